Source: an optimization exercise on an open RTL-to-GDS flow (aim: a short achievable clock period and few clock cycles). Production flows keep margins and buffers that such runs may drop. RTL that was checked went through simulation tests only; none was proved equivalent to the original. Runs are listed by start time; runs that overlapped did not see each other's results, and the first one shown may already differ from the original design. The series may have gaps, and a smaller design here may also do less where the tests do not look. Function not checked in runs 2 and 3: the RTL went through the layout flow alone. Power is estimated from default activity; no workload was simulated.

[flow/design.v]
package otter_pkg;
    typedef logic [31:0] xlen_t;
    typedef logic [4:0]  reg_addr_t;
    localparam xlen_t RESET_VEC = 32'h0000_0000;
    localparam int    NUM_REGS  = 32;
    typedef enum logic [6:0] {
        OPC_LUI    = 7'b0110111,
        OPC_AUIPC  = 7'b0010111,
        OPC_JAL    = 7'b1101111,
        OPC_JALR   = 7'b1100111,
        OPC_BRANCH = 7'b1100011,
        OPC_LOAD   = 7'b0000011,
        OPC_STORE  = 7'b0100011,
        OPC_OP_IMM = 7'b0010011,
        OPC_OP     = 7'b0110011
    } opcode_e;
    localparam logic [2:0] F3_BEQ  = 3'b000;
    localparam logic [2:0] F3_BNE  = 3'b001;
    localparam logic [2:0] F3_BLT  = 3'b100;
    localparam logic [2:0] F3_BGE  = 3'b101;
    localparam logic [2:0] F3_BLTU = 3'b110;
    localparam logic [2:0] F3_BGEU = 3'b111;
    localparam logic [2:0] F3_SR   = 3'b101;
    typedef enum logic [3:0] {
        ALU_ADD      = 4'b0000,
        ALU_SUB      = 4'b1000,
        ALU_SLL      = 4'b0001,
        ALU_SLT      = 4'b0010,
        ALU_SLTU     = 4'b0011,
        ALU_XOR      = 4'b0100,
        ALU_SRL      = 4'b0101,
        ALU_SRA      = 4'b1101,
        ALU_OR       = 4'b0110,
        ALU_AND      = 4'b0111,
        ALU_LUI_COPY = 4'b1001
    } alu_func_e;
    typedef enum logic [2:0] {IMM_I, IMM_S, IMM_B, IMM_U, IMM_J} imm_sel_e;
    typedef enum logic [1:0] {WB_PC_PLUS4, WB_DMEM, WB_ALU} wb_sel_e;
    typedef enum logic [1:0] {PC_RESET, PC_INC, PC_TARGET} pc_src_e;
    typedef enum logic [1:0] {ST_INIT, ST_EXEC, ST_WR_BK} state_e;
    typedef struct packed {
        logic [6:0] funct7;
        reg_addr_t  rs2;
        reg_addr_t  rs1;
        logic [2:0] funct3;
        reg_addr_t  rd;
        logic [6:0] opcode;
    } r_fmt_t;
    typedef struct packed {
        logic [11:0] imm_11_0;
        reg_addr_t   rs1;
        logic [2:0]  funct3;
        reg_addr_t   rd;
        logic [6:0]  opcode;
    } i_fmt_t;
    typedef struct packed {
        logic [6:0] imm_11_5;
        reg_addr_t  rs2;
        reg_addr_t  rs1;
        logic [2:0] funct3;
        logic [4:0] imm_4_0;
        logic [6:0] opcode;
    } s_fmt_t;
    typedef struct packed {
        logic       imm_12;
        logic [5:0] imm_10_5;
        reg_addr_t  rs2;
        reg_addr_t  rs1;
        logic [2:0] funct3;
        logic [3:0] imm_4_1;
        logic       imm_11;
        logic [6:0] opcode;
    } b_fmt_t;
    typedef struct packed {
        logic [19:0] imm_31_12;
        reg_addr_t   rd;
        logic [6:0]  opcode;
    } u_fmt_t;
    typedef struct packed {
        logic       imm_20;
        logic [9:0] imm_10_1;
        logic       imm_11;
        logic [7:0] imm_19_12;
        reg_addr_t  rd;
        logic [6:0] opcode;
    } j_fmt_t;
    typedef union packed {
        r_fmt_t r;
        i_fmt_t i;
        s_fmt_t s;
        b_fmt_t b;
        u_fmt_t u;
        j_fmt_t j;
    } instr_u;
endpackage
`timescale 1ns/100ps
module otter_decoder (
    input  otter_pkg::instr_u  i_instr,
    output logic    o_lui,
    output logic    o_auipc,
    output logic    o_jal,
    output logic    o_jalr,
    output logic    o_br,
    output logic    o_ld,
    output logic    o_st,
    output logic    o_opi,
    output logic    o_op,
    output logic    o_wb,
    output logic    o_use1,
    output logic    o_use2,
    output logic    o_useimm,
    output logic [8:0] o_rsel,
    output logic    o_sub,
    output logic    o_sra
);
    logic [6:0] opc;
    logic [2:0] f3;
    logic       alt;
    assign opc = i_instr.r.opcode;
    assign f3  = i_instr.r.funct3;
    assign alt = i_instr.r.funct7[5];
    assign o_lui   = (opc == otter_pkg::OPC_LUI);
    assign o_auipc = (opc == otter_pkg::OPC_AUIPC);
    assign o_jal   = (opc == otter_pkg::OPC_JAL);
    assign o_jalr  = (opc == otter_pkg::OPC_JALR);
    assign o_br    = (opc == otter_pkg::OPC_BRANCH);
    assign o_ld    = (opc == otter_pkg::OPC_LOAD);
    assign o_st    = (opc == otter_pkg::OPC_STORE);
    assign o_opi   = (opc == otter_pkg::OPC_OP_IMM);
    assign o_op    = (opc == otter_pkg::OPC_OP);
    assign o_wb     = o_lui | o_auipc | o_jal | o_jalr | o_ld | o_opi | o_op;
    assign o_use1   = o_jalr | o_br | o_ld | o_st | o_opi | o_op;
    assign o_use2   = o_br | o_st | o_op;
    assign o_useimm = !o_op;
    always_comb begin
        o_rsel = '0;
        if (o_opi || o_op) o_rsel[f3] = 1'b1;
        else               o_rsel[8]  = 1'b1;
    end
    assign o_sub = o_op && alt && (f3 == 3'd0);
    assign o_sra = alt && (f3 == otter_pkg::F3_SR);
endmodule
`timescale 1ns/100ps
`timescale 1ns/100ps
module otter_pc (
    input  logic     i_clk,
    input  logic     i_rst,
    input  otter_pkg::xlen_t    i_pc,
    output otter_pkg::xlen_t    o_pred,
    input  logic     i_we,
    input  logic     i_inv,
    input  otter_pkg::xlen_t    i_wpc,
    input  otter_pkg::xlen_t    i_wtgt
);
    logic [31:0] valid;
    logic [4:0]  tag [32];
    logic [9:0]  tgt [32];
    logic [4:0]  ridx, widx;
    logic        hit;
    assign ridx = i_pc[6:2];
    assign widx = i_wpc[6:2];
    assign hit  = valid[ridx] && (tag[ridx] == i_pc[11:7]);
    assign o_pred = hit ? {i_pc[31:12], tgt[ridx], 2'b00} : (i_pc + 32'd4);
    always_ff @(posedge i_clk) begin
        if (!i_rst) begin
            valid <= '0;
        end else if (i_we) begin
            valid[widx] <= 1'b1;
        end else if (i_inv && (tag[widx] == i_wpc[11:7])) begin
            valid[widx] <= 1'b0;
        end
    end
    always_ff @(posedge i_clk) begin
        if (i_we) begin
            tag[widx] <= i_wpc[11:7];
            tgt[widx] <= i_wtgt[11:2];
        end
    end
endmodule
`timescale 1ns/100ps
module otter_rfile (
    input  logic       i_clk,
    input  otter_pkg::reg_addr_t  i_rs1_addr,
    input  otter_pkg::reg_addr_t  i_rs2_addr,
    input  otter_pkg::reg_addr_t  i_rd_addr,
    input  logic       i_we,
    input  otter_pkg::xlen_t      i_w_data,
    output otter_pkg::xlen_t      o_rs1,
    output otter_pkg::xlen_t      o_rs2
);
    otter_pkg::xlen_t regs [otter_pkg::NUM_REGS];
    always_ff @(posedge i_clk) begin
        if (i_we && (i_rd_addr != '0)) begin
            regs[i_rd_addr] <= i_w_data;
        end
    end
    assign o_rs1 = (i_rs1_addr == '0) ? '0 : regs[i_rs1_addr];
    assign o_rs2 = (i_rs2_addr == '0) ? '0 : regs[i_rs2_addr];
endmodule
`timescale 1ns/100ps
module otter_imm_gen (
    input  otter_pkg::instr_u    i_instr,
    output otter_pkg::xlen_t     o_imm
);
    always_comb begin
        case (i_instr.r.opcode)
            otter_pkg::OPC_STORE: o_imm = {{20{i_instr.s.imm_11_5[6]}}, i_instr.s.imm_11_5,
                                           i_instr.s.imm_4_0};
            otter_pkg::OPC_BRANCH: o_imm = {{19{i_instr.b.imm_12}}, i_instr.b.imm_12, i_instr.b.imm_11,
                                            i_instr.b.imm_10_5, i_instr.b.imm_4_1, 1'b0};
            otter_pkg::OPC_LUI,
            otter_pkg::OPC_AUIPC: o_imm = {i_instr.u.imm_31_12, 12'b0};
            otter_pkg::OPC_JAL: o_imm = {{11{i_instr.j.imm_20}}, i_instr.j.imm_20, i_instr.j.imm_19_12,
                                         i_instr.j.imm_11, i_instr.j.imm_10_1, 1'b0};
            default: o_imm = {{20{i_instr.i.imm_11_0[11]}}, i_instr.i.imm_11_0};
        endcase
    end
endmodule
`timescale 1ns/100ps
module otter_alu (
    input  otter_pkg::xlen_t  i_a,
    input  otter_pkg::xlen_t  i_b,
    input  logic [8:0]        i_sel,
    input  logic              i_sub,
    input  logic              i_sra,
    input  otter_pkg::xlen_t  i_cres,
    output otter_pkg::xlen_t  o_result
);
    logic [4:0]  shamt;
    logic [31:0] addsub, sll, srx;
    assign shamt  = i_b[4:0];
    assign addsub = i_sub ? (i_a - i_b) : (i_a + i_b);
    assign sll    = i_a << shamt;
    assign srx    = i_sra ? 32'($signed(i_a) >>> shamt) : (i_a >> shamt);
    assign o_result = ({32{i_sel[0]}} & addsub)
                    | ({32{i_sel[1]}} & sll)
                    | ({32{i_sel[2]}} & {31'b0, $signed(i_a) < $signed(i_b)})
                    | ({32{i_sel[3]}} & {31'b0, i_a < i_b})
                    | ({32{i_sel[4]}} & (i_a ^ i_b))
                    | ({32{i_sel[5]}} & srx)
                    | ({32{i_sel[6]}} & (i_a | i_b))
                    | ({32{i_sel[7]}} & (i_a & i_b))
                    | ({32{i_sel[8]}} & i_cres);
endmodule
`timescale 1ns/100ps
module otter_branch_unit (
    input  logic [2:0]        i_f3,
    input  otter_pkg::xlen_t  i_rs1,
    input  otter_pkg::xlen_t  i_rs2,
    output logic              o_br_taken
);
    always_comb begin
        case (i_f3)
            otter_pkg::F3_BEQ:  o_br_taken = (i_rs1 == i_rs2);
            otter_pkg::F3_BNE:  o_br_taken = (i_rs1 != i_rs2);
            otter_pkg::F3_BLT:  o_br_taken = ($signed(i_rs1) < $signed(i_rs2));
            otter_pkg::F3_BGE:  o_br_taken = ($signed(i_rs1) >= $signed(i_rs2));
            otter_pkg::F3_BLTU: o_br_taken = (i_rs1 < i_rs2);
            otter_pkg::F3_BGEU: o_br_taken = (i_rs1 >= i_rs2);
            default: o_br_taken = 1'b0;
        endcase
    end
endmodule
`timescale 1ns/100ps
module otter_mcu (
    input  logic   i_clk,
    input  logic   i_rst,
    input  otter_pkg::xlen_t  i_imem_r_data,
    output otter_pkg::xlen_t  o_imem_addr,
    input  otter_pkg::xlen_t  i_dmem_r_data,
    output logic   o_dmem_re,
    output logic   o_dmem_we,
    output otter_pkg::xlen_t  o_dmem_addr,
    output otter_pkg::xlen_t  o_dmem_w_data
);
    logic [31:0] pc_f;
    logic        v_f2;
    logic [31:0] pc_f2;
    logic        v_d;
    logic [31:0] pc_d;
    logic [31:0] ir_d;
    logic        v_e;
    logic [31:0] pc_e;
    logic [31:0] pc4_e;
    logic [31:0] tgt_e;
    logic [31:0] imm_e;
    logic [31:0] opa_e;
    logic [31:0] opb_e;
    logic [31:0] rs2_e;
    logic [31:0] cres_e;
    logic        fwda_e;
    logic        fwdb_e;
    logic        fwdb_alu_e;
    logic [4:0]  rd_e;
    logic        wb_e;
    logic        ld_e;
    logic        st_e;
    logic        br_e;
    logic        jal_e;
    logic        jalr_e;
    logic [2:0]  f3_e;
    logic [8:0]  rsel_e;
    logic        sub_e;
    logic        sra_e;
    logic        wb_m;
    logic        ld_m;
    logic [4:0]  rd_m;
    logic [31:0] res_m;
    logic        re_m;
    logic        we_m;
    logic [31:0] addr_m;
    logic [31:0] wd_m;
    logic        wb_l;
    logic        ld_l;
    logic [4:0]  rd_l;
    logic [31:0] res_l;
    logic [31:0] pred_f;
    logic        btb_we;
    logic        btb_inv;
    logic [31:0] btb_wpc;
    logic [31:0] btb_wtgt;
    otter_pc u_pc (
        .i_clk    (i_clk),
        .i_rst    (i_rst),
        .i_pc     (pc_f),
        .o_pred   (pred_f),
        .i_we     (btb_we),
        .i_inv    (btb_inv),
        .i_wpc    (btb_wpc),
        .i_wtgt   (btb_wtgt)
    );
    assign o_imem_addr = pc_f;
    logic        d_lui, d_auipc, d_jal, d_jalr, d_br, d_ld, d_st, d_opi, d_op;
    logic        d_wb, d_use1, d_use2, d_useimm;
    logic [4:0]  d_rs1, d_rs2, d_rd;
    logic [2:0]  d_f3;
    logic [31:0] d_imm;
    logic [8:0]  d_rsel;
    logic        d_sub, d_sra;
    otter_decoder u_decoder (
        .i_instr  (ir_d),
        .o_lui    (d_lui),
        .o_auipc  (d_auipc),
        .o_jal    (d_jal),
        .o_jalr   (d_jalr),
        .o_br     (d_br),
        .o_ld     (d_ld),
        .o_st     (d_st),
        .o_opi    (d_opi),
        .o_op     (d_op),
        .o_wb     (d_wb),
        .o_use1   (d_use1),
        .o_use2   (d_use2),
        .o_useimm (d_useimm),
        .o_rsel   (d_rsel),
        .o_sub    (d_sub),
        .o_sra    (d_sra)
    );
    assign d_rs1 = ir_d[19:15];
    assign d_rs2 = ir_d[24:20];
    assign d_rd  = ir_d[11:7];
    assign d_f3  = ir_d[14:12];
    otter_imm_gen u_imm_gen (
        .i_instr (ir_d),
        .o_imm   (d_imm)
    );
    logic [31:0] rf_rs1, rf_rs2;
    logic [31:0] l_wdata;
    assign l_wdata = ld_l ? i_dmem_r_data : res_l;
    otter_rfile u_rfile (
        .i_clk      (i_clk),
        .i_rs1_addr (d_rs1),
        .i_rs2_addr (d_rs2),
        .i_rd_addr  (rd_l),
        .i_we       (wb_l),
        .i_w_data   (l_wdata),
        .o_rs1      (rf_rs1),
        .o_rs2      (rf_rs2)
    );
    logic [31:0] d_rs1v, d_rs2v;
    always_comb begin
        if (d_rs1 == 5'd0)                              d_rs1v = '0;
        else if (wb_m && !ld_m && rd_m == d_rs1)        d_rs1v = res_m;
        else if (wb_l && rd_l == d_rs1)                 d_rs1v = l_wdata;
        else                                            d_rs1v = rf_rs1;
        if (d_rs2 == 5'd0)                              d_rs2v = '0;
        else if (wb_m && !ld_m && rd_m == d_rs2)        d_rs2v = res_m;
        else if (wb_l && rd_l == d_rs2)                 d_rs2v = l_wdata;
        else                                            d_rs2v = rf_rs2;
    end
    logic d_stall;
    logic haz_e1, haz_e2, haz_m1, haz_m2;
    assign haz_e1 = v_e && wb_e && ld_e && (rd_e == d_rs1) && d_use1;
    assign haz_e2 = v_e && wb_e && ld_e && (rd_e == d_rs2) && d_use2;
    assign haz_m1 = wb_m && ld_m && (rd_m == d_rs1) && d_use1;
    assign haz_m2 = wb_m && ld_m && (rd_m == d_rs2) && d_use2;
    assign d_stall = v_d && (haz_e1 || haz_e2 || haz_m1 || haz_m2);
    logic d_fwda, d_fwdb;
    assign d_fwda = v_e && wb_e && (rd_e == d_rs1);
    assign d_fwdb = v_e && wb_e && (rd_e == d_rs2);
    logic [31:0] d_tgt, d_pc4, d_cres;
    assign d_tgt  = pc_d + d_imm;
    assign d_pc4  = pc_d + 32'd4;
    assign d_cres = d_lui ? d_imm : (d_auipc ? d_tgt : d_pc4);
    logic        d_pred;
    logic [31:0] d_ptgt;
    assign d_pred = d_jal || (d_br && ir_d[31]);
    assign d_ptgt = {pc_d[31:12], pc_d[11:2] + (d_jal ? {ir_d[20], ir_d[30:22]}
                                                      : {ir_d[7], ir_d[30:25], ir_d[11:9]}), 2'b00};
    logic [31:0] e_a, e_b, e_sd;
    logic [31:0] e_sum, e_addr, e_res;
    logic        e_taken;
    assign e_a  = fwda_e     ? res_m : opa_e;
    assign e_b  = fwdb_alu_e ? res_m : opb_e;
    assign e_sd = fwdb_e     ? res_m : rs2_e;
    otter_alu u_alu (
        .i_a      (e_a),
        .i_b      (e_b),
        .i_sel    (rsel_e),
        .i_sub    (sub_e),
        .i_sra    (sra_e),
        .i_cres   (cres_e),
        .o_result (e_res)
    );
    assign e_addr = e_a + imm_e;
    otter_branch_unit u_branch_unit (
        .i_f3       (f3_e),
        .i_rs1      (e_a),
        .i_rs2      (e_sd),
        .o_br_taken (e_taken)
    );
    logic        e_jump;
    logic [31:0] e_next;
    logic        mt_d, mt_f2, mt_f, ms_d, ms_f2, ms_f;
    logic        e_md, e_mf2, e_mf;
    logic        e_kill_d, e_kill_f2, e_redir;
    assign e_jump = jal_e || (br_e && e_taken);
    assign e_next = jalr_e ? {e_addr[31:1], 1'b0} : (e_jump ? tgt_e : pc4_e);
    assign mt_d  = v_d  && (pc_d[31:2]  == tgt_e[31:2]);
    assign mt_f2 = v_f2 && (pc_f2[31:2] == tgt_e[31:2]);
    assign mt_f  =         (pc_f[31:2]  == tgt_e[31:2]);
    assign ms_d  = v_d  && (pc_d[31:2]  == pc4_e[31:2]);
    assign ms_f2 = v_f2 && (pc_f2[31:2] == pc4_e[31:2]);
    assign ms_f  =         (pc_f[31:2]  == pc4_e[31:2]);
    assign e_md  = !jalr_e && (e_jump ? mt_d  : ms_d);
    assign e_mf2 = !jalr_e && (e_jump ? mt_f2 : ms_f2);
    assign e_mf  = !jalr_e && (e_jump ? mt_f  : ms_f);
    assign e_kill_d  = v_e && !e_md;
    assign e_kill_f2 = v_e && !e_md && !e_mf2;
    assign e_redir   = v_e && !e_md && !e_mf2 && !e_mf;
    assign btb_we   = v_e && (jal_e || jalr_e || (br_e && e_taken));
    assign btb_inv  = v_e && br_e && !e_taken;
    assign btb_wpc  = pc_e;
    assign btb_wtgt = e_next;
    logic d_act, d_stall_act, d_kill_f2, d_redir;
    logic dm_f2, dm_f;
    assign d_act       = v_d && !e_kill_d;
    assign d_stall_act = d_act && d_stall;
    assign dm_f2       = v_f2 && (pc_f2[31:2] == d_ptgt[31:2]);
    assign dm_f        = (pc_f[31:2] == d_ptgt[31:2]);
    assign d_kill_f2   = d_act && !d_stall && d_pred && !dm_f2;
    assign d_redir     = d_act && !d_stall && d_pred && !dm_f2 && !dm_f;
    logic [31:0] pc_f_nxt;
    logic        kill_f;
    logic        kill_f2;
    always_comb begin
        if (e_redir)            pc_f_nxt = e_next;
        else if (d_stall_act)   pc_f_nxt = v_f2 ? pc_f2 : pc_f;
        else if (d_redir)       pc_f_nxt = d_ptgt;
        else                    pc_f_nxt = pred_f;
    end
    assign kill_f  = e_redir || d_stall_act || d_redir;
    assign kill_f2 = e_kill_f2 || d_stall_act || d_kill_f2;
    always_ff @(posedge i_clk) begin
        if (!i_rst) begin
            pc_f <= otter_pkg::RESET_VEC;
            v_f2 <= 1'b0;
            v_d  <= 1'b0;
            v_e  <= 1'b0;
        end else begin
            pc_f <= pc_f_nxt;
            v_f2 <= !kill_f;
            if (!d_stall_act) v_d <= v_f2 && !kill_f2;
            v_e  <= v_d && !e_kill_d && !d_stall;
        end
    end
    always_ff @(posedge i_clk) begin
        pc_f2 <= pc_f;
        if (!d_stall_act) begin
            pc_d <= pc_f2;
            ir_d <= i_imem_r_data;
        end
    end
    always_ff @(posedge i_clk) begin
        pc_e       <= pc_d;
        pc4_e      <= d_pc4;
        tgt_e      <= d_tgt;
        imm_e      <= d_imm;
        opa_e      <= d_rs1v;
        opb_e      <= d_useimm ? d_imm : d_rs2v;
        rs2_e      <= d_rs2v;
        cres_e     <= d_cres;
        fwda_e     <= d_fwda && d_use1;
        fwdb_e     <= d_fwdb && d_use2;
        fwdb_alu_e <= d_fwdb && d_use2 && !d_useimm;
        rd_e       <= d_rd;
        wb_e       <= d_wb && (d_rd != 5'd0);
        ld_e       <= d_ld;
        st_e       <= d_st;
        br_e       <= d_br;
        jal_e      <= d_jal;
        jalr_e     <= d_jalr;
        f3_e       <= d_f3;
        rsel_e     <= d_rsel;
        sub_e      <= d_sub;
        sra_e      <= d_sra;
    end
    always_ff @(posedge i_clk) begin
        if (!i_rst) begin
            wb_m <= 1'b0;
            re_m <= 1'b0;
            we_m <= 1'b0;
            wb_l <= 1'b0;
        end else begin
            wb_m <= v_e && wb_e;
            re_m <= v_e && ld_e;
            we_m <= v_e && st_e;
            wb_l <= wb_m;
        end
    end
    always_ff @(posedge i_clk) begin
        ld_m  <= ld_e;
        rd_m  <= rd_e;
        res_m <= e_res;
        if (v_e && (ld_e || st_e)) addr_m <= e_addr;
        if (v_e && st_e)           wd_m   <= e_sd;
        ld_l  <= ld_m;
        rd_l  <= rd_m;
        res_l <= res_m;
    end
    assign o_dmem_re     = re_m;
    assign o_dmem_we     = we_m;
    assign o_dmem_addr   = addr_m;
    assign o_dmem_w_data = wd_m;
endmodule
[flow/run.sh]
#!/bin/bash
# synth_recipe.tcl (not shown) runs the flow's synth.tcl, then flattens the netlist and writes it again
# the make line also repeats each setting of config.mk as NAME=value (left out here)
make -C /OpenROAD-flow-scripts/flow DESIGN_CONFIG=/design/flow/config.mk WORK_HOME=/design/flow/orfs CLKGATE_MAP_FILE= SYNTH_SCRIPT=/design/flow/synth_recipe.tcl finish
[flow/config.mk]
export PLATFORM = sky130hd
export DESIGN_NAME = otter_mcu
export DESIGN_NICKNAME = otter_mcu
export VERILOG_FILES = /design/flow/design.v
export SDC_FILE = /design/flow/constraint.sdc
export NUM_CORES = 4
export LEC_CHECK = 0
export CAP_MARGIN = 20
export CORE_MARGIN = 2
export CORE_UTILIZATION = 40
export SETUP_SLACK_MARGIN = 0.5
export SLEW_MARGIN = 20
[flow/constraint.sdc]
create_clock -name core_clock -period 14.0 [get_ports {i_clk}]
set_input_delay 2.8000 -clock core_clock [delete_from_list [all_inputs] [get_ports {i_clk}]]
set_output_delay 2.8000 -clock core_clock [all_outputs]
set_load 0.01 [all_outputs]
==> out/metrics.yaml, run 1 <==
run_status: "finished clean"
cts_hold_buf: 0
cts.repair.resized: 0
dieArea_sq_um: 261200
finClkSkew_ns: 0.09507
grt_pass1_vias: 66915
top_regs: "u_rfile.regs (1024), u_pc.tgt (320), u_pc.tag (160)"
synthesis.instances: 7105
slowest_delay_ns: 0.82
synth_common_cells: "1632 x edfxtp_1, 840 x mux4_2, 575 x nor2_1"
final_area_sq_um: 116400
ys_ff_latch: 2088
fin_tns_setup_ns: 0
arrival_ns: 10.07
dp_hpwl_um: 259300
grt_pass1_wl_um: 535000
cts_buffers: 215
drt-initial-drc-count: 9273
setup_viol: 0
root_buffer: "clkbuf_16"
io_buffers: 163
gr-usage-all-layers: 0.2908
ir_drop_v: 0.0001164
crit_slowest_cell: "mux2i_1"
syn2layout_area_growth_pct: 13.17
pre_cts_slack_ns: 4.515
via_count: 68596
worstPathRequired_ns: 14.74
path_max_fanout: 63
first_pass_iters: 6
final_nets: 7507
drive_gt1_frac: 0.2123
cts_tree: "done"
yosys_warnings: 6
yosysMostFrequentCell: "edfxtp_1"
place_congestion: 1.013
synthFlopType: "edfxtp_1"
synth_top_area_frac: 0.4764
yosysSeqAreaShare: 0.5651
finalHoldViolCount: 0
start_util: 0.4015
crit_path_frequent_cell: "buf_4"
htreeDepth: 4
path_cells: "buf_4 -> mux2i_1 -> inv_1 -> ha_1 -> nand4_1 -> or4_4 -> o41ai_1 -> and3_1 -> o32ai_1 -> o2111a_1 -> o21ai_4 -> buf_4 -> mux2i_1 -> a211o_1 -> o31ai_4 -> buf_4 -> nand2_4 -> buf_4 -> nor2_2 -> a41oi_4 -> o221ai_1 -> o221a_2"
die_x_um: 511.1
ctsLongestPathBuffers: 3
path_buf_inv: 5
synth_top_cell_by_area: "edfxtp_1"
final_util: 0.4544
fin_crit_ns: 9.327
clk_pin_slew_ns: 0.06
synth.distinct_cells: 94
worst_slew_pin_slew_ns: 1.179
netlist_area_sq_um: 102900
rows: 186
synth_area_leaders: "edfxtp_1 48%, mux4_2 18%, dfxtp_1 8.9%"
crit_type: "reg -> reg"
hp-class: "reg -> reg"
post-cts-setup-buffers: 0
vias_per_cell: 6.341
final_antenna_net_count: 0
fin_crit_sh: 0.6662
top_register: "u_rfile.regs"
grt_max_degree: 127
power_leakage_nw: 39.84
worstSkewPairLatency_ns: 0.93
finalPower_mw: 15.00
synth_edf_count: 1632
placed_cell_area_sq_um: 109100
critPathLaunchType: "register"
synthArstFlopShare: 0
fmax_ghz: 0.1072
wire_per_inst_um: 35.78
dieHeight_um: 511.1
setup_slack_ns: 4.673
antenna_found_initial: 33
pwr_density_cell_nw_per_um2: 128.8
largest_reg_flops: 1024
clock_sinks: 2088
coreArea_sq_um: 256200
grt-ovfl-total: 0
rsz0062_at_grt: "false"
cp_top_family: "compound AO/OA/AOI/OAI gates"
routed_wl_um: 387000
worst_setup_path_end_kind: "register"
avgSynthCellArea_sq_um: 14.48
io_pins: 164
drc: 0
slew_headroom: 0.2142
final_max_slew_viol_count: 0
max_cap_viol_count: 0
cell type report:
| cell class | instances | area [sq um] |
|---|---|---|
| diodes | 25 | 62.56 |
| clock buffers | 273 | 5784 |
| clock inverters | 127 | 1475 |
| fillers | 22401 | 139800 |
| inverters | 232 | 870.8 |
| multi-input cells | 4330 | 42630 |
| flip-flops and latches | 2088 | 58200 |
| well taps | 3384 | 4234 |
| repair buffers | 359 | 3164 |
worst register-to-register path: cells and delay by family (launching register included):
kind            cells  cell delay, ns
mux                 2            1.26
flops               1            0.31
buf+inv             5            2.41
simple gates        5            1.76
fa+ha+maj           1            0.42
compound gates      9            3.03
final timing paths:
path                                startpoint                    end  slack, ns  cells past startpoint
worst max register to register  fwda_e$_DFF_P_  pc_f[31]$_SDFFE_PN0P_       4.67                     22
worst min-delay path              ld_m$_DFF_P_           ld_l$_DFF_P_       0.37                      0
worst max-delay path            fwda_e$_DFF_P_  pc_f[31]$_SDFFE_PN0P_       4.67                     22
worst min register to register    ld_m$_DFF_P_           ld_l$_DFF_P_       0.37                      0
per-stage QoR:
stage                     instances  hold WS (ns)
after global placement        10391        0.3619
final                         10818        0.3681
after detailed placement      10392        0.3553
after global routing          10805        0.3732
after CTS                     10792        0.3681
after floorplan                7136        0.3434
power breakdown:
| part | internal, mW | leakage (nW) | switching [mW] | total, mW |
|---|---|---|---|---|
| combinational | 0.798 | 17.3 | 1.39 | 2.19 |
| clock | 3.30 | 3.51 | 2.58 | 5.88 |
| sequential | 6.77 | 19.1 | 0.156 | 6.93 |
| total | 10.9 | 39.8 | 4.13 | 15.0 |
cell families (layout without fill, tap and decap cells):
kind of cell             count (synthesis)  in the layout  share of synthesized area
multiplexers                          1170           1170                     0.2169
AND/OR/NAND/NOR                       1394           1394                    0.06079
adder cells (fa/ha/maj)                215            215                    0.02651
other                                    1             57                 0.00003645
AO/OA/AOI/OAI                         1208           1208                    0.07754
flip-flops                            2088           2088                     0.5651
XOR/XNOR                               311            311                    0.02648
buffers and inverters                  718            991                    0.02656
per-layer routing:
layer  routed length (um)  vias to the layer above  part of all wire  global-route usage
li1                     -                    28267                 -                   -
met1               151700                    35661              0.39              0.3863
met2               177100                     3909              0.46              0.4498
met3                34230                      749             0.088             0.05755
met4                23910                       10             0.062              0.1585
met5                   92                        -           0.00024                   0
cell usage in the layout (no fill, tap or decap), types with 31 or more instances in the layout:
master	count
nand2_1	354
a221oi_1	36
a21oi_1	339
mux4_2	840
xor2_1	122
a22oi_1	39
a211oi_1	122
mux2_2	77
buf_4	191
nor2b_1	31
clkinv_1	47
o211ai_1	43
clkbuf_1	45
clkdlybuf4s50_1	163
inv_1	221
nand4_1	38
nand3_1	119
ha_1	210
dfxtp_1	430
nor3_1	66
clkbuf_16	220
edfxtp_1	1632
a31oi_1	36
conb_1	32
xnor2_1	188
nor2_1	531
a21o_1	46
clkinv_2	38
o31ai_1	36
o22ai_1	39
nor2_4	40
o21ai_0	219
nor4_1	38
mux2i_1	248
Testbench counts, summed over its fixed seeds: cycles 147,930.
==> inputs of run 2 (changes only) <==
--- a/flow/design.v
+++ b/flow/design.v
@@ -141,26 +141,77 @@
     assign o_sra = alt && (f3 == otter_pkg::F3_SR);
 endmodule
 `timescale 1ns/100ps
+module otter_fsm (
+    input  logic        i_v_e,
+    input  logic        i_e_t,
+    input  logic        i_e_j,
+    input  logic        i_ms_d,
+    input  logic        i_ms_f,
+    input  logic        i_mt_d,
+    input  logic        i_mt_f,
+    input  logic [11:2] i_nxt_e,
+    input  logic [11:2] i_tgt_e,
+    input  logic [11:2] i_j_next,
+    input  logic        i_v_d,
+    input  logic        i_d_sel_jal,
+    input  logic        i_d_sel_br,
+    input  logic        i_d_sel_l,
+    input  logic        i_d_sel_c,
+    input  logic [11:2] i_t_jal,
+    input  logic [11:2] i_t_br,
+    input  logic [11:2] i_t_l,
+    input  logic [11:2] i_t_c,
+    input  logic [11:2] i_f_pred,
+    output logic [11:2] o_pc_f,
+    output logic        o_v_d,
+    output logic        o_v_e
+);
+    logic e_n, e_t, e_j;
+    logic s_n, s_t, s_j;
+    logic d_ok, s_jal, s_br, s_l, s_c, s_f;
+    assign e_t = i_v_e && i_e_t;
+    assign e_j = i_v_e && i_e_j;
+    assign e_n = i_v_e && !i_e_t && !i_e_j;
+    assign s_n = e_n && !i_ms_d && !i_ms_f;
+    assign s_t = e_t && !i_mt_d && !i_mt_f;
+    assign s_j = e_j;
+    assign d_ok  = i_v_d && (!i_v_e || (e_n && i_ms_d) || (e_t && i_mt_d));
+    assign s_jal = d_ok && i_d_sel_jal;
+    assign s_br  = d_ok && i_d_sel_br;
+    assign s_l   = d_ok && i_d_sel_l;
+    assign s_c   = d_ok && i_d_sel_c;
+    assign s_f   = !(s_n || s_t || s_j || s_jal || s_br || s_l || s_c);
+    assign o_pc_f = ({10{s_n}}   & i_nxt_e)
+                  | ({10{s_t}}   & i_tgt_e)
+                  | ({10{s_j}}   & i_j_next)
+                  | ({10{s_jal}} & i_t_jal)
+                  | ({10{s_br}}  & i_t_br)
+                  | ({10{s_l}}   & i_t_l)
+                  | ({10{s_c}}   & i_t_c)
+                  | ({10{s_f}}   & i_f_pred);
+    assign o_v_d = s_f;
+    assign o_v_e = d_ok;
+endmodule
 `timescale 1ns/100ps
 module otter_pc (
-    input  logic     i_clk,
-    input  logic     i_rst,
-    input  otter_pkg::xlen_t    i_pc,
-    output otter_pkg::xlen_t    o_pred,
-    input  logic     i_we,
-    input  logic     i_inv,
-    input  otter_pkg::xlen_t    i_wpc,
-    input  otter_pkg::xlen_t    i_wtgt
+    input  logic         i_clk,
+    input  logic         i_rst,
+    input  logic [11:2]  i_pc,
+    output logic [11:2]  o_pred,
+    output logic         o_hit,
+    input  logic         i_we,
+    input  logic         i_inv,
+    input  logic [11:2]  i_wpc,
+    input  logic [11:2]  i_wtgt
 );
     logic [31:0] valid;
     logic [4:0]  tag [32];
     logic [9:0]  tgt [32];
     logic [4:0]  ridx, widx;
-    logic        hit;
-    assign ridx = i_pc[6:2];
-    assign widx = i_wpc[6:2];
-    assign hit  = valid[ridx] && (tag[ridx] == i_pc[11:7]);
-    assign o_pred = hit ? {i_pc[31:12], tgt[ridx], 2'b00} : (i_pc + 32'd4);
+    assign ridx  = i_pc[6:2];
+    assign widx  = i_wpc[6:2];
+    assign o_hit = valid[ridx] && (tag[ridx] == i_pc[11:7]);
+    assign o_pred = o_hit ? tgt[ridx] : (i_pc + 10'd1);
     always_ff @(posedge i_clk) begin
         if (!i_rst) begin
             valid <= '0;
@@ -173,7 +224,7 @@
     always_ff @(posedge i_clk) begin
         if (i_we) begin
             tag[widx] <= i_wpc[11:7];
-            tgt[widx] <= i_wtgt[11:2];
+            tgt[widx] <= i_wtgt;
         end
     end
 endmodule
@@ -216,6 +267,18 @@
         endcase
     end
 endmodule
+module otter_pred_off (
+    input  logic [31:0] i_instr,
+    output logic        o_pred,
+    output logic [11:2] o_off
+);
+    logic is_jal, is_br;
+    assign is_jal = (i_instr[6:0] == otter_pkg::OPC_JAL);
+    assign is_br  = (i_instr[6:0] == otter_pkg::OPC_BRANCH);
+    assign o_pred = is_jal || (is_br && i_instr[31]);
+    assign o_off  = is_jal ? {i_instr[20], i_instr[30:22]}
+                           : {i_instr[7], i_instr[30:25], i_instr[11:9]};
+endmodule
 `timescale 1ns/100ps
 module otter_alu (
     input  otter_pkg::xlen_t  i_a,
@@ -273,24 +336,21 @@
     output otter_pkg::xlen_t  o_dmem_addr,
     output otter_pkg::xlen_t  o_dmem_w_data
 );
-    logic [31:0] pc_f;
-    logic        v_f2;
-    logic [31:0] pc_f2;
+    logic [11:2] pc_f;
     logic        v_d;
-    logic [31:0] pc_d;
-    logic [31:0] ir_d;
+    logic [11:2] pc_d;
     logic        v_e;
-    logic [31:0] pc_e;
-    logic [31:0] pc4_e;
-    logic [31:0] tgt_e;
+    logic [11:2] pc_e;
+    logic [11:2] nxt_e;
+    logic [11:2] tgt_e;
     logic [31:0] imm_e;
     logic [31:0] opa_e;
     logic [31:0] opb_e;
     logic [31:0] rs2_e;
     logic [31:0] cres_e;
-    logic        fwda_e;
-    logic        fwdb_e;
-    logic        fwdb_alu_e;
+    logic        fa_e;       
+    logic        fb_e;       
+    logic        fbalu_e;    
     logic [4:0]  rd_e;
     logic        wb_e;
     logic        ld_e;
@@ -298,6 +358,9 @@
     logic        br_e;
     logic        jal_e;
     logic        jalr_e;
+    logic        jv_e;
+    logic [11:0] jchk_e;
+    logic        hz_e;
     logic [2:0]  f3_e;
     logic [8:0]  rsel_e;
     logic        sub_e;
@@ -314,22 +377,29 @@
     logic        ld_l;
     logic [4:0]  rd_l;
     logic [31:0] res_l;
-    logic [31:0] pred_f;
-    logic        btb_we;
-    logic        btb_inv;
-    logic [31:0] btb_wpc;
-    logic [31:0] btb_wtgt;
+    logic [11:2] pc_f_nxt;
+    logic        v_d_nxt, v_e_nxt;
+    logic        bw_we;
+    logic        bw_inv;
+    logic [11:2] bw_pc;
+    logic [11:2] bw_tgt;
+    logic [11:2] pred_f;
+    logic        hit_f;
+    logic        hit_d;      
     otter_pc u_pc (
         .i_clk    (i_clk),
         .i_rst    (i_rst),
         .i_pc     (pc_f),
         .o_pred   (pred_f),
-        .i_we     (btb_we),
-        .i_inv    (btb_inv),
-        .i_wpc    (btb_wpc),
-        .i_wtgt   (btb_wtgt)
+        .o_hit    (hit_f),
+        .i_we     (bw_we),
+        .i_inv    (bw_inv),
+        .i_wpc    (bw_pc),
+        .i_wtgt   (bw_tgt)
     );
-    assign o_imem_addr = pc_f;
+    assign o_imem_addr = {20'b0, pc_f, 2'b00};
+    logic [31:0] ir_d;
+    assign ir_d = i_imem_r_data;
     logic        d_lui, d_auipc, d_jal, d_jalr, d_br, d_ld, d_st, d_opi, d_op;
     logic        d_wb, d_use1, d_use2, d_useimm;
     logic [4:0]  d_rs1, d_rs2, d_rd;
@@ -377,42 +447,73 @@
         .o_rs1      (rf_rs1),
         .o_rs2      (rf_rs2)
     );
+    logic        e_wr;
+    logic        d_fa, d_fb;
     logic [31:0] d_rs1v, d_rs2v;
+    assign e_wr = v_e && wb_e && !hz_e;
+    assign d_fa = e_wr && (rd_e == d_rs1);
+    assign d_fb = e_wr && (rd_e == d_rs2);
+    always_comb begin
+        if (wb_m && !ld_m && rd_m == d_rs1) d_rs1v = res_m;
+        else if (wb_l && rd_l == d_rs1)     d_rs1v = l_wdata;
+        else                                d_rs1v = rf_rs1;
+        if (wb_m && !ld_m && rd_m == d_rs2) d_rs2v = res_m;
+        else if (wb_l && rd_l == d_rs2)     d_rs2v = l_wdata;
+        else                                d_rs2v = rf_rs2;
+    end
+    logic d_haz;
+    assign d_haz =
+        (e_wr && ld_e && (((rd_e == d_rs1) && d_use1) || ((rd_e == d_rs2) && d_use2))) ||
+        (wb_m && ld_m && (((rd_m == d_rs1) && d_use1) || ((rd_m == d_rs2) && d_use2)));
+    logic [11:2] d_offj, d_offb, d_ioff;
+    logic [11:2] t_jal, t_br;
+    logic        d_sel_jal, d_sel_br;
+    assign d_offj = {ir_d[20], ir_d[30:22]};
+    assign d_offb = {ir_d[7], ir_d[30:25], ir_d[11:9]};
+    assign d_ioff = ir_d[31:22];
+    assign t_jal  = pc_d + d_offj;
+    assign t_br   = pc_d + d_offb;
+    assign d_sel_jal = d_jal && !hit_d && (d_offj != 10'd1);
+    assign d_sel_br  = d_br && ir_d[31] && !hit_d;
+    logic        lc_v, cc_v;
+    logic [4:0]  lc_reg, cc_reg;
+    logic [11:2] lc_val, cc_val;
+    logic        h_l, h_c, m_l, m_c;
+    logic [11:2] t_l, t_c;
+    logic        d_jv, d_sel_l, d_sel_c;
+    logic [11:2] d_jval;
+    assign h_l = lc_v && (lc_reg == d_rs1);
+    assign h_c = cc_v && (cc_reg == d_rs1);
+    assign m_l = ((pc_f - lc_val) == d_ioff);
+    assign m_c = ((pc_f - cc_val) == d_ioff);
+    assign t_l = lc_val + d_ioff;
+    assign t_c = cc_val + d_ioff;
+    assign d_jv    = d_jalr && (h_l || h_c);
+    assign d_sel_l = d_jalr && h_l && !m_l;
+    assign d_sel_c = d_jalr && !h_l && h_c && !m_c;
+    assign d_jval  = h_l ? lc_val : cc_val;
+    logic [11:2] d_tgt;
+    logic [12:2] d_pc4;
+    logic [31:0] d_cres;
     always_comb begin
-        if (d_rs1 == 5'd0)                              d_rs1v = '0;
-        else if (wb_m && !ld_m && rd_m == d_rs1)        d_rs1v = res_m;
-        else if (wb_l && rd_l == d_rs1)                 d_rs1v = l_wdata;
-        else                                            d_rs1v = rf_rs1;
-        if (d_rs2 == 5'd0)                              d_rs2v = '0;
-        else if (wb_m && !ld_m && rd_m == d_rs2)        d_rs2v = res_m;
-        else if (wb_l && rd_l == d_rs2)                 d_rs2v = l_wdata;
-        else                                            d_rs2v = rf_rs2;
-    end
-    logic d_stall;
-    logic haz_e1, haz_e2, haz_m1, haz_m2;
-    assign haz_e1 = v_e && wb_e && ld_e && (rd_e == d_rs1) && d_use1;
-    assign haz_e2 = v_e && wb_e && ld_e && (rd_e == d_rs2) && d_use2;
-    assign haz_m1 = wb_m && ld_m && (rd_m == d_rs1) && d_use1;
-    assign haz_m2 = wb_m && ld_m && (rd_m == d_rs2) && d_use2;
-    assign d_stall = v_d && (haz_e1 || haz_e2 || haz_m1 || haz_m2);
-    logic d_fwda, d_fwdb;
-    assign d_fwda = v_e && wb_e && (rd_e == d_rs1);
-    assign d_fwdb = v_e && wb_e && (rd_e == d_rs2);
-    logic [31:0] d_tgt, d_pc4, d_cres;
-    assign d_tgt  = pc_d + d_imm;
-    assign d_pc4  = pc_d + 32'd4;
-    assign d_cres = d_lui ? d_imm : (d_auipc ? d_tgt : d_pc4);
-    logic        d_pred;
-    logic [31:0] d_ptgt;
-    assign d_pred = d_jal || (d_br && ir_d[31]);
-    assign d_ptgt = {pc_d[31:12], pc_d[11:2] + (d_jal ? {ir_d[20], ir_d[30:22]}
-                                                      : {ir_d[7], ir_d[30:25], ir_d[11:9]}), 2'b00};
+        if (d_jal)       d_tgt = t_jal;
+        else if (d_br)   d_tgt = t_br;
+        else if (h_l)    d_tgt = t_l;
+        else             d_tgt = t_c;
+    end
+    assign d_pc4 = {1'b0, pc_d} + 11'd1;
+    always_comb begin
+        if (d_lui)        d_cres = d_imm;
+        else if (d_auipc) d_cres = {d_imm[31:12], pc_d, 2'b00};
+        else              d_cres = {19'b0, d_pc4, 2'b00};
+    end
     logic [31:0] e_a, e_b, e_sd;
-    logic [31:0] e_sum, e_addr, e_res;
+    logic [31:0] e_addr, e_res;
+    logic [11:0] e_jaddr;
     logic        e_taken;
-    assign e_a  = fwda_e     ? res_m : opa_e;
-    assign e_b  = fwdb_alu_e ? res_m : opb_e;
-    assign e_sd = fwdb_e     ? res_m : rs2_e;
+    assign e_a  = fa_e    ? res_m : opa_e;
+    assign e_b  = fbalu_e ? res_m : opb_e;
+    assign e_sd = fb_e    ? res_m : rs2_e;
     otter_alu u_alu (
         .i_a      (e_a),
         .i_b      (e_b),
@@ -422,98 +523,126 @@
         .i_cres   (cres_e),
         .o_result (e_res)
     );
-    assign e_addr = e_a + imm_e;
+    assign e_addr  = e_a + imm_e;
+    assign e_jaddr = e_a[11:0] + imm_e[11:0];
     otter_branch_unit u_branch_unit (
         .i_f3       (f3_e),
         .i_rs1      (e_a),
         .i_rs2      (e_sd),
         .o_br_taken (e_taken)
     );
-    logic        e_jump;
-    logic [31:0] e_next;
-    logic        mt_d, mt_f2, mt_f, ms_d, ms_f2, ms_f;
-    logic        e_md, e_mf2, e_mf;
-    logic        e_kill_d, e_kill_f2, e_redir;
-    assign e_jump = jal_e || (br_e && e_taken);
-    assign e_next = jalr_e ? {e_addr[31:1], 1'b0} : (e_jump ? tgt_e : pc4_e);
-    assign mt_d  = v_d  && (pc_d[31:2]  == tgt_e[31:2]);
-    assign mt_f2 = v_f2 && (pc_f2[31:2] == tgt_e[31:2]);
-    assign mt_f  =         (pc_f[31:2]  == tgt_e[31:2]);
-    assign ms_d  = v_d  && (pc_d[31:2]  == pc4_e[31:2]);
-    assign ms_f2 = v_f2 && (pc_f2[31:2] == pc4_e[31:2]);
-    assign ms_f  =         (pc_f[31:2]  == pc4_e[31:2]);
-    assign e_md  = !jalr_e && (e_jump ? mt_d  : ms_d);
-    assign e_mf2 = !jalr_e && (e_jump ? mt_f2 : ms_f2);
-    assign e_mf  = !jalr_e && (e_jump ? mt_f  : ms_f);
-    assign e_kill_d  = v_e && !e_md;
-    assign e_kill_f2 = v_e && !e_md && !e_mf2;
-    assign e_redir   = v_e && !e_md && !e_mf2 && !e_mf;
-    assign btb_we   = v_e && (jal_e || jalr_e || (br_e && e_taken));
-    assign btb_inv  = v_e && br_e && !e_taken;
-    assign btb_wpc  = pc_e;
-    assign btb_wtgt = e_next;
-    logic d_act, d_stall_act, d_kill_f2, d_redir;
-    logic dm_f2, dm_f;
-    assign d_act       = v_d && !e_kill_d;
-    assign d_stall_act = d_act && d_stall;
-    assign dm_f2       = v_f2 && (pc_f2[31:2] == d_ptgt[31:2]);
-    assign dm_f        = (pc_f[31:2] == d_ptgt[31:2]);
-    assign d_kill_f2   = d_act && !d_stall && d_pred && !dm_f2;
-    assign d_redir     = d_act && !d_stall && d_pred && !dm_f2 && !dm_f;
-    logic [31:0] pc_f_nxt;
-    logic        kill_f;
-    logic        kill_f2;
-    always_comb begin
-        if (e_redir)            pc_f_nxt = e_next;
-        else if (d_stall_act)   pc_f_nxt = v_f2 ? pc_f2 : pc_f;
-        else if (d_redir)       pc_f_nxt = d_ptgt;
-        else                    pc_f_nxt = pred_f;
-    end
-    assign kill_f  = e_redir || d_stall_act || d_redir;
-    assign kill_f2 = e_kill_f2 || d_stall_act || d_kill_f2;
+    logic e_jok, e_t, e_j;
+    assign e_jok = jv_e && (e_a[11:0] == jchk_e);
+    assign e_t   = !hz_e && (jal_e || (br_e && e_taken) || (jalr_e && e_jok));
+    assign e_j   = hz_e || (jalr_e && !e_jok);
+    logic ms_d, ms_f, mt_d, mt_f;
+    assign ms_d = v_d && (pc_d == nxt_e);
+    assign ms_f =        (pc_f == nxt_e);
+    assign mt_d = v_d && (pc_d == tgt_e);
+    assign mt_f =        (pc_f == tgt_e);
+    otter_fsm u_fsm (
+        .i_v_e       (v_e),
+        .i_e_t       (e_t),
+        .i_e_j       (e_j),
+        .i_ms_d      (ms_d),
+        .i_ms_f      (ms_f),
+        .i_mt_d      (mt_d),
+        .i_mt_f      (mt_f),
+        .i_nxt_e     (nxt_e),
+        .i_tgt_e     (tgt_e),
+        .i_j_next    (hz_e ? pc_e : e_jaddr[11:2]),
+        .i_v_d       (v_d),
+        .i_d_sel_jal (d_sel_jal),
+        .i_d_sel_br  (d_sel_br),
+        .i_d_sel_l   (d_sel_l),
+        .i_d_sel_c   (d_sel_c),
+        .i_t_jal     (t_jal),
+        .i_t_br      (t_br),
+        .i_t_l       (t_l),
+        .i_t_c       (t_c),
+        .i_f_pred    (pred_f),
+        .o_pc_f      (pc_f_nxt),
+        .o_v_d       (v_d_nxt),
+        .o_v_e       (v_e_nxt)
+    );
     always_ff @(posedge i_clk) begin
         if (!i_rst) begin
-            pc_f <= otter_pkg::RESET_VEC;
-            v_f2 <= 1'b0;
+            pc_f <= '0;
             v_d  <= 1'b0;
             v_e  <= 1'b0;
         end else begin
             pc_f <= pc_f_nxt;
-            v_f2 <= !kill_f;
-            if (!d_stall_act) v_d <= v_f2 && !kill_f2;
-            v_e  <= v_d && !e_kill_d && !d_stall;
+            v_d  <= v_d_nxt;
+            v_e  <= v_e_nxt;
+        end
+    end
+    always_ff @(posedge i_clk) begin
+        pc_d <= pc_f;
+    end
+    always_ff @(posedge i_clk) begin
+        if (!i_rst) begin
+            bw_we  <= 1'b0;
+            bw_inv <= 1'b0;
+        end else begin
+            bw_we  <= v_e && !hz_e && (e_t || e_j);
+            bw_inv <= v_e && !hz_e && br_e && !e_taken;
+        end
+    end
+    always_ff @(posedge i_clk) begin
+        bw_pc  <= pc_e;
+        bw_tgt <= jalr_e && !e_jok ? e_jaddr[11:2] : tgt_e;
+    end
+    always_ff @(posedge i_clk) begin
+        if (!i_rst) begin
+            hit_d <= 1'b0;
+            lc_v  <= 1'b0;
+            cc_v  <= 1'b0;
+        end else begin
+            hit_d <= hit_f && v_d_nxt;
+            if (v_d && d_wb && (d_rd != 5'd0)) begin
+                if (d_jal || d_jalr)        lc_v <= 1'b1;
+                else if (d_rd == lc_reg)    lc_v <= 1'b0;
+                if (d_lui || d_auipc)       cc_v <= 1'b1;
+                else if (d_rd == cc_reg)    cc_v <= 1'b0;
+            end
         end
     end
     always_ff @(posedge i_clk) begin
-        pc_f2 <= pc_f;
-        if (!d_stall_act) begin
-            pc_d <= pc_f2;
-            ir_d <= i_imem_r_data;
+        if (v_d && (d_jal || d_jalr) && (d_rd != 5'd0)) begin
+            lc_reg <= d_rd;
+            lc_val <= d_pc4[11:2];
+        end
+        if (v_d && (d_lui || d_auipc) && (d_rd != 5'd0)) begin
+            cc_reg <= d_rd;
+            cc_val <= d_auipc ? pc_d : 10'd0;
         end
     end
     always_ff @(posedge i_clk) begin
-        pc_e       <= pc_d;
-        pc4_e      <= d_pc4;
-        tgt_e      <= d_tgt;
-        imm_e      <= d_imm;
-        opa_e      <= d_rs1v;
-        opb_e      <= d_useimm ? d_imm : d_rs2v;
-        rs2_e      <= d_rs2v;
-        cres_e     <= d_cres;
-        fwda_e     <= d_fwda && d_use1;
-        fwdb_e     <= d_fwdb && d_use2;
-        fwdb_alu_e <= d_fwdb && d_use2 && !d_useimm;
-        rd_e       <= d_rd;
-        wb_e       <= d_wb && (d_rd != 5'd0);
-        ld_e       <= d_ld;
-        st_e       <= d_st;
-        br_e       <= d_br;
-        jal_e      <= d_jal;
-        jalr_e     <= d_jalr;
-        f3_e       <= d_f3;
-        rsel_e     <= d_rsel;
-        sub_e      <= d_sub;
-        sra_e      <= d_sra;
+        pc_e    <= pc_d;
+        nxt_e   <= d_pc4[11:2];
+        tgt_e   <= d_tgt;
+        imm_e   <= d_imm;
+        opa_e   <= d_rs1v;
+        opb_e   <= d_useimm ? d_imm : d_rs2v;
+        rs2_e   <= d_rs2v;
+        cres_e  <= d_cres;
+        fa_e    <= d_use1 && d_fa;
+        fb_e    <= d_use2 && d_fb;
+        fbalu_e <= d_use2 && !d_useimm && d_fb;
+        rd_e    <= d_rd;
+        wb_e    <= d_wb && (d_rd != 5'd0);
+        ld_e    <= d_ld;
+        st_e    <= d_st;
+        br_e    <= d_br;
+        jal_e   <= d_jal;
+        jalr_e  <= d_jalr;
+        jv_e    <= d_jv;
+        jchk_e  <= {d_jval, 2'b00};
+        hz_e    <= d_haz;
+        f3_e    <= d_f3;
+        rsel_e  <= d_rsel;
+        sub_e   <= d_sub;
+        sra_e   <= d_sra;
     end
     always_ff @(posedge i_clk) begin
         if (!i_rst) begin
@@ -522,9 +651,9 @@
             we_m <= 1'b0;
             wb_l <= 1'b0;
         end else begin
-            wb_m <= v_e && wb_e;
-            re_m <= v_e && ld_e;
-            we_m <= v_e && st_e;
+            wb_m <= v_e && wb_e && !hz_e;
+            re_m <= v_e && ld_e && !hz_e;
+            we_m <= v_e && st_e && !hz_e;
             wb_l <= wb_m;
         end
     end
==> flow/flow/run.sh (new file) <==
#!/bin/bash
# The standard layout, run with two layout options changed:
# - the timing repair aims below the 14 ns target: repair_timing treats
#   any path with less than SETUP_SLACK_MARGIN of slack as violating;
# - the buffer placed on every input and output port is buf_4 instead of
#   the flow's default pick.
# The clock, its period and the I/O constraints are the standard flow's own, unchanged.
set -euo pipefail
bash standard.sh SETUP_SLACK_MARGIN=9.5 "BUFFER_PORTS_ARGS=-buffer_cell sky130_fd_sc_hd__buf_4" finish > standard_make.log 2>&1
==> flow/standard.sh (new file) <==
#!/bin/bash
# synth_recipe.tcl (not shown) runs the flow's synth.tcl, then flattens the netlist and writes it again
# the make line also repeats each setting of config.mk as NAME=value (left out here)
make -C /OpenROAD-flow-scripts/flow DESIGN_CONFIG=/design/flow/config.mk WORK_HOME=/design/flow/orfs CLKGATE_MAP_FILE= SYNTH_SCRIPT=/design/flow/synth_recipe.tcl "${@:-finish}"
--- a/flow/config.mk
+++ b/flow/config.mk
@@ -5,8 +5,9 @@
 export SDC_FILE = /design/flow/constraint.sdc
 export NUM_CORES = 4
 export LEC_CHECK = 0
+export ABC_CLOCK_PERIOD_IN_PS = 4500
 export CAP_MARGIN = 20
 export CORE_MARGIN = 2
 export CORE_UTILIZATION = 40
-export SETUP_SLACK_MARGIN = 0.5
 export SLEW_MARGIN = 20
+export TNS_END_PERCENT = 0
removed: flow/run.sh
==> run 2 against run 1 <==
Against the previous run: worst setup slack gained 4.5 ns; synthesized area shrank 5.4%; register-to-register slack gained 4.6 ns; clock power shrank 3.6%; die area shrank 5.3%; synthesized cell count shrank 9.3%; final cell count shrank 7.2%; critical path type is now in -> reg.
==> out/metrics.yaml, run 2 <==
dieArea_sq_um: 247300
cp-startpoint: "i_imem_r_data[18]"
synthArstFlopShare: 0
path_max_fanout: 47
first_pass_iters: 6
syn2layout_area_growth_pct: 15.47
drt-initial-drc-count: 9144
dieHeight_um: 497.3
cts_hold_buf: 0
grt_max_degree: 88
synth_top_cell_by_area: "edfxtp_1"
vias_per_cell: 6.361
synthesis.instances: 6441
via_count: 63836
dp_hpwl_um: 204900
yosys_warnings: 6
synth_common_cells: "1598 x edfxtp_1, 823 x mux4_2, 448 x nor2_1"
synth.distinct_cells: 90
grt-ovfl-total: 0
synth_edf_count: 1598
ctsLongestPathBuffers: 3
final_max_slew_viol_count: 0
htreeDepth: 4
place_congestion: 0.9624
routed_wl_um: 339300
path_buf_inv: 2
top_regs: "u_rfile.regs (1024), u_pc.tgt (320), u_pc.tag (160)"
cp_top_family: "buffers and inverters"
ys_ff_latch: 1987
grt_pass1_wl_um: 471000
io_buffers: 141
top_register: "u_rfile.regs"
final_nets: 6944
synth_top_area_frac: 0.4930
worst_slew_pin_slew_ns: 1.152
power_leakage_nw: 37.98
final_common_cell: "edfxtp_1"
clock_sinks: 1987
rsz0062_at_grt: "true"
fmax_ghz: 0.2083
wire_per_inst_um: 33.82
ir_drop_v: 0.0001112
crit_type: "in -> reg"
max_cap_viol_count: 0
drive_gt1_frac: 0.2760
drc: 0
fin_crit_ns: 4.801
start_util: 0.4013
pre_cts_slack_ns: 7.040
finalPower_mw: 15.05
regArea_sq_um: 55810
netlist_area_sq_um: 97330
final_cell_mix: "1598 x edfxtp_1, 823 x mux4_2, 413 x nor2_1"
critPathLaunchType: "primary input"
run_status: "finished clean"
worstSkewPairLatency_ns: 0.89
cts_tree: "done"
antenna_found_initial: 21
fin_tns_setup_ns: 0
grt_pass1_vias: 62039
nFillCells: 20814
min-delay-start: "pc_e[9]$_DFF_P_"
largest_reg_flops: 1024
synthFlopType: "edfxtp_1"
gr-usage-all-layers: 0.2655
coreArea_sq_um: 242500
final_antenna_net_count: 0
timing.rr.start: "fb_e$_DFF_P_"
finClkSkew_ns: 0.08980
rows: 181
clk_pin_slew_ns: 0.06
slew_headroom: 0.2213
cts_buffers: 204
arrival_ns: 5.51
pwr_density_cell_nw_per_um2: 133.9
io_pins: 164
multiInputGateArea_sq_um: 40320
worst_setup_path_end_kind: "register"
path_cells: "buf_12 -> buf_4 -> mux4_2 -> mux2_2 -> a221oi_1 -> nor2_1"
fin_crit_sh: 0.3429
root_buffer: "clkbuf_16"
worstPathRequired_ns: 14.71
setup_viol: 0
yosysSeqAreaShare: 0.5730
setup_slack_ns: 9.199
crit_slowest_cell: "buf_4"
synth_area_leaders: "edfxtp_1 49%, mux4_2 19%, dfxtp_1 8.0%"
yosysMostFrequentCell: "edfxtp_1"
finalHoldViolCount: 0
slowest_delay_ns: 0.91
hp-class: "reg -> reg"
die_x_um: 497.3
avgSynthCellArea_sq_um: 15.11
[run 2: cell types whose count changed in the layout (fill, tap and decap cells not counted), sizes merged, moves of 34 or more]
cell / before / now
buf: 196 / 370
clkdlybuf4s50: 163 / 0
nor2: 576 / 449
a21oi: 348 / 240
a211oi: 122 / 36
mux2i: 253 / 183
dfxtp: 456 / 389
a221oi: 36 / 89
mux2: 77 / 129
inv: 232 / 190
nand3: 122 / 80
edfxtp: 1632 / 1598
[run 2: worst paths after layout]
path / to / slack [ns] / cells after the start
setup / recovery: opa_e[13]$_DFF_P_ / 9.20 / 6
hold / removal: bw_pc[9]$_DFF_P_ / 0.35 / 0
setup reg to reg: pc_f[4]$_SDFF_PN0_ / 9.32 / 14
hold reg to reg: bw_pc[9]$_DFF_P_ / 0.35 / 0
[run 2: stage by stage]
| stage | instances | utilization | area [sq um] | hold slack, ns |
|---|---|---|---|---|
| 3_5_place_dp | 9549 | 0.4225 | 102500 | 0.3464 |
| 2_1_floorplan | 6496 | - | 98070 | 0.3290 |
| 4_1_cts | 9980 | 0.4594 | 111400 | 0.3529 |
| 6_report | 10035 | 0.4634 | 112400 | 0.3530 |
| 3_3_place_gp | 9549 | 0.4225 | 102500 | 0.3368 |
| 5_1_grt | 10033 | 0.4633 | 112400 | 0.3599 |
[run 2: kinds of logic (layout without fill, tap and decap cells)]
group | Yosys count | in the layout | synth area share
adder cells (fa/ha/maj) | 227 | 227 | 0.02987
other | 1 | 62 | 0.00003853
buffers and inverters | 643 | 973 | 0.02664
XOR/XNOR | 253 | 253 | 0.02277
multiplexers | 1135 | 1135 | 0.2242
AO/OA/AOI/OAI | 1011 | 1011 | 0.06897
flip-flops | 1987 | 1987 | 0.5730
AND/OR/NAND/NOR | 1184 | 1185 | 0.05448
[run 2: worst register-to-register path: cells and delay by family (launching register included)]
family | cells | cell delay (ns)
AOI/OAI and AO/OA | 7 | 1.98
and+or+nand+nor | 3 | 0.74
muxes | 1 | 0.64
buffers and inverters | 2 | 0.55
adders and majority gates | 1 | 0.34
DFF | 1 | 0.32
[run 2: layout make-up]
class | instances | share of cell area
Antenna cell | 6 | 0.0001336
Clock buffer | 257 | 0.04899
Clock inverter | 125 | 0.01338
Inverter | 193 | 0.006780
Multi-Input combinational cell | 3867 | 0.3588
Sequential cell | 1987 | 0.4966
Tap cell | 3202 | 0.03565
Timing Repair Buffer | 398 | 0.03967
[run 2: power breakdown]
part,leakage [nW],switching [mW],internal [mW]
combinational,17.1,1.55,1.16
sequential,17.5,0.167,6.50
clock,3.42,2.44,3.22
total,38.0,4.16,10.9
[run 2: timing repair]
item,CTS,global route
setup endpoints to repair,165,132
pin swaps,10,26
resized for setup,189,82
setup buffers,22,37
cloned,27,12
[run 2: per-layer routing]
metal | global-route usage | wire length, um | vias up
met1 | 0.3690 | 133500 | 33185
met3 | 0.05825 | 36000 | 684
met4 | 0.1068 | 14990 | 2
met5 | 0 | 13 | -
met2 | 0.4057 | 154900 | 3985
li1 | - | - | 25980
==> inputs of run 3 (changes only) <==
--- a/flow/flow/run.sh
+++ b/flow/flow/run.sh
@@ -6,4 +6,4 @@
 #   the flow's default pick.
 # The clock, its period and the I/O constraints are the standard flow's own, unchanged.
 set -euo pipefail
-bash standard.sh SETUP_SLACK_MARGIN=9.5 "BUFFER_PORTS_ARGS=-buffer_cell sky130_fd_sc_hd__buf_4" finish > standard_make.log 2>&1
+bash standard.sh SETUP_SLACK_MARGIN=10 "BUFFER_PORTS_ARGS=-buffer_cell sky130_fd_sc_hd__buf_4" finish > standard_make.log 2>&1
--- a/flow/config.mk
+++ b/flow/config.mk
@@ -10,4 +10,4 @@
 export CORE_MARGIN = 2
 export CORE_UTILIZATION = 40
 export SLEW_MARGIN = 20
-export TNS_END_PERCENT = 0
+export TNS_END_PERCENT = 30
==> run 3 against run 2 <==
Against the previous run: non-clock buffer count increased by 309; global-route usage increased by 1.6 points; sequential share of layout area decreased by 2.8 points; critical path type is now reg -> reg; power increased by 1.7%; critical path depth increased by 9; combinational power increased by 14%; hold slack improved by 0.0053 ns; design area increased by 6.1%.
==> out/metrics.yaml, run 3 <==
path_cells: "buf_12 -> mux2i_1 -> ha_1 -> and4_1 -> nand4_1 -> buf_4 -> o31ai_4 -> nand3b_1 -> a211oi_4 -> o31ai_4 -> buf_4 -> and2_2 -> a221oi_1 -> o21ai_1 -> a211o_1"
vias_per_cell: 6.413
crit_slowest_cell: "mux2i_1"
grt_pass1_vias: 63913
final_max_slew_viol_count: 0
synthesis.instances: 6441
placed_cell_area_sq_um: 102600
hp-class: "reg -> reg"
worstPathRequired_ns: 14.76
yosys_warnings: 6
path_max_fanout: 32
power_leakage_nw: 40.97
largest_reg_flops: 1024
coreArea_sq_um: 242500
rsz0062_at_grt: "true"
slew_headroom: 0.1994
final_area_sq_um: 119200
cts_tree: "done"
yosysSeqAreaShare: 0.5730
yosysMostFrequentCell: "edfxtp_1"
ir_drop_v: 0.0001132
synth_common_cells: "1598 x edfxtp_1, 823 x mux4_2, 448 x nor2_1"
fin_hold_ws_ns: 0.3583
grt_pass1_wl_um: 495600
finalHoldViolCount: 0
top_regs: "u_rfile.regs (1024), u_pc.tgt (320), u_pc.tag (160)"
wire_per_inst_um: 34.80
clk_pin_slew_ns: 0.06
synth_edf_count: 1598
worst_setup_path_end_kind: "register"
drc: 0
io_buffers: 141
run_status: "finished clean"
ys_ff_latch: 1987
htreeDepth: 4
worstSkewPairLatency_ns: 0.89
finalPower_mw: 15.31
drive_gt1_frac: 0.3358
ctsLongestPathBuffers: 3
start_util: 0.4013
syn2layout_area_growth_pct: 22.49
slowest_delay_ns: 0.77
io_pins: 164
rows: 181
setup_viol: 0
dp_hpwl_um: 207400
via_count: 66467
clock_sinks: 1987
synth_top_area_frac: 0.4930
synthArstFlopShare: 0
place_congestion: 0.9579
gr-usage-all-layers: 0.2818
avgSynthCellArea_sq_um: 15.11
worst_slew_pin_slew_ns: 1.190
root_buffer: "clkbuf_16"
synthFlopType: "edfxtp_1"
top_register: "u_rfile.regs"
dieHeight_um: 497.3
grt_max_degree: 118
fin_crit_ns: 4.520
final_util: 0.4915
cts_buffers: 204
drt-initial-drc-count: 10263
regArea_sq_um: 55820
max_cap_viol_count: 0
finClkSkew_ns: 0.07829
fmax_ghz: 0.2212
final_common_cell: "edfxtp_1"
dieArea_sq_um: 247300
multiInputGateArea_sq_um: 42050
netlist_area_sq_um: 97330
synth.distinct_cells: 90
synth_top_cell_by_area: "edfxtp_1"
critPathLaunchType: "register"
synth_area_leaders: "edfxtp_1 49%, mux4_2 19%, dfxtp_1 8.0%"
arrival_ns: 5.28
crit_type: "reg -> reg"
routed_wl_um: 360700
final_nets: 7257
grt-ovfl-total: 0
final_cell_mix: "1598 x edfxtp_1, 823 x mux4_2, 421 x buf_4"
fin_crit_sh: 0.3228
nFillCells: 20087
pwr_density_cell_nw_per_um2: 128.4
antenna_found_initial: 28
final_antenna_net_count: 0
die_x_um: 497.3
fin_tns_setup_ns: 0
first_pass_iters: 6
run 3: cell count changes in the layout (fill, tap and decap cells not counted), sizes merged:
cell | before | now
inv | 190 | 191
clkbuf | 270 | 260
o31a | 3 | 4
bufinv | 22 | 19
or2 | 11 | 12
and3 | 32 | 33
clkinvlp | 22 | 28
diode | 6 | 15
clkinv | 84 | 99
buf | 370 | 669
o21a | 16 | 17
bufbuf | 15 | 24
run 3: cell families after synthesis:
family                     share of synthesized area
AOI/OAI and AO/OA                            0.06897
xor gates and xnor gates                     0.02277
adders and majority gates                    0.02987
buffers and inverters                        0.02664
DFF                                           0.5730
muxes                                         0.2242
other                                     0.00003853
and+or+nand+nor                              0.05448
run 3: routing by layer:
layer / track usage / part of all wire / vias up
li1: - / - / 26696
met1: 0.3801 / 0.38 / 34371
met2: 0.4346 / 0.46 / 4457
met3: 0.06313 / 0.11 / 927
met4: 0.1297 / 0.054 / 16
met5: 0.005981 / 0.00080 / -
run 3: worst max-delay path, delay by kind of cell, from the launching register on:
family                   cells  cell delay (ns)
AO/OA/AOI/OAI                6             1.65
multiplexers                 1             0.77
AND/OR/NAND/NOR              4             0.73
buffers and inverters        3             0.62
flip-flops                   1             0.34
adder cells (fa/ha/maj)      1             0.25
run 3: path summary, 6_finish.rpt:
path	start	to	slack [ns]	cells past startpoint
worst max-delay path	fb_e$_DFF_P_	pc_f[3]$_SDFF_PN0_	9.48	15
worst min register to register	pc_e[3]$_DFF_P_	bw_pc[3]$_DFF_P_	0.36	0
worst max register to register	fb_e$_DFF_P_	pc_f[3]$_SDFF_PN0_	9.48	15
worst min-delay path	pc_e[3]$_DFF_P_	bw_pc[3]$_DFF_P_	0.36	0
run 3: power breakdown:
part / switching (mW) / leakage (nW) / internal [mW]
clock network: 2.47 / 3.29 / 3.08
registers: 0.170 / 17.5 / 6.50
logic: 1.69 / 20.2 / 1.39
total: 4.33 / 41.0 / 11.0
run 3: final cells by class:
| class | count | share of cell area |
|---|---|---|
| Antenna cell | 15 | 0.0003148 |
| Clock buffer | 246 | 0.04448 |
| Clock inverter | 144 | 0.01239 |
| Inverter | 193 | 0.006559 |
| Multi-Input combinational cell | 3871 | 0.3527 |
| Sequential cell | 1987 | 0.4682 |
| Tap cell | 3202 | 0.03360 |
| Timing Repair Buffer | 707 | 0.08172 |
run 3: timing repair:
action | in CTS | in global routing
pin swaps | 85 | 148
gates resized for setup | 507 | 327
hold buffers | 0 | 0
setup buffers | 147 | 125
endpoints found under the setup margin | 325 | 291
gates cloned | 121 | 13
run 3: stage by stage:
stage / std cells / setup WS (ns)
after detailed placement: 9554 / 6.264
final: 10365 / 9.480
after floorplan: 6496 / 8.923
after global placement: 9553 / 6.266
after CTS: 10212 / 9.477
after global routing: 10358 / 9.430
==> inputs of run 4 (changes only) <==
--- a/flow/design.v
+++ b/flow/design.v
@@ -197,6 +197,7 @@
     input  logic         i_clk,
     input  logic         i_rst,
     input  logic [11:2]  i_pc,
+    input  logic         i_nt,       
     output logic [11:2]  o_pred,
     output logic         o_hit,
     input  logic         i_we,
@@ -210,7 +211,7 @@
     logic [4:0]  ridx, widx;
     assign ridx  = i_pc[6:2];
     assign widx  = i_wpc[6:2];
-    assign o_hit = valid[ridx] && (tag[ridx] == i_pc[11:7]);
+    assign o_hit = valid[ridx] && (tag[ridx] == i_pc[11:7]) && !i_nt;
     assign o_pred = o_hit ? tgt[ridx] : (i_pc + 10'd1);
     always_ff @(posedge i_clk) begin
         if (!i_rst) begin
@@ -228,6 +229,18 @@
         end
     end
 endmodule
+module otter_tgt_add (
+    input  logic [11:2] i_pc,
+    input  logic [11:2] i_off,
+    output logic [11:2] o_sum
+);
+    logic [5:0] lo;
+    logic [4:0] hi0, hi1;
+    assign lo    = {1'b0, i_pc[6:2]} + {1'b0, i_off[6:2]};
+    assign hi0   = i_pc[11:7] + i_off[11:7];
+    assign hi1   = i_pc[11:7] + i_off[11:7] + 5'd1;
+    assign o_sum = {lo[5] ? hi1 : hi0, lo[4:0]};
+endmodule
 `timescale 1ns/100ps
 module otter_rfile (
     input  logic       i_clk,
@@ -282,27 +295,36 @@
 `timescale 1ns/100ps
 module otter_alu (
     input  otter_pkg::xlen_t  i_a,
-    input  otter_pkg::xlen_t  i_b,
+    input  otter_pkg::xlen_t  i_rs2,
+    input  otter_pkg::xlen_t  i_imm,
+    input  logic              i_useimm,
     input  logic [8:0]        i_sel,
     input  logic              i_sub,
     input  logic              i_sra,
     input  otter_pkg::xlen_t  i_cres,
     output otter_pkg::xlen_t  o_result
 );
+    logic [31:0] b;
     logic [4:0]  shamt;
-    logic [31:0] addsub, sll, srx;
-    assign shamt  = i_b[4:0];
-    assign addsub = i_sub ? (i_a - i_b) : (i_a + i_b);
+    logic [31:0] sum_r, sum_i, addsub, sll, srx;
+    logic        slt, sltu;
+    assign b      = i_useimm ? i_imm : i_rs2;
+    assign shamt  = b[4:0];
+    assign sum_r  = i_sub ? (i_a - i_rs2) : (i_a + i_rs2);
+    assign sum_i  = i_a + i_imm;
+    assign addsub = i_useimm ? sum_i : sum_r;
+    assign slt    = i_useimm ? ($signed(i_a) < $signed(i_imm)) : ($signed(i_a) < $signed(i_rs2));
+    assign sltu   = i_useimm ? (i_a < i_imm) : (i_a < i_rs2);
     assign sll    = i_a << shamt;
     assign srx    = i_sra ? 32'($signed(i_a) >>> shamt) : (i_a >> shamt);
     assign o_result = ({32{i_sel[0]}} & addsub)
                     | ({32{i_sel[1]}} & sll)
-                    | ({32{i_sel[2]}} & {31'b0, $signed(i_a) < $signed(i_b)})
-                    | ({32{i_sel[3]}} & {31'b0, i_a < i_b})
-                    | ({32{i_sel[4]}} & (i_a ^ i_b))
+                    | ({32{i_sel[2]}} & {31'b0, slt})
+                    | ({32{i_sel[3]}} & {31'b0, sltu})
+                    | ({32{i_sel[4]}} & (i_a ^ b))
                     | ({32{i_sel[5]}} & srx)
-                    | ({32{i_sel[6]}} & (i_a | i_b))
-                    | ({32{i_sel[7]}} & (i_a & i_b))
+                    | ({32{i_sel[6]}} & (i_a | b))
+                    | ({32{i_sel[7]}} & (i_a & b))
                     | ({32{i_sel[8]}} & i_cres);
 endmodule
 `timescale 1ns/100ps
@@ -324,6 +346,68 @@
         endcase
     end
 endmodule
+module otter_loop_pred (
+    input  logic         i_clk,
+    input  logic         i_rst,
+    input  logic         i_br,
+    input  logic [11:2]  i_pc,
+    input  logic [2:0]   i_f3,
+    input  logic [31:0]  i_a,
+    input  logic [31:0]  i_b,
+    input  logic [11:2]  i_pc_f,
+    output logic         o_nt
+);
+    logic        lb_v;
+    logic [11:2] lb_pc;
+    logic [2:0]  lb_f3;
+    logic [31:0] last_a, last_b, prev_a, prev_b;
+    logic        c1_v, c2_v;
+    logic [31:0] n2a, n2b;
+    logic        p1, p1_v, p2, p2_v;
+    logic        same;
+    logic        p2_res;
+    assign same = lb_v && (lb_pc == i_pc);
+    always_ff @(posedge i_clk) begin
+        if (!i_rst) begin
+            lb_v <= 1'b0;
+            c1_v <= 1'b0;
+            c2_v <= 1'b0;
+            p1_v <= 1'b0;
+            p2_v <= 1'b0;
+        end else begin
+            c1_v <= i_br && same;
+            c2_v <= c1_v;
+            if (i_br) begin
+                lb_v <= 1'b1;
+                p1_v <= same && p2_v;
+                p2_v <= 1'b0;
+            end else if (c2_v) begin
+                p2_v <= 1'b1;
+            end
+        end
+    end
+    otter_branch_unit u_cmp (
+        .i_f3       (lb_f3),
+        .i_rs1      (n2a),
+        .i_rs2      (n2b),
+        .o_br_taken (p2_res)
+    );
+    always_ff @(posedge i_clk) begin
+        if (i_br) begin
+            lb_pc  <= i_pc;
+            lb_f3  <= i_f3;
+            last_a <= i_a;
+            last_b <= i_b;
+            prev_a <= last_a;
+            prev_b <= last_b;
+            p1     <= p2;
+        end
+        n2a <= last_a + {last_a[30:0], 1'b0} - {prev_a[30:0], 1'b0};
+        n2b <= last_b + {last_b[30:0], 1'b0} - {prev_b[30:0], 1'b0};
+        if (c2_v) p2 <= p2_res;
+    end
+    assign o_nt = p1_v && !p1 && (i_pc_f == lb_pc);
+endmodule
 `timescale 1ns/100ps
 module otter_mcu (
     input  logic   i_clk,
@@ -337,6 +421,8 @@
     output otter_pkg::xlen_t  o_dmem_w_data
 );
     logic [11:2] pc_f;
+    logic [11:2] pc_fn;
+    logic [11:2] pc_fi;
     logic        v_d;
     logic [11:2] pc_d;
     logic        v_e;
@@ -345,12 +431,9 @@
     logic [11:2] tgt_e;
     logic [31:0] imm_e;
     logic [31:0] opa_e;
-    logic [31:0] opb_e;
+    logic        useimm_e;
     logic [31:0] rs2_e;
     logic [31:0] cres_e;
-    logic        fa_e;       
-    logic        fb_e;       
-    logic        fbalu_e;    
     logic [4:0]  rd_e;
     logic        wb_e;
     logic        ld_e;
@@ -358,6 +441,7 @@
     logic        br_e;
     logic        jal_e;
     logic        jalr_e;
+    logic        bb_e;       
     logic        jv_e;
     logic [11:0] jchk_e;
     logic        hz_e;
@@ -386,10 +470,13 @@
     logic [11:2] pred_f;
     logic        hit_f;
     logic        hit_d;      
+    logic        lp_nt;      
+    logic        lp_nt_d;    
     otter_pc u_pc (
         .i_clk    (i_clk),
         .i_rst    (i_rst),
-        .i_pc     (pc_f),
+        .i_pc     (pc_fi),
+        .i_nt     (lp_nt),
         .o_pred   (pred_f),
         .o_hit    (hit_f),
         .i_we     (bw_we),
@@ -398,6 +485,7 @@
         .i_wtgt   (bw_tgt)
     );
     assign o_imem_addr = {20'b0, pc_f, 2'b00};
+    assign pc_fi       = ~pc_fn;
     logic [31:0] ir_d;
     assign ir_d = i_imem_r_data;
     logic        d_lui, d_auipc, d_jal, d_jalr, d_br, d_ld, d_st, d_opi, d_op;
@@ -450,14 +538,17 @@
     logic        e_wr;
     logic        d_fa, d_fb;
     logic [31:0] d_rs1v, d_rs2v;
+    logic [31:0] e_res;
     assign e_wr = v_e && wb_e && !hz_e;
     assign d_fa = e_wr && (rd_e == d_rs1);
     assign d_fb = e_wr && (rd_e == d_rs2);
     always_comb begin
-        if (wb_m && !ld_m && rd_m == d_rs1) d_rs1v = res_m;
+        if (d_fa)                           d_rs1v = e_res;
+        else if (wb_m && !ld_m && rd_m == d_rs1) d_rs1v = res_m;
         else if (wb_l && rd_l == d_rs1)     d_rs1v = l_wdata;
         else                                d_rs1v = rf_rs1;
-        if (wb_m && !ld_m && rd_m == d_rs2) d_rs2v = res_m;
+        if (d_fb)                           d_rs2v = e_res;
+        else if (wb_m && !ld_m && rd_m == d_rs2) d_rs2v = res_m;
         else if (wb_l && rd_l == d_rs2)     d_rs2v = l_wdata;
         else                                d_rs2v = rf_rs2;
     end
@@ -471,26 +562,24 @@
     assign d_offj = {ir_d[20], ir_d[30:22]};
     assign d_offb = {ir_d[7], ir_d[30:25], ir_d[11:9]};
     assign d_ioff = ir_d[31:22];
-    assign t_jal  = pc_d + d_offj;
-    assign t_br   = pc_d + d_offb;
+    otter_tgt_add u_add_jal (.i_pc(pc_d), .i_off(d_offj), .o_sum(t_jal));
+    otter_tgt_add u_add_br  (.i_pc(pc_d), .i_off(d_offb), .o_sum(t_br));
     assign d_sel_jal = d_jal && !hit_d && (d_offj != 10'd1);
-    assign d_sel_br  = d_br && ir_d[31] && !hit_d;
+    assign d_sel_br  = d_br && ir_d[31] && !hit_d && !lp_nt_d;
     logic        lc_v, cc_v;
     logic [4:0]  lc_reg, cc_reg;
     logic [11:2] lc_val, cc_val;
-    logic        h_l, h_c, m_l, m_c;
+    logic        h_l, h_c;
     logic [11:2] t_l, t_c;
     logic        d_jv, d_sel_l, d_sel_c;
     logic [11:2] d_jval;
     assign h_l = lc_v && (lc_reg == d_rs1);
     assign h_c = cc_v && (cc_reg == d_rs1);
-    assign m_l = ((pc_f - lc_val) == d_ioff);
-    assign m_c = ((pc_f - cc_val) == d_ioff);
-    assign t_l = lc_val + d_ioff;
-    assign t_c = cc_val + d_ioff;
+    otter_tgt_add u_add_l (.i_pc(lc_val), .i_off(d_ioff), .o_sum(t_l));
+    otter_tgt_add u_add_c (.i_pc(cc_val), .i_off(d_ioff), .o_sum(t_c));
     assign d_jv    = d_jalr && (h_l || h_c);
-    assign d_sel_l = d_jalr && h_l && !m_l;
-    assign d_sel_c = d_jalr && !h_l && h_c && !m_c;
+    assign d_sel_l = d_jalr && h_l;
+    assign d_sel_c = d_jalr && !h_l && h_c;
     assign d_jval  = h_l ? lc_val : cc_val;
     logic [11:2] d_tgt;
     logic [12:2] d_pc4;
@@ -507,16 +596,17 @@
         else if (d_auipc) d_cres = {d_imm[31:12], pc_d, 2'b00};
         else              d_cres = {19'b0, d_pc4, 2'b00};
     end
-    logic [31:0] e_a, e_b, e_sd;
-    logic [31:0] e_addr, e_res;
+    logic [31:0] e_a, e_sd;
+    logic [31:0] e_addr;
     logic [11:0] e_jaddr;
     logic        e_taken;
-    assign e_a  = fa_e    ? res_m : opa_e;
-    assign e_b  = fbalu_e ? res_m : opb_e;
-    assign e_sd = fb_e    ? res_m : rs2_e;
+    assign e_a  = opa_e;
+    assign e_sd = rs2_e;
     otter_alu u_alu (
         .i_a      (e_a),
-        .i_b      (e_b),
+        .i_rs2    (e_sd),
+        .i_imm    (imm_e),
+        .i_useimm (useimm_e),
         .i_sel    (rsel_e),
         .i_sub    (sub_e),
         .i_sra    (sra_e),
@@ -531,15 +621,26 @@
         .i_rs2      (e_sd),
         .o_br_taken (e_taken)
     );
+    otter_loop_pred u_loop_pred (
+        .i_clk  (i_clk),
+        .i_rst  (i_rst),
+        .i_br   (v_e && !hz_e && bb_e),
+        .i_pc   (pc_e),
+        .i_f3   (f3_e),
+        .i_a    (e_a),
+        .i_b    (e_sd),
+        .i_pc_f (pc_fi),
+        .o_nt   (lp_nt)
+    );
     logic e_jok, e_t, e_j;
     assign e_jok = jv_e && (e_a[11:0] == jchk_e);
     assign e_t   = !hz_e && (jal_e || (br_e && e_taken) || (jalr_e && e_jok));
     assign e_j   = hz_e || (jalr_e && !e_jok);
     logic ms_d, ms_f, mt_d, mt_f;
     assign ms_d = v_d && (pc_d == nxt_e);
-    assign ms_f =        (pc_f == nxt_e);
+    assign ms_f =        (pc_fi == nxt_e);
     assign mt_d = v_d && (pc_d == tgt_e);
-    assign mt_f =        (pc_f == tgt_e);
+    assign mt_f =        (pc_fi == tgt_e);
     otter_fsm u_fsm (
         .i_v_e       (v_e),
         .i_e_t       (e_t),
@@ -567,17 +668,19 @@
     );
     always_ff @(posedge i_clk) begin
         if (!i_rst) begin
-            pc_f <= '0;
+            pc_f  <= '0;
+            pc_fn <= '1;
             v_d  <= 1'b0;
             v_e  <= 1'b0;
         end else begin
-            pc_f <= pc_f_nxt;
+            pc_f  <= pc_f_nxt;
+            pc_fn <= ~pc_f_nxt;
             v_d  <= v_d_nxt;
             v_e  <= v_e_nxt;
         end
     end
     always_ff @(posedge i_clk) begin
-        pc_d <= pc_f;
+        pc_d <= pc_fi;
     end
     always_ff @(posedge i_clk) begin
         if (!i_rst) begin
@@ -594,11 +697,13 @@
     end
     always_ff @(posedge i_clk) begin
         if (!i_rst) begin
-            hit_d <= 1'b0;
+            hit_d   <= 1'b0;
+            lp_nt_d <= 1'b0;
             lc_v  <= 1'b0;
             cc_v  <= 1'b0;
         end else begin
-            hit_d <= hit_f && v_d_nxt;
+            hit_d   <= hit_f && v_d_nxt;
+            lp_nt_d <= lp_nt && v_d_nxt;
             if (v_d && d_wb && (d_rd != 5'd0)) begin
                 if (d_jal || d_jalr)        lc_v <= 1'b1;
                 else if (d_rd == lc_reg)    lc_v <= 1'b0;
@@ -623,12 +728,9 @@
         tgt_e   <= d_tgt;
         imm_e   <= d_imm;
         opa_e   <= d_rs1v;
-        opb_e   <= d_useimm ? d_imm : d_rs2v;
+        useimm_e <= d_useimm;
         rs2_e   <= d_rs2v;
         cres_e  <= d_cres;
-        fa_e    <= d_use1 && d_fa;
-        fb_e    <= d_use2 && d_fb;
-        fbalu_e <= d_use2 && !d_useimm && d_fb;
         rd_e    <= d_rd;
         wb_e    <= d_wb && (d_rd != 5'd0);
         ld_e    <= d_ld;
@@ -636,6 +738,7 @@
         br_e    <= d_br;
         jal_e   <= d_jal;
         jalr_e  <= d_jalr;
+        bb_e    <= d_br && ir_d[31];
         jv_e    <= d_jv;
         jchk_e  <= {d_jval, 2'b00};
         hz_e    <= d_haz;
@@ -661,8 +764,8 @@
         ld_m  <= ld_e;
         rd_m  <= rd_e;
         res_m <= e_res;
-        if (v_e && (ld_e || st_e)) addr_m <= e_addr;
-        if (v_e && st_e)           wd_m   <= e_sd;
+        addr_m <= e_addr;
+        wd_m   <= e_sd;
         ld_l  <= ld_m;
         rd_l  <= rd_m;
         res_l <= res_m;
--- a/flow/config.mk
+++ b/flow/config.mk
@@ -10,4 +10,4 @@
 export CORE_MARGIN = 2
 export CORE_UTILIZATION = 40
 export SLEW_MARGIN = 20
-export TNS_END_PERCENT = 30
+export TNS_END_PERCENT = 100
==> run 4 against run 3 <==
Against the previous run: synthesized cell count rose by 18%; critical path depth fell by 2; largest cell class unchanged; utilization up 0.21 points; die area increased by 10%; synthesized area increased by 11%; fmax increased by 2.0%; final cell count rose by 15%; critical path type is now in -> reg; sequential power rose by about 10%; global-route usage decreased by 0.28 points; combinational power increased by 8.1%; first-iteration DRC count up 3.3%.
==> out/metrics.yaml, run 4 <==
run_status: "finished clean"
post-place-cells: 11058
ir_drop_v: 0.0001131
routed_wl_um: 396100
layoutNonFillerInstCount: 11951
seqPwrFrac: 0.441
synth.distinct_cells: 88
coreArea_sq_um: 267700
cts_tree: "done"
yosysSeqAreaShare: 0.5605
cts_buffers: 231
clockPowerShare: 0.360
path_max_fanout: 4
rsz0062_at_grt: "true"
finClkSkew_ns: 0.1294
top_register: "u_rfile.regs"
worst_setup_path_end_kind: "register"
htreeDepth: 4
critPathLaunchType: "primary input"
worstPathRequired_ns: 14.73
ctsLongestPathBuffers: 4
setup_viol: 0
final_antenna_net_count: 0
cts_hold_buf: 0
clk_pin_slew_ns: 0.07
grt_max_degree: 71
fin_crit_sh: 0.3164
drc: 0
yosys_warnings: 7
synthArstFlopShare: 0
netlist_area_sq_um: 107600
top_regs: "u_rfile.regs (1024), u_pc.tgt (320), u_pc.tag (160)"
multiInputGateArea_sq_um: 47230
fin_crit_ns: 4.429
finalHoldViolCount: 0
pwr_density_cell_nw_per_um2: 126.4
crit_type: "in -> reg"
synthFlopType: "edfxtp_1"
vias_per_cell: 6.259
arrival_ns: 5.16
yosysMostFrequentCell: "edfxtp_1"
wire_per_inst_um: 33.14
final_common_cell: "edfxtp_1"
slew_headroom: 0.1749
power_frac_comb: 0.199
synth_top_cell_by_area: "edfxtp_1"
final_nets: 8667
worst_slew_pin_slew_ns: 1.229
worstSkewPairLatency_ns: 0.96
dieArea_sq_um: 273100
nFillCells: 22485
syn2layout_area_growth_pct: 22.82
final_max_slew_viol_count: 0
dp_hpwl_um: 222600
p_sw_frac: 0.2796
synth_area_leaders: "edfxtp_1 47%, mux4_2 15%, dfxtp_1 9.3%"
io_buffers: 141
fmax_ghz: 0.2258
ys_ff_latch: 2175
fin_tns_setup_ns: 0
grt_pass1_vias: 72823
synth_common_cells: "1675 x edfxtp_1, 732 x mux4_2, 500 x dfxtp_1"
grt_pass1_wl_um: 544200
largest_reg_flops: 1024
internal-power_mw: 12.03
drt-initial-drc-count: 10599
synth_top_area_frac: 0.4675
place_congestion: 0.9493
gr-usage-all-layers: 0.2790
io_pins: 164
dieHeight_um: 522.6
regArea_sq_um: 60590
clock_sinks: 2175
max_cap_viol_count: 0
hp-class: "reg -> reg"
final_cell_mix: "1675 x edfxtp_1, 732 x mux4_2, 474 x inv_1"
drive_gt1_frac: 0.3062
root_buffer: "clkbuf_16"
synth_edf_count: 1675
via_count: 74796
start_util: 0.4019
p_sw_mw: 4.670
synthesis.instances: 7588
antenna_found_initial: 28
power_leakage_nw: 47.79
rows: 190
die_x_um: 522.6
grt-ovfl-total: 0
first_pass_iters: 8
avgSynthCellArea_sq_um: 14.18
## run 4: cell types whose count changed in the layout (fill, tap and decap cells not counted), sizes merged, moves of 77 or more
cell	previous run	this run
clkbuf	260	339
dfxtp	389	500
edfxtp	1598	1675
ha	218	324
inv	191	493
mux2i	183	263
mux4	823	732
o21ai	221	310
## run 4: critical path: stages
cell	delay, ns
buf_16	0.12
buf_16	0.13
buf_12	0.12
ha_4	0.22
a21o_1	0.16
a21oi_2	0.14
o21bai_1	0.10
a21oi_2	0.26
buf_4	0.16
buf_4	0.10
mux2_4	0.31
a211o_1	0.32
a22o_1	0.19
## run 4: cells by family after synthesis
logic type                 after synthesis  synth area share
DFF                                   2175            0.5605
xor gates and xnor gates               305           0.02483
AOI/OAI and AO/OA                     1341           0.08299
and+or+nand+nor                       1299           0.05540
muxes                                 1118            0.1906
buffers and inverters                  953           0.03459
adders and majority gates              396           0.05108
other                                    1        0.00003485
## run 4: path summary, 6_finish.rpt
kind,start,end,slack (ns),cells past startpoint
max,i_imem_r_data[23],pc_f[8]$_SDFF_PN0_,9.57,13
max reg2reg,rs2_e[22]$_DFF_P_,pc_fn[6]$_SDFF_PN1_,9.61,18
min,res_m[15]$_DFF_P_,res_l[15]$_DFF_P_,0.37,0
min reg2reg,res_m[15]$_DFF_P_,res_l[15]$_DFF_P_,0.37,0
## run 4: power by group through the flow
| stage | Combinational, mW | Clock, mW | Sequential (mW) |
|---|---|---|---|
| after floorplan | 1.85 | 0 | 7.35 |
| after global placement | 2.64 | 0 | 7.50 |
| after detailed placement | 2.65 | 0 | 7.50 |
| after CTS | 3.10 | 6.06 | 7.37 |
| after global routing | 3.48 | 6.30 | 7.38 |
| final | 3.33 | 6.01 | 7.37 |
## run 4: cell type report
cell class              count  share of cell area
diodes                      8           0.0001515
multi-input cells        4520              0.3574
flip-flops and latches   2175              0.4585
clock buffers             319             0.04834
clock inverters           100            0.006647
inverters                 492             0.01437
repair buffers            785             0.08096
well taps                3552             0.03363
## run 4: through the flow
step	power [mW]	util	area [sq um]	hold slack, ns	setup WS, ns
floorplan	9.196	-	109500	0.3290	9.091
global placement	10.14	0.4249	113700	0.3558	6.576
detailed placement	10.15	0.4249	113700	0.3570	6.545
CTS	16.53	0.4825	129200	0.3667	9.650
global route	17.16	0.4936	132100	0.3766	9.514
finish	16.70	0.4937	132100	0.3675	9.571
## run 4: metal layers
layer	track usage	routed length [um]
met3	0.05545	41700
met2	0.4460	181800
met5	0	47
met1	0.3589	145700
met4	0.1474	26810
## run 4: repair_timing
action                     CTS  global route
setup endpoints to repair  296           227
resized for setup          845           324
setup buffers              228           114
pin swaps                  128           166
gates cloned               103            20
Testbench counts for the RTL of run 4, summed over its fixed seeds: cycles 131,924.
==> inputs of run 5 (changes only) <==
--- a/flow/config.mk
+++ b/flow/config.mk
@@ -8,6 +8,6 @@
 export ABC_CLOCK_PERIOD_IN_PS = 4500
 export CAP_MARGIN = 20
 export CORE_MARGIN = 2
-export CORE_UTILIZATION = 40
+export CORE_UTILIZATION = 35
 export SLEW_MARGIN = 20
 export TNS_END_PERCENT = 100
==> run 5 against run 4 <==
Against the previous run: count of clock-buffer cells in the layout fell by 13; sequential share of layout area is essentially flat; die area grew 14%; first-iteration DRC count fell by 12%; routed wire length is 0.37% lower; non-clock buffer count fell by 44; via count decreased by 1.3%; design area hardly changed; power grew 1.8%; final cell count up 4.3%; clock skew up 0.023 ns; register-to-register slack worse by 0.04 ns; highest routed layer unchanged.
==> out/metrics.yaml, run 5 <==
io_buffers: 141
die_x_um: 558.4
synthesis.instances: 7588
hp-class: "reg -> reg"
final_area_sq_um: 132200
drc: 0
dp_hpwl_um: 228800
fin_tns_setup_ns: 0
crit_slowest_cell: "a2111o_1"
synth_edf_count: 1675
worst_slew_pin_slew_ns: 1.089
gr-usage-all-layers: 0.2446
worstSkewPairLatency_ns: 0.95
setup_slack_ns: 9.572
r2r_slack_ns: 9.57
ir_drop_v: 0.0001319
critPathLaunchType: "register"
synth_area_leaders: "edfxtp_1 47%, mux4_2 15%, dfxtp_1 9.3%"
first_pass_iters: 7
syn2layout_area_growth_pct: 22.84
dieArea_sq_um: 311900
synth.distinct_cells: 88
finalHoldViolCount: 0
grt_pass1_vias: 72818
wire_per_inst_um: 31.67
grt-ovfl-total: 0
antenna_found_initial: 35
place_congestion: 0.9371
placed_cell_area_sq_um: 114500
final_common_cell: "edfxtp_1"
arrival_ns: 5.10
run_status: "finished clean"
finalPower_mw: 17.01
path_max_fanout: 4
start_util: 0.3518
worst_setup_path_end_kind: "register"
synth_top_area_frac: 0.4675
vias_per_cell: 5.923
fmax_ghz: 0.2258
netlist_area_sq_um: 107600
routed_wl_um: 394600
io_pins: 164
synth_top_cell_by_area: "edfxtp_1"
pwr_density_cell_nw_per_um2: 128.7
largest_reg_flops: 1024
ys_ff_latch: 2175
rsz0062_at_grt: "true"
nFillCells: 27108
yosys_warnings: 7
fin_crit_sh: 0.3163
dieHeight_um: 558.4
coreArea_sq_um: 305800
rows: 203
clock_sinks: 2175
final_nets: 8618
slowest_delay_ns: 0.40
worstPathRequired_ns: 14.67
clk_pin_slew_ns: 0.06
drive_gt1_frac: 0.3029
drt-initial-drc-count: 9351
cp_top_family: "compound AO/OA/AOI/OAI gates"
power_leakage_nw: 47.55
root_buffer: "clkbuf_16"
finClkSkew_ns: 0.1527
synthArstFlopShare: 0
final_antenna_net_count: 0
cts_buffers: 230
final_max_slew_viol_count: 0
grt_pass1_wl_um: 545500
top_register: "u_rfile.regs"
yosysSeqAreaShare: 0.5605
pre_cts_slack_ns: 6.995
fin_crit_ns: 4.428
crit_path_frequent_cell: "buf_12"
grt_max_degree: 66
synthFlopType: "edfxtp_1"
synth_common_cells: "1675 x edfxtp_1, 732 x mux4_2, 500 x dfxtp_1"
yosysMostFrequentCell: "edfxtp_1"
ctsLongestPathBuffers: 4
top_regs: "u_rfile.regs (1024), u_pc.tgt (320), u_pc.tag (160)"
final_cell_mix: "1675 x edfxtp_1, 732 x mux4_2, 468 x inv_1"
max_cap_viol_count: 0
path_buf_inv: 3
htreeDepth: 4
via_count: 73795
setup_viol: 0
cts_tree: "done"
slew_headroom: 0.2712
path_cells: "buf_12 -> ha_4 -> o21a_1 -> a211o_1 -> a2111o_1 -> nand2b_4 -> a21o_4 -> a211oi_4 -> buf_12 -> nand3_4 -> and3_4 -> buf_6 -> a222oi_1 -> o21ai_1 -> a221o_1 -> a22o_1"
crit_type: "reg -> reg"
avgSynthCellArea_sq_um: 14.18
## run 5: changes by cell type in the layout (fill, tap and decap cells not counted), moves of 10 or more
| cell | delta |
|---|---|
| buf_12 | -10 |
| buf_16 | -16 |
| buf_4 | -18 |
| bufinv_16 | +11 |
| clkbuf_1 | -24 |
| clkinv_1 | -11 |
| dfxtp_2 | -10 |
## run 5: what timing repair did
item,4_1_cts,5_1_grt
resized for setup,827,266
setup endpoints to repair,296,247
gates cloned,86,14
setup buffers,219,87
hold buffers,0,0
pin swaps,134,141
## run 5: logic make-up after synthesis
group / Yosys count / share of synthesized area
flip-flops: 2175 / 0.5605
AO/OA/AOI/OAI: 1341 / 0.08299
AND/OR/NAND/NOR: 1299 / 0.05540
multiplexers: 1118 / 0.1906
buffers and inverters: 953 / 0.03459
adder cells (fa/ha/maj): 396 / 0.05108
XOR/XNOR: 305 / 0.02483
other: 1 / 0.00003485
## run 5: metal layers
| metal | up-vias | GRT usage | routed length, um |
|---|---|---|---|
| li1 | 30465 | - | - |
| met1 | 37966 | 0.3113 | 148200 |
| met2 | 4293 | 0.3946 | 182800 |
| met3 | 1065 | 0.04821 | 37700 |
| met4 | 6 | 0.1286 | 25900 |
| met5 | - | 0 | 30 |
## run 5: per-stage QoR
step | util | hold slack (ns) | instances
floorplan | - | 0.3290 | 7643
global placement | 0.3744 | 0.3565 | 11618
detailed placement | 0.3744 | 0.3545 | 11618
CTS | 0.4249 | 0.3639 | 12348
global route | 0.4321 | 0.3642 | 12453
finish | 0.4322 | 0.3602 | 12460
## run 5: layout make-up
class / instances / area, sq um / share of cell area
flip-flops and latches: 2175 / 60600 / 0.4585
multi-input cells: 4516 / 46800 / 0.3541
repair buffers: 741 / 9918 / 0.07504
clock buffers: 306 / 6484 / 0.04906
well taps: 4100 / 5130 / 0.03881
inverters: 492 / 1894 / 0.01433
clock inverters: 119 / 1310 / 0.009912
diodes: 11 / 27.53 / 0.0002083
## run 5: power by group
| part | internal (mW) | total, mW | leakage, nW | switching [mW] |
|---|---|---|---|---|
| Combinational | 1.49 | 3.31 | 24.5 | 1.82 |
| Sequential | 7.11 | 7.35 | 19.2 | 0.237 |
| Clock | 3.70 | 6.35 | 3.82 | 2.65 |
| Total | 12.3 | 17.0 | 47.5 | 4.71 |
## run 5: path summary, 6_finish.rpt
kind	from	end	depth (start not counted)
hold reg to reg	rd_e[1]$_DFF_P_	rd_m[1]$_DFF_P_	0
setup reg to reg	opa_e[10]$_DFF_P_	pc_f[7]$_SDFF_PN0_	16
hold / removal	rd_e[1]$_DFF_P_	rd_m[1]$_DFF_P_	0
setup / recovery	opa_e[10]$_DFF_P_	pc_f[7]$_SDFF_PN0_	16
==> inputs of run 6 (changes only) <==
--- a/flow/flow/run.sh
+++ b/flow/flow/run.sh
@@ -6,4 +6,4 @@
 #   the flow's default pick.
 # The clock, its period and the I/O constraints are the standard flow's own, unchanged.
 set -euo pipefail
-bash standard.sh SETUP_SLACK_MARGIN=10 "BUFFER_PORTS_ARGS=-buffer_cell sky130_fd_sc_hd__buf_4" finish > standard_make.log 2>&1
+bash standard.sh SETUP_SLACK_MARGIN=10.5 "BUFFER_PORTS_ARGS=-buffer_cell sky130_fd_sc_hd__buf_4" finish > standard_make.log 2>&1
--- a/flow/config.mk
+++ b/flow/config.mk
@@ -8,6 +8,6 @@
 export ABC_CLOCK_PERIOD_IN_PS = 4500
 export CAP_MARGIN = 20
 export CORE_MARGIN = 2
-export CORE_UTILIZATION = 35
+export CORE_UTILIZATION = 40
 export SLEW_MARGIN = 20
 export TNS_END_PERCENT = 100
==> run 6 against run 5 <==
Against the previous run: still clean; design area grew 1.9%; hold slack lost 0.014 ns; synthesized cell count is the same; sequential share of layout area shrank 0.87 points.
==> out/metrics.yaml, run 6 <==
final_common_cell: "edfxtp_1"
grt-ovfl-total: 0
reg2reg_to: "pc_f[8]$_SDFF_PN0_"
crit_type: "in -> reg"
netlist_area_sq_um: 107600
fin_crit_ns: 4.523
first_pass_iters: 8
final_cell_mix: "1675 x edfxtp_1, 732 x mux4_2, 457 x inv_1"
path_max_fanout: 7
synth_area_leaders: "edfxtp_1 47%, mux4_2 15%, dfxtp_1 9.3%"
io_buffers: 141
power_frac_comb: 0.204
cts_hold_buf: 0
rsz0062_at_grt: "true"
fmax_ghz: 0.2211
wire_per_inst_um: 32.92
dp_hpwl_um: 230200
cts_buffers: 231
worstHoldEndpoint: "rd_m[4]$_DFF_P_"
vias_per_cell: 6.277
setup_viol: 0
synth.distinct_cells: 88
avgSynthCellArea_sq_um: 14.18
drive_gt1_frac: 0.3424
via_count: 75708
htreeDepth: 4
timing.rr.start: "rs2_e[21]$_DFF_P_"
finClkSkew_ns: 0.1758
root_buffer: "clkbuf_16"
p_sw_frac: 0.2792
grt_max_degree: 75
gr-usage-all-layers: 0.2825
drc: 0
grt_pass1_wl_um: 550800
fin_crit_sh: 0.3231
internal-power_mw: 12.41
slew_headroom: 0.2696
dieHeight_um: 522.6
coreArea_sq_um: 267700
max_cap_viol_count: 0
rows: 190
fin_hold_ws_ns: 0.3462
clockPowerShare: 0.368
arrival_ns: 5.31
start_util: 0.4019
synthFlopType: "edfxtp_1"
grt_pass1_vias: 73675
clock_sinks: 2175
ys_ff_latch: 2175
power_leakage_nw: 48.74
synth_edf_count: 1675
yosysSeqAreaShare: 0.5605
clk_pin_slew_ns: 0.06
worstPathRequired_ns: 14.78
synthArstFlopShare: 0
synth_top_area_frac: 0.4675
syn2layout_area_growth_pct: 25.22
worstSkewPairLatency_ns: 0.97
synth_common_cells: "1675 x edfxtp_1, 732 x mux4_2, 500 x dfxtp_1"
place_congestion: 0.9912
finalHoldViolCount: 0
final_nets: 8764
synth_top_cell_by_area: "edfxtp_1"
synthesis.instances: 7588
top_regs: "u_rfile.regs (1024), u_pc.tgt (320), u_pc.tag (160)"
largest_reg_flops: 1024
worstHoldPathCells: 0
worst_slew_pin_slew_ns: 1.093
pwr_density_cell_nw_per_um2: 127.8
seqPwrFrac: 0.427
yosysMostFrequentCell: "edfxtp_1"
routed_wl_um: 397000
hp-class: "reg -> reg"
io_pins: 164
final_max_slew_viol_count: 0
worst_setup_path_end_kind: "register"
nFillCells: 22274
antenna_found_initial: 45
min-delay-start: "rd_e[4]$_DFF_P_"
run_status: "finished clean"
yosys_warnings: 7
cts_tree: "done"
p_sw_mw: 4.807
die_x_um: 522.6
r2r_slack_ns: 9.55
r2r_cells: 18
fin_tns_setup_ns: 0
dieArea_sq_um: 273100
drt-initial-drc-count: 10946
final_antenna_net_count: 0
ctsLongestPathBuffers: 4
ir_drop_v: 0.0001162
critPathLaunchType: "primary input"
top_register: "u_rfile.regs"
[run 6: changes by cell type in the layout (fill, tap and decap cells not counted), moves of 25 or more]
cell     before  now
buf_12       68   95
buf_6       148  186
xnor2_1     179  154
nor2_1      380  345
buf_4       369  434
a21oi_1     251  222
o21ai_0     208  178
[run 6: layout make-up]
type                            instances  area (sq um)  area share
Clock inverter                        121          1404     0.01042
Tap cell                             3552          4444     0.03299
Clock buffer                          304          6360     0.04721
Inverter                              492          1937     0.01438
Multi-Input combinational cell       4521         48520      0.3601
Timing Repair inverter                  3         45.04   0.0003343
Antenna cell                           15         37.54   0.0002786
Timing Repair Buffer                  878         11380     0.08446
Sequential cell                      2175         60600      0.4498
[run 6: routing by layer]
| metal | share of wire | global-route usage | vias up |
|---|---|---|---|
| met2 | 0.46 | 0.4437 | 4906 |
| met5 | 0.00037 | 0 | - |
| met3 | 0.11 | 0.06054 | 1221 |
| met1 | 0.37 | 0.3663 | 38728 |
| met4 | 0.066 | 0.1523 | 22 |
| li1 | - | - | 30831 |
[run 6: critical path, stage by stage]
cell and delay (ns):
buf_16 0.14, buf_16 0.17, buf_8 0.14, buf_6 0.12, buf_6 0.10, xor2_1 0.15
nor3_1 0.21, nand3_1 0.20, nor3b_4 0.32, buf_12 0.18, buf_12 0.12, buf_6 0.10
buf_12 0.10, buf_16 0.14, a221o_1 0.11, o211ai_1 0.08, o21ai_1 0.10
[run 6: logic make-up (layout without fill, tap and decap cells)]
| group | count (synthesis) | after routing | share of synthesized area |
|---|---|---|---|
| fa+ha+maj | 396 | 396 | 0.05108 |
| xor+xnor | 305 | 305 | 0.02483 |
| compound gates | 1341 | 1342 | 0.08299 |
| flops | 2175 | 2175 | 0.5605 |
| buf+inv | 953 | 1798 | 0.03459 |
| other cells | 1 | 71 | 0.00003485 |
| mux | 1118 | 1118 | 0.1906 |
| simple gates | 1299 | 1304 | 0.05540 |
[run 6: repair_timing]
| action | CTS | global route |
|---|---|---|
| setup buffers | 321 | 111 |
| gates resized for setup | 1104 | 357 |
| endpoints found under the setup margin | 356 | 306 |
| cloned | 90 | 13 |
| pin swaps | 271 | 206 |
[run 6: worst max path at each step]
stage	from	end	slack, ns	cells after the start
2_1_floorplan	i_imem_r_data[15]	opa_e[21]$_DFF_P_	9.09	10
3_3_place_gp	i_imem_r_data[15]	opa_e[16]$_DFF_P_	6.90	11
3_5_place_dp	i_imem_r_data[15]	opa_e[16]$_DFF_P_	6.92	11
4_1_cts	rs2_e[9]$_DFF_P_	pc_fn[6]$_SDFF_PN1_	9.60	16
5_1_grt	rs2_e[9]$_DFF_P_	pc_fn[3]$_SDFF_PN1_	9.50	19
6_report	i_imem_r_data[23]	rs2_e[29]$_DFF_P_	9.48	17
[run 6: stage by stage]
stage	setup slack, ns	util	cell area, sq um	std cells	total power [mW]
final	9.477	0.5033	134700	12061	17.22
after global routing	9.497	0.5032	134700	12053	17.69
after CTS	9.602	0.4924	131800	11922	17.01
after detailed placement	6.924	0.4268	114300	11086	10.17
after global placement	6.903	0.4268	114200	11086	10.16
after floorplan	9.093	-	110100	7643	9.211
[run 6: power groups by stage]
stage / Sequential (mW) / Combinational [mW] / Clock, mW
floorplan: 7.35 / 1.86 / 0
global placement: 7.48 / 2.68 / 0
finish: 7.36 / 3.52 / 6.34
CTS: 7.35 / 3.27 / 6.39
detailed placement: 7.48 / 2.69 / 0
global route: 7.37 / 3.69 / 6.64

-- re-timing with driven ports --
The flow's constraints put no driver on any port. The routed layouts listed below were extracted and timed again, unchanged, in two steps.
Step 1, drivers: a clkbuf_16 drives i_clk and a buf_2 each remaining input, both assumed.
Step 2 also shifts input and output timing later by t, the mid clock arrival at the registers, as if the neighbouring blocks saw the same clock.
a / b / c = no drivers / after step 1 / after step 2; a / b = the first two.
run | shift t [ns] | setup WS [ns] | worst data-port slew with drivers (ns)
run 1 | 0.977 | 4.673 / 4.673 / 4.673 | 0.18
run 2 | 0.945 | 9.199 / 9.064 / 8.119 | 0.40
run 3 | 0.954 | 9.480 / 8.722 / 7.768 | 1.13
run 4 | 0.980 | 9.571 / 9.206 / 8.226 | 0.88
run 5 | 0.980 | 9.572 / 9.336 / 8.356 | 0.52
run 6 | 0.988 | 9.477 / 9.340 / 8.352 | 0.50
After both steps setup and hold are still met in every run listed. The setup slack of run 3, which loses most, moves by -0.758 ns with the drivers and by -1.712 ns with both steps.
